This is an optimization exercise on Yosys and OpenROAD, whose aim is a short achievable clock period and few clock cycles per item, not a production implementation. In this exercise RTL edits were held to simulation tests only and were not proved equivalent to the original. Order is by start time. A run may have started before the one above it ended, and the first run may already hold edits. The series may have gaps, and a smaller design here may also do less where the tests do not look. The flow treats the clock pin as an ideal source, which a real chip does not have. Power and IR drop assume default switching activity.

===== design/flow/config.mk =====
export PLATFORM = sky130hd
export DESIGN_NAME = rv_frontend
export DESIGN_NICKNAME = rv_frontend
export VERILOG_FILES = /design/flow/design.v
export SDC_FILE = /design/flow/constraint.sdc
export NUM_CORES = 4
export LEC_CHECK = 0
export CAP_MARGIN = 20
export CORE_MARGIN = 2
export CORE_UTILIZATION = 40
export SLEW_MARGIN = 20

===== design/flow/constraint.sdc =====
create_clock -name core_clock -period 8.0 [get_ports {clk}]
set_input_delay 1.6000 -clock core_clock [delete_from_list [all_inputs] [get_ports {clk}]]
set_output_delay 1.6000 -clock core_clock [all_outputs]
set_load 0.01 [all_outputs]

===== design/flow/design.v =====
`default_nettype none
package fe_pkg;
  typedef logic [31:0]                 addr_t;      
  typedef logic [31:0]                 instr_t;     
  typedef logic [32-1:0]        cnt_t;       
  typedef logic [4-1:0]  btb_idx_t;   
  typedef enum logic [1:0] {
    KIND_OTHER,
    KIND_BRANCH,
    KIND_JAL,
    KIND_JALR
  } instr_kind_e;
  typedef enum logic [1:0] {
    FETCH_IDLE,   
    FETCH_WAIT,   
    FETCH_DROP    
  } fetch_state_e;
  typedef struct packed {
    addr_t       pc;
    instr_t      instr;
    instr_kind_e kind;
    logic        pred_taken;     
    addr_t       pred_next_pc;
  } fetch_rec_t;
  typedef struct packed {
    logic  valid;
    logic  is_branch;   
    logic  taken;
    addr_t pc;
    addr_t target;
  } bp_update_t;
  typedef struct packed {
    logic  valid;   
    addr_t pc;
  } redirect_t;
  typedef struct packed {
    cnt_t cycles;
    cnt_t cond_branches;
    cnt_t uncond_jumps;
    cnt_t bp_correct;   
  } perf_t;
endpackage
`default_nettype wire
`timescale 1ns/100ps
`default_nettype none
module branch_predictor (
  input  wire                     clk,
  input  wire                     rstn,
  input  wire fe_pkg::addr_t      lookup_pc,
  output logic                    hit,
  output logic                    pred_taken,
  output fe_pkg::addr_t           pred_target,
  input  wire fe_pkg::bp_update_t update
);
  localparam int ENTRIES = 1 << 4;
  localparam int TAG_W   = 32 - 2 - 4;   
  typedef logic [TAG_W-1:0] tag_t;
  typedef logic [1:0]       ctr_t;   
  logic [ENTRIES-1:0] valid;
  tag_t               tag_mem [ENTRIES];
  fe_pkg::addr_t              tgt_mem [ENTRIES];
  ctr_t               ctr_mem [ENTRIES];
  fe_pkg::btb_idx_t lk_idx;
  tag_t     lk_tag;
  fe_pkg::btb_idx_t up_idx;
  tag_t     up_tag;
  logic     up_hit;
  ctr_t     up_ctr;
  assign lk_idx = lookup_pc[4+1:2];
  assign lk_tag = lookup_pc[31:4+2];
  assign hit         = valid[lk_idx] && (tag_mem[lk_idx] == lk_tag);
  assign pred_taken  = ctr_mem[lk_idx][1];   
  assign pred_target = tgt_mem[lk_idx];
  assign up_idx = update.pc[4+1:2];
  assign up_tag = update.pc[31:4+2];
  assign up_hit = valid[up_idx] && (tag_mem[up_idx] == up_tag);
  always_comb begin
    up_ctr = ctr_mem[up_idx];
    if (!up_hit) begin
      up_ctr = 2'd2;   
    end else if (update.is_branch) begin
      if (update.taken && up_ctr != 2'd3) begin
        up_ctr = up_ctr + 2'd1;
      end else if (!update.taken && up_ctr != 2'd0) begin
        up_ctr = up_ctr - 2'd1;
      end
    end
  end
  always_ff @(posedge clk) begin
    if (!rstn) begin
      valid <= '0;
    end else if (update.valid && update.taken) begin
      valid[up_idx] <= 1'b1;   
    end
  end
  always_ff @(posedge clk) begin
    if (update.valid && update.taken) begin
      tag_mem[up_idx] <= up_tag;
      tgt_mem[up_idx] <= update.target;   
      ctr_mem[up_idx] <= up_ctr;
    end else if (update.valid && update.is_branch && up_hit) begin
      ctr_mem[up_idx] <= up_ctr;   
    end
  end
endmodule
`default_nettype wire
`timescale 1ns/100ps
`default_nettype none
module fetch_unit (
  input  wire                     clk,
  input  wire                     rstn,
  output logic                    wb_cyc,
  output logic                    wb_stb,
  output fe_pkg::addr_t           wb_adr,
  input  wire                     wb_ack,
  input  wire fe_pkg::instr_t     wb_dat_i,
  output logic                    push,
  output fe_pkg::fetch_rec_t      push_rec,
  input  wire                     full,
  input  wire fe_pkg::redirect_t  redirect,
  input  wire fe_pkg::bp_update_t update
);
  fe_pkg::fetch_state_e state;
  fe_pkg::addr_t        pc;        
  fe_pkg::addr_t        req_adr;   
  logic         open_req;
  logic         bp_hit;
  logic         bp_taken;
  fe_pkg::addr_t        bp_target;
  fe_pkg::instr_kind_e  kind;
  logic         use_btb;
  fe_pkg::addr_t        seq_pc;
  fe_pkg::addr_t        pred_next_pc;
  branch_predictor bp_inst (
    .clk         (clk),
    .rstn        (rstn),
    .lookup_pc   (req_adr),   
    .hit         (bp_hit),
    .pred_taken  (bp_taken),
    .pred_target (bp_target),
    .update      (update)
  );
  always_comb begin
    case (wb_dat_i[6:0])
      7'b1100011: kind = fe_pkg::KIND_BRANCH;
      7'b1101111:    kind = fe_pkg::KIND_JAL;
      7'b1100111:   kind = fe_pkg::KIND_JALR;
      default:       kind = fe_pkg::KIND_OTHER;
    endcase
  end
  assign seq_pc  = req_adr + 32'd4;
  assign use_btb = bp_hit && ((kind == fe_pkg::KIND_JAL) || (kind == fe_pkg::KIND_JALR) ||
                              ((kind == fe_pkg::KIND_BRANCH) && bp_taken));
  assign pred_next_pc = use_btb ? bp_target : seq_pc;
  assign wb_cyc = (state != fe_pkg::FETCH_IDLE);
  assign wb_stb = wb_cyc;   
  assign wb_adr = req_adr;
  assign open_req = (state == fe_pkg::FETCH_IDLE) && !redirect.valid && !full;
  assign push = (state == fe_pkg::FETCH_WAIT) && wb_ack && !redirect.valid;
  always_comb begin
    push_rec.pc           = req_adr;
    push_rec.instr        = wb_dat_i;
    push_rec.kind         = kind;
    push_rec.pred_taken   = use_btb;
    push_rec.pred_next_pc = pred_next_pc;
  end
  always_ff @(posedge clk) begin
    if (!rstn) begin
      state <= fe_pkg::FETCH_IDLE;
      pc    <= 32'h0000_0000;
    end else begin
      case (state)
        fe_pkg::FETCH_IDLE: begin
          if (redirect.valid) begin
            pc <= redirect.pc;
          end else if (open_req) begin
            state <= fe_pkg::FETCH_WAIT;
          end
        end
        fe_pkg::FETCH_WAIT: begin
          if (wb_ack) begin
            state <= fe_pkg::FETCH_IDLE;   
            pc    <= redirect.valid ? redirect.pc : pred_next_pc;
          end else if (redirect.valid) begin
            state <= fe_pkg::FETCH_DROP;   
            pc    <= redirect.pc;
          end
        end
        fe_pkg::FETCH_DROP: begin
          if (redirect.valid) pc <= redirect.pc;
          if (wb_ack) state <= fe_pkg::FETCH_IDLE;   
        end
        default: state <= fe_pkg::FETCH_IDLE;
      endcase
    end
  end
  always_ff @(posedge clk) begin
    if (open_req) req_adr <= pc;
  end
endmodule
`default_nettype wire
`timescale 1ns/100ps
`default_nettype none
module inflight_queue (
  input  wire                     clk,
  input  wire                     rstn,
  input  wire                     push,
  input  wire fe_pkg::fetch_rec_t push_rec,
  output logic                    full,
  input  wire                     pop,
  output fe_pkg::fetch_rec_t      head,
  output logic                    head_valid,
  input  wire                     flush
);
  localparam int DEPTH = 4;
  localparam int PTR_W = (DEPTH > 1) ? $clog2(DEPTH) : 1;
  typedef logic [PTR_W-1:0] ptr_t;
  typedef logic [PTR_W:0]   occ_t;   
  localparam int REC_W = 32 + 32 + 2 + 1 + 32;   
  logic [REC_W-1:0] mem [DEPTH];
  ptr_t       wr_ptr;
  ptr_t       rd_ptr;
  occ_t       count;
  logic       do_push;
  logic       do_pop;
  assign full       = (count == occ_t'(DEPTH));
  assign head_valid = (count != '0);
  assign head       = mem[rd_ptr];   
  assign do_push = push && !full;
  assign do_pop  = pop && head_valid;
  function automatic ptr_t ptr_inc(input ptr_t p);
    ptr_inc = (p == PTR_W'(DEPTH - 1)) ? '0 : p + 1'b1;
  endfunction
  always_ff @(posedge clk) begin
    if (!rstn) begin
      wr_ptr <= '0;
      rd_ptr <= '0;
      count  <= '0;
    end else if (flush) begin
      wr_ptr <= '0;   
      rd_ptr <= '0;
      count  <= '0;
    end else begin
      if (do_push) wr_ptr <= ptr_inc(wr_ptr);
      if (do_pop)  rd_ptr <= ptr_inc(rd_ptr);
      case ({do_push, do_pop})
        2'b10:   count <= count + occ_t'(1);
        2'b01:   count <= count - occ_t'(1);
        default: count <= count;   
      endcase
    end
  end
  always_ff @(posedge clk) begin
    if (do_push && !flush) mem[wr_ptr] <= push_rec;
  end
endmodule
`default_nettype wire
`timescale 1ns/100ps
`default_nettype none
module branch_resolver (
  input  wire                     clk,
  input  wire                     rstn,
  input  wire fe_pkg::fetch_rec_t head,
  input  wire                     head_valid,
  input  wire                     resolve_valid,
  input  wire fe_pkg::addr_t      resolve_next_pc,
  output logic                    pop,
  output fe_pkg::redirect_t       redirect,
  output fe_pkg::bp_update_t      update,
  output fe_pkg::perf_t           perf
);
  logic  complete;
  logic  is_branch;
  logic  is_jump;
  logic  actual_taken;
  logic  pred_ok;
  fe_pkg::addr_t seq_pc;
  assign complete  = head_valid && resolve_valid;
  assign pop       = complete;   
  assign is_branch = (head.kind == fe_pkg::KIND_BRANCH);
  assign is_jump   = (head.kind == fe_pkg::KIND_JAL) || (head.kind == fe_pkg::KIND_JALR);
  assign seq_pc       = head.pc + 32'd4;
  assign actual_taken = (resolve_next_pc != seq_pc);
  assign pred_ok      = (resolve_next_pc == head.pred_next_pc);
  always_comb begin
    redirect.valid = complete && !pred_ok;
    redirect.pc    = resolve_next_pc;
  end
  always_comb begin
    update.valid     = complete && (is_branch || (is_jump && actual_taken));
    update.is_branch = is_branch;
    update.taken     = actual_taken;
    update.pc        = head.pc;
    update.target    = resolve_next_pc;
  end
  always_ff @(posedge clk) begin
    if (!rstn) begin
      perf <= '0;
    end else begin
      perf.cycles <= perf.cycles + fe_pkg::cnt_t'(1);   
      if (complete && is_branch) begin
        perf.cond_branches <= perf.cond_branches + fe_pkg::cnt_t'(1);
      end
      if (complete && is_jump) begin
        perf.uncond_jumps <= perf.uncond_jumps + fe_pkg::cnt_t'(1);
      end
      if (complete && is_branch && pred_ok) begin
        perf.bp_correct <= perf.bp_correct + fe_pkg::cnt_t'(1);
      end
    end
  end
endmodule
`default_nettype wire
`timescale 1ns/100ps
`default_nettype none
module rv_frontend (
  input  wire         clk,
  input  wire         rstn,
  output logic        wb_cyc,
  output logic        wb_stb,
  output logic [31:0] wb_adr,
  input  wire         wb_ack,
  input  wire  [31:0] wb_dat_i,
  output logic [31:0] issue_pc,
  output logic [31:0] issue_instr,
  output logic [1:0]  issue_kind,
  output logic        issue_pred_taken,
  output logic [31:0] issue_pred_next_pc,
  output logic        issue_valid,
  input  wire         resolve_valid,
  input  wire  [31:0] resolve_next_pc,
  output logic        mispredict,
  output logic [31:0] perf_cycles,
  output logic [31:0] perf_cond_branches,
  output logic [31:0] perf_uncond_jumps,
  output logic [31:0] perf_bp_correct
);
  logic       push;
  fe_pkg::fetch_rec_t push_rec;
  logic       full;
  logic       pop;
  fe_pkg::redirect_t  redirect;   
  fe_pkg::bp_update_t update;
  fe_pkg::fetch_rec_t issue;
  fe_pkg::perf_t      perf;
  fetch_unit fetch_unit_inst (
    .clk      (clk),
    .rstn     (rstn),
    .wb_cyc   (wb_cyc),
    .wb_stb   (wb_stb),
    .wb_adr   (wb_adr),
    .wb_ack   (wb_ack),
    .wb_dat_i (wb_dat_i),
    .push     (push),
    .push_rec (push_rec),
    .full     (full),
    .redirect (redirect),
    .update   (update)
  );
  inflight_queue inflight_queue_inst (
    .clk        (clk),
    .rstn       (rstn),
    .push       (push),
    .push_rec   (push_rec),
    .full       (full),
    .pop        (pop),
    .head       (issue),
    .head_valid (issue_valid),
    .flush      (redirect.valid)
  );
  branch_resolver branch_resolver_inst (
    .clk             (clk),
    .rstn            (rstn),
    .head            (issue),
    .head_valid      (issue_valid),
    .resolve_valid   (resolve_valid),
    .resolve_next_pc (resolve_next_pc),
    .pop             (pop),
    .redirect        (redirect),
    .update          (update),
    .perf            (perf)
  );
  assign mispredict = redirect.valid;
  assign issue_pc           = issue.pc;
  assign issue_instr        = issue.instr;
  assign issue_kind         = issue.kind;
  assign issue_pred_taken   = issue.pred_taken;
  assign issue_pred_next_pc = issue.pred_next_pc;
  assign perf_cycles        = perf.cycles;
  assign perf_cond_branches = perf.cond_branches;
  assign perf_uncond_jumps  = perf.uncond_jumps;
  assign perf_bp_correct    = perf.bp_correct;
endmodule
`default_nettype wire

===== design/flow/run.sh =====
#!/bin/bash
# synth_recipe.tcl (not shown) runs the flow's synth.tcl, then flattens the netlist and writes it again
# the make line also repeats each setting of config.mk as NAME=value (left out here)
make -C /OpenROAD-flow-scripts/flow DESIGN_CONFIG=/design/flow/config.mk WORK_HOME=/design/flow/orfs CLKGATE_MAP_FILE= SYNTH_SCRIPT=/design/flow/synth_recipe.tcl finish

==> results of run 1 <==
==> logic make-up (layout without fill, tap and decap cells) <==
kind of cell | after synthesis | after routing | share of synthesized area (%)
compound gates | 309 | 309 | 3.32
xor+xnor | 264 | 264 | 3.38
fa+ha+maj | 20 | 20 | 0.377
buf+inv | 271 | 810 | 1.99
flops | 1579 | 1579 | 66.5
mux | 731 | 731 | 18.1
other cells | 0 | 3 | 0
simple gates | 804 | 804 | 6.27
==> state kept, by name, summed over array words and instances (netlist names), named ones only <==
name,cells
fetch_unit_inst.bp_inst.tgt_mem,512
fetch_unit_inst.bp_inst.tag_mem,416
inflight_queue_inst.mem,396
branch_resolver_inst.perf,128
fetch_unit_inst.bp_inst.ctr_mem,32
fetch_unit_inst.pc,32
fetch_unit_inst.req_adr,32
fetch_unit_inst.bp_inst.valid,16
inflight_queue_inst.count,3
fetch_unit_inst.state,2
inflight_queue_inst.rd_ptr,2
inflight_queue_inst.wr_ptr,2
==> cells in the mapped netlist, types with 12 or more instances <==
library cell	number
a21oi_1	39
inv_1	33
o21a_1	19
and3_1	65
buf_4	22
a221oi_1	16
and2_1	115
mux2_2	51
nand2_1	174
o21ai_0	45
a211oi_1	19
ha_1	19
nor2_1	129
a22o_1	17
xor2_1	62
clkbuf_1	101
buf_2	50
buf_1	40
buf_6	12
nand4_1	61
nor4_1	19
o221ai_1	22
mux4_2	393
mux2i_1	280
dfxtp_1	191
or3_1	17
a21boi_0	13
and4_1	18
nor2b_1	23
a22oi_1	32
nor3_1	31
xnor2_1	202
nand3_1	85
nand2b_1	25
edfxtp_1	1388
==> power breakdown <==
group          internal, mW  total, mW  switching, mW
combinational          3.12       7.98           4.85
clock                  4.29       7.57           3.28
sequential             9.87       10.5          0.587
==> worst max-delay path, stage by stage, from the launching register on <==
cell	delay, ns
dfxtp_4	0.73
buf_4	0.52
mux4_2	0.69
nand4_1	0.30
nor3_1	0.57
a21oi_1	0.19
o311ai_0	0.41
o21ai_0	0.30
and3_1	0.29
buf_4	0.22
nor2_2	0.58
and3_4	0.81
buf_4	0.41
==> worst paths after layout <==
kind / start / endpoint / slack (ns) / depth (start not counted)
worst max-delay path: register / fetch_unit_inst.bp_inst.tag_mem[7][17] / 1.55 / 12
worst min-delay path: fetch_unit_inst.pc[16] / fetch_unit_inst.req_adr[16] / 0.43 / 0
worst max register to register: register / fetch_unit_inst.bp_inst.tag_mem[7][17] / 1.55 / 12
worst min register to register: fetch_unit_inst.pc[16] / fetch_unit_inst.req_adr[16] / 0.43 / 0
==> cell type report <==
class / count / area [um^2] / share of cell area (%)
Antenna cell: 3 / 7.51 / 0.00939
Clock buffer: 228 / 4470 / 5.59
Clock inverter: 78 / 797 / 0.997
Inverter: 38 / 148 / 0.185
Multi-Input combinational cell: 2128 / 21700 / 27.1
Sequential cell: 1579 / 45500 / 56.9
Tap cell: 2218 / 2780 / 3.47
Timing Repair Buffer: 466 / 4580 / 5.73
==> through the flow <==
step / std cells / area (um^2) / power [mW] / hold slack [ns] / worst slack [ns]
after detailed placement: 6429 / 74700 / 18.6 / 0.417 / 1.73
after floorplan: 3978 / 68400 / 15.1 / 0.409 / 1.55
final: 6738 / 80000 / 26.0 / 0.431 / 1.55
after global routing: 6737 / 80000 / 26.8 / 0.437 / 1.27
after global placement: 6429 / 74700 / 18.5 / 0.412 / 1.73
after CTS: 6735 / 79900 / 26.1 / 0.431 / 1.50
==> metal layers <==
layer	wire, um	GRT usage (%)	share of wire, %
met4	8120	8.88	3.9
met3	16300	4.67	7.8
met1	82500	31.3	39
met5	46	0	0.022
met2	103000	39.1	49
==> flow_summary.ini, run 1 <==
[run_status]
status = timing/DRC/antenna clean

[floorplanning]
dieWidth_um = 417
io-pin-count = 331
die-area_mm2 = 0.174
die_height_um = 417
initial_core_util_pct = 40.3
core_mm2 = 0.170
std_cell_rows = 151

[yosys]
yosys.area.top_type_share_pct = 61.0
syn_area_per_cell_um2 = 17.2
ys.flop_type = edfxtp_1
ys_top_cells_by_area = edfxtp_1 (61%), mux4_2 (13%), dfxtp_1 (5.6%), mux2i_1 (4.1%), xnor2_1 (2.6%)
syn_nets = 4066
ys_types = 86
syn_inst = 3978
yosys.area.top_type = edfxtp_1
synth_edf_count = 1388
synth_area_mm2 = 0.0684
ys_ff_latch = 1579
synthArstFlopShare_pct = 0
yosysWarnings = 4
synth_seq_area_share_pct = 66.5

[global_routing]
grt_usage_pct = 23.8
grt_max_degree = 113
grt_first_pass_wirelength_mm = 297
first_global_vias = 39500
gr-total-overflow = 0
antenna_found_initial = 13

[worst_setup_path]
arrival_ns = 6.92
crit_required_ns = 8.48
worstSetupEndpointType = register
crit_type = reg2reg
crit_fanout = 30
startpoint_type = register

[power_and_ir_drop]
leakagePower_nw = 25.8
ir_drop_mv = 0.226
powerDensity_mw_per_mm2 = 325

[placement]
io_buffers = 330
dp_hpwl_mm = 136
gp_congestion = 0.932

[clock_network]
insertion_delay_ns = 0.82
clock_path_buffers = 3
cts_tree = done
clockRootBuffer = clkbuf_16
cts_resized = 0
hold_buffers = 0
clock-sinks = 1579
post_cts_buffers = 0
cts_max_level = 4
clk_pin_slew_ns = 0.06
cts_buffers = 166

[detailed_routing]
drt_iter0_drc = 4424
drt-total-wl_mm = 210
vias = 39900
drc = 0
ant_nets = 0
viasPerCell = 5.92
drt_first_pass_iters = 6
wire_per_inst_um = 31.1

[sta]
relSlewSlack_pct = 23.6
min_period_ns = 6.45
max_freq_ghz = 0.155
setup-tns-final_ns = 0
tightest_slew_ns = 1.11
finalSetupViolCount = 0
final-max-slew-violation-count = 0
rsz0062_at_grt = false
finalClockSkew_ns = 0.0349
finalCritPeriodShare_pct = 80.6
hold_viol_final = 0

[finish]
drive_above_1_share_pct = 19.4
nFillCells = 14300
final_cell_mix = edfxtp_1 (1388), mux4_2 (392), clkdlybuf4s50_1 (328), mux2i_1 (280), xnor2_1 (202)
fin_nets = 4467
fin_util_pct = 47.1
final_common_cell = edfxtp_1
syn_to_final_growth_pct = 16.9

[flow_run]
drv_cap = 0

[min_path]
hold_class = reg2reg
Testbench counts, summed over its fixed seeds: cycles 48,168, instrs 16,000.
==> run 2, diff against run 1 <==
==> design/flow/design.v (replaced) <==
`default_nettype none
package fe_pkg;
  typedef logic [31:0]                 addr_t;      
  typedef logic [31:0]                 instr_t;     
  typedef logic [32-1:0]        cnt_t;       
  typedef logic [4-1:0]  btb_idx_t;   
  typedef enum logic [1:0] {
    KIND_OTHER,
    KIND_BRANCH,
    KIND_JAL,
    KIND_JALR
  } instr_kind_e;
  typedef enum logic [1:0] {
    FETCH_IDLE,   
    FETCH_WAIT,   
    FETCH_DROP    
  } fetch_state_e;
  typedef struct packed {
    addr_t       pc;
    instr_t      instr;
    instr_kind_e kind;
    logic        pred_taken;     
    addr_t       pred_next_pc;
  } fetch_rec_t;
  typedef struct packed {
    fetch_rec_t rec;
    addr_t      seq_pc;        
  } queue_rec_t;
  typedef struct packed {
    logic  valid;
    logic  is_branch;   
    logic  taken;
    addr_t pc;
    addr_t target;
  } bp_update_t;
  typedef struct packed {
    logic  valid;   
    addr_t pc;
  } redirect_t;
  typedef struct packed {
    cnt_t cycles;
    cnt_t cond_branches;
    cnt_t uncond_jumps;
    cnt_t bp_correct;   
  } perf_t;
endpackage
`default_nettype wire
`timescale 1ns/100ps
`default_nettype none
module branch_predictor (
  input  wire                     clk,
  input  wire                     rstn,
  input  wire fe_pkg::addr_t      cur_pc,
  input  wire fe_pkg::addr_t      seq_pc,      
  input  wire fe_pkg::addr_t      jump_pc,     
  input  wire                     sel_jump,    
  input  wire                     sel_tgt,     
  input  wire                     sel_seq,     
  output logic                    hit_r,
  output logic                    ctr_r,       
  output fe_pkg::addr_t           tgt_r,
  input  wire fe_pkg::bp_update_t update
);
  localparam int ENTRIES = 1 << 4;
  localparam int IW      = 4;
  localparam int TAG_W   = 32 - 2 - IW;
  typedef logic [TAG_W-1:0] tag_t;
  typedef logic [1:0]       ctr_t;
  logic [ENTRIES-1:0] valid;
  tag_t               tag_mem [ENTRIES];
  fe_pkg::addr_t      tgt_mem [ENTRIES];
  ctr_t               ctr_mem [ENTRIES];
  fe_pkg::btb_idx_t up_idx;
  tag_t             up_tag;
  logic             up_hit;
  ctr_t             up_ctr;
  logic             we_all;    
  logic             we_ctr;    
  assign up_idx = update.pc[IW+1:2];
  assign up_tag = update.pc[31:IW+2];
  assign up_hit = valid[up_idx] && (tag_mem[up_idx] == up_tag);
  always_comb begin
    up_ctr = ctr_mem[up_idx];
    if (!up_hit) begin
      up_ctr = 2'd2;
    end else if (update.is_branch) begin
      if (update.taken && up_ctr != 2'd3) begin
        up_ctr = up_ctr + 2'd1;
      end else if (!update.taken && up_ctr != 2'd0) begin
        up_ctr = up_ctr - 2'd1;
      end
    end
  end
  assign we_all = update.valid && update.taken;
  assign we_ctr = update.valid && !update.taken && update.is_branch && up_hit;
  always_ff @(posedge clk) begin
    if (!rstn) begin
      valid <= '0;
    end else if (we_all) begin
      valid[up_idx] <= 1'b1;
    end
  end
  always_ff @(posedge clk) begin
    if (we_all) begin
      tag_mem[up_idx] <= up_tag;
      tgt_mem[up_idx] <= update.target;
      ctr_mem[up_idx] <= up_ctr;
    end else if (we_ctr) begin
      ctr_mem[up_idx] <= up_ctr;
    end
  end
  logic [ENTRIES-1:0] j_m, t_m, s_m;
  always_comb begin
    for (int i = 0; i < ENTRIES; i++) begin
      j_m[i] = valid[i] && (tag_mem[i] == jump_pc[31:IW+2]);
      t_m[i] = valid[i] && (tag_mem[i] == tgt_r[31:IW+2]);
      s_m[i] = valid[i] && (tag_mem[i] == seq_pc[31:IW+2]);
    end
  end
  logic          j_hit, t_hit, s_hit, c_hit;
  logic          j_ctr, t_ctr, s_ctr, c_ctr;
  fe_pkg::addr_t j_tgt, t_tgt, s_tgt, c_tgt;
  always_comb begin
    j_hit = j_m[jump_pc[IW+1:2]];
    j_ctr = ctr_mem[jump_pc[IW+1:2]][1];
    j_tgt = tgt_mem[jump_pc[IW+1:2]];
    if (jump_pc[IW+1:2] == up_idx) begin
      if (we_all) begin
        j_hit = (jump_pc[31:IW+2] == up_tag);
        j_tgt = update.target;
      end
      if (we_all || we_ctr) j_ctr = up_ctr[1];
    end
    t_hit = t_m[tgt_r[IW+1:2]];
    t_ctr = ctr_mem[tgt_r[IW+1:2]][1];
    t_tgt = tgt_mem[tgt_r[IW+1:2]];
    if (tgt_r[IW+1:2] == up_idx) begin
      if (we_all) begin
        t_hit = (tgt_r[31:IW+2] == up_tag);
        t_tgt = update.target;
      end
      if (we_all || we_ctr) t_ctr = up_ctr[1];
    end
    s_hit = s_m[seq_pc[IW+1:2]];
    s_ctr = ctr_mem[seq_pc[IW+1:2]][1];
    s_tgt = tgt_mem[seq_pc[IW+1:2]];
    if (seq_pc[IW+1:2] == up_idx) begin
      if (we_all) begin
        s_hit = (seq_pc[31:IW+2] == up_tag);
        s_tgt = update.target;
      end
      if (we_all || we_ctr) s_ctr = up_ctr[1];
    end
    c_hit = hit_r;
    c_ctr = ctr_r;
    c_tgt = tgt_r;
    if (cur_pc[IW+1:2] == up_idx) begin
      if (we_all) begin
        c_hit = (cur_pc[31:IW+2] == up_tag);
        c_tgt = update.target;
      end
      if (we_all || we_ctr) c_ctr = up_ctr[1];
    end
  end
  always_ff @(posedge clk) begin
    if (!rstn) begin
      hit_r <= 1'b0;
    end else if (sel_jump) begin
      hit_r <= j_hit;
    end else if (sel_tgt) begin
      hit_r <= t_hit;
    end else if (sel_seq) begin
      hit_r <= s_hit;
    end else begin
      hit_r <= c_hit;
    end
  end
  always_ff @(posedge clk) begin
    if (sel_jump) begin
      ctr_r <= j_ctr;
      tgt_r <= j_tgt;
    end else if (sel_tgt) begin
      ctr_r <= t_ctr;
      tgt_r <= t_tgt;
    end else if (sel_seq) begin
      ctr_r <= s_ctr;
      tgt_r <= s_tgt;
    end else begin
      ctr_r <= c_ctr;
      tgt_r <= c_tgt;
    end
  end
endmodule
`default_nettype wire
`timescale 1ns/100ps
`default_nettype none
module fetch_unit (
  input  wire                     clk,
  input  wire                     rstn,
  output logic                    wb_cyc,
  output logic                    wb_stb,
  output fe_pkg::addr_t           wb_adr,
  input  wire                     wb_ack,
  input  wire fe_pkg::instr_t     wb_dat_i,
  output logic                    ack,        
  output fe_pkg::queue_rec_t      ack_rec,    
  output fe_pkg::addr_t           ack_target,
  output logic                    ack_hit,    
  output logic                    ack_ctr,
  input  wire                     room,       
  input  wire fe_pkg::redirect_t  redirect,
  input  wire fe_pkg::bp_update_t update
);
  logic                cyc;
  fe_pkg::addr_t       adr;       
  fe_pkg::addr_t       seq;       
  logic                bp_hit;
  logic                bp_taken;
  fe_pkg::addr_t       bp_target;
  fe_pkg::instr_kind_e kind;
  logic                use_btb;
  logic                sel_tgt;
  logic                sel_seq;
  branch_predictor bp_inst (
    .clk      (clk),
    .rstn     (rstn),
    .cur_pc   (adr),
    .seq_pc   (seq),
    .jump_pc  (redirect.pc),
    .sel_jump (redirect.valid),
    .sel_tgt  (sel_tgt),
    .sel_seq  (sel_seq),
    .hit_r    (bp_hit),
    .ctr_r    (bp_taken),
    .tgt_r    (bp_target),
    .update   (update)
  );
  fe_predecode predecode_inst (
    .op      (wb_dat_i[6:0]),
    .hit     (bp_hit),
    .ctr     (bp_taken),
    .kind    (kind),
    .use_btb (use_btb)
  );
  assign ack        = wb_ack && cyc;
  assign ack_target = bp_target;
  assign ack_hit    = bp_hit;
  assign ack_ctr    = bp_taken;
  always_comb begin
    ack_rec.rec.pc           = adr;
    ack_rec.rec.instr        = wb_dat_i;
    ack_rec.rec.kind         = kind;
    ack_rec.rec.pred_taken   = use_btb;
    ack_rec.rec.pred_next_pc = use_btb ? bp_target : seq;
    ack_rec.seq_pc           = seq;
  end
  assign sel_tgt = !redirect.valid && ack && use_btb;
  assign sel_seq = !redirect.valid && ack && !use_btb;
  assign wb_cyc = cyc;
  assign wb_stb = cyc;
  assign wb_adr = adr;
  always_ff @(posedge clk) begin
    if (!rstn) begin
      cyc <= 1'b0;
      adr <= 32'h0000_0000;
      seq <= 32'h0000_0000 + 32'd4;
    end else if (redirect.valid) begin
      adr <= redirect.pc;
      seq <= redirect.pc + 32'd4;
      cyc <= ack || !cyc;   
    end else if (ack) begin
      adr <= use_btb ? bp_target : seq;
      seq <= use_btb ? bp_target + 32'd4 : seq + 32'd4;
      cyc <= room;
    end else if (!cyc) begin
      cyc <= room;
    end
  end
endmodule
`default_nettype wire
`default_nettype none
module fe_predecode (
  input  wire [6:0]          op,
  input  wire                hit,
  input  wire                ctr,
  output fe_pkg::instr_kind_e kind,
  output logic               use_btb
);
  always_comb begin
    case (op)
      7'b1100011: kind = fe_pkg::KIND_BRANCH;
      7'b1101111:    kind = fe_pkg::KIND_JAL;
      7'b1100111:   kind = fe_pkg::KIND_JALR;
      default:       kind = fe_pkg::KIND_OTHER;
    endcase
  end
  assign use_btb = hit && ((kind == fe_pkg::KIND_JAL) || (kind == fe_pkg::KIND_JALR) ||
                           ((kind == fe_pkg::KIND_BRANCH) && ctr));
endmodule
module fe_ub (
  input  wire  [6:0] op,
  input  wire        hit,
  input  wire        ctr,
  output logic       ub
);
  assign ub = hit && op[6] && op[5] && !op[4] && op[1] && op[0] && (op[2] || (!op[3] && ctr));
endmodule
module fe_mux32 (
  input  wire        sel,
  input  wire [31:0] a,
  input  wire [31:0] b,
  output logic [31:0] y
);
  assign y = sel ? a : b;
endmodule
`default_nettype wire
`timescale 1ns/100ps
`default_nettype none
module inflight_queue (
  input  wire                     clk,
  input  wire                     rstn,
  input  wire                     push,
  input  wire fe_pkg::queue_rec_t push_rec,
  input  wire                     pop,
  input  wire                     flush,
  output fe_pkg::queue_rec_t      head,
  output logic                    head_valid,
  output logic                    room        
);
  localparam int DEPTH = 4;
  localparam int REC_W = 32 + 32 + 2 + 1 + 32 + 32;   
  logic [REC_W-1:0] mem [DEPTH];
  logic [DEPTH-1:0] vld;         
  logic [DEPTH-1:0] vld_pop;
  logic [DEPTH-1:0] vld_nxt;
  logic [DEPTH-1:0] vld_prev;    
  assign head       = mem[0];
  assign head_valid = vld[0];
  assign vld_pop = pop ? (vld >> 1) : vld;
  assign vld_nxt = push ? {vld_pop[DEPTH-2:0], 1'b1} : vld_pop;
  assign vld_prev = {vld_pop[DEPTH-2:0], 1'b1};
  assign room    = flush || !vld_nxt[DEPTH-1];
  always_ff @(posedge clk) begin
    if (!rstn || flush) begin
      vld <= '0;
    end else begin
      vld <= vld_nxt;
    end
  end
  always_ff @(posedge clk) begin
    for (int i = 0; i < DEPTH; i++) begin
      if (push && !vld_pop[i] && vld_prev[i]) begin
        mem[i] <= push_rec;
      end else if (pop && i < DEPTH - 1) begin
        mem[i] <= mem[(i < DEPTH - 1) ? i + 1 : i];
      end
    end
  end
endmodule
`default_nettype wire
`timescale 1ns/100ps
`default_nettype none
module branch_resolver (
  input  wire                     clk,
  input  wire                     rstn,
  input  wire fe_pkg::queue_rec_t head,
  input  wire                     head_valid,
  input  wire                     resolve_valid,
  input  wire fe_pkg::addr_t      resolve_next_pc,
  input  wire                     q_valid,     
  input  wire fe_pkg::addr_t      q_pred_next_pc,
  input  wire                     ack,         
  input  wire                     byp_taken,   
  input  wire fe_pkg::addr_t      byp_target,
  input  wire fe_pkg::addr_t      byp_seq_pc,
  output logic                    complete,
  output fe_pkg::redirect_t       redirect,
  output fe_pkg::bp_update_t      update,
  output fe_pkg::perf_t           perf
);
  logic  is_branch;
  logic  is_jump;
  logic  actual_taken;
  logic  pred_ok;
  logic  ne_q;
  logic  ne_t;
  logic  ne_s;
  logic  mis;
  logic  mis_a;
  logic  mis_b;
  assign complete  = head_valid && resolve_valid;
  assign is_branch = (head.rec.kind == fe_pkg::KIND_BRANCH);
  assign is_jump   = (head.rec.kind == fe_pkg::KIND_JAL) || (head.rec.kind == fe_pkg::KIND_JALR);
  assign actual_taken = (resolve_next_pc != head.seq_pc);
  fe_ne32 ne_q_inst (.a(resolve_next_pc), .b(q_pred_next_pc), .ne(ne_q));
  fe_ne32 ne_t_inst (.a(resolve_next_pc), .b(byp_target),     .ne(ne_t));
  fe_ne32 ne_s_inst (.a(resolve_next_pc), .b(byp_seq_pc),     .ne(ne_s));
  fe_mis_ab mis_ab_inst (
    .q_valid (q_valid),
    .ack     (ack),
    .ne_q    (ne_q),
    .ne_t    (ne_t),
    .ne_s    (ne_s),
    .a       (mis_a),
    .b       (mis_b)
  );
  fe_mis_sel mis_inst (
    .resolve_valid (resolve_valid),
    .sel           (byp_taken),
    .a             (mis_a),
    .b             (mis_b),
    .mis           (mis)
  );
  assign pred_ok = !mis;
  always_comb begin
    redirect.valid = mis;
    redirect.pc    = resolve_next_pc;
  end
  always_comb begin
    update.valid     = complete && (is_branch || (is_jump && actual_taken));
    update.is_branch = is_branch;
    update.taken     = actual_taken;
    update.pc        = head.rec.pc;
    update.target    = resolve_next_pc;
  end
  always_ff @(posedge clk) begin
    if (!rstn) begin
      perf <= '0;
    end else begin
      perf.cycles <= perf.cycles + fe_pkg::cnt_t'(1);
      if (complete && is_branch) begin
        perf.cond_branches <= perf.cond_branches + fe_pkg::cnt_t'(1);
      end
      if (complete && is_jump) begin
        perf.uncond_jumps <= perf.uncond_jumps + fe_pkg::cnt_t'(1);
      end
      if (complete && is_branch && pred_ok) begin
        perf.bp_correct <= perf.bp_correct + fe_pkg::cnt_t'(1);
      end
    end
  end
endmodule
`default_nettype wire
`default_nettype none
module fe_ne32 (
  input  wire [31:0] a,
  input  wire [31:0] b,
  output logic       ne
);
  assign ne = |(a ^ b);
endmodule
module fe_mis_ab (
  input  wire  q_valid,
  input  wire  ack,
  input  wire  ne_q,
  input  wire  ne_t,
  input  wire  ne_s,
  output logic a,
  output logic b
);
  assign a = q_valid ? ne_q : (ack && ne_t);
  assign b = q_valid ? ne_q : (ack && ne_s);
endmodule
module fe_mis_sel (
  input  wire  resolve_valid,
  input  wire  sel,
  input  wire  a,
  input  wire  b,
  output logic mis
);
  assign mis = resolve_valid && (sel ? a : b);
endmodule
`default_nettype wire
`timescale 1ns/100ps
`default_nettype none
module rv_frontend (
  input  wire         clk,
  input  wire         rstn,
  output logic        wb_cyc,
  output logic        wb_stb,
  output logic [31:0] wb_adr,
  input  wire         wb_ack,
  input  wire  [31:0] wb_dat_i,
  output logic [31:0] issue_pc,
  output logic [31:0] issue_instr,
  output logic [1:0]  issue_kind,
  output logic        issue_pred_taken,
  output logic [31:0] issue_pred_next_pc,
  output logic        issue_valid,
  input  wire         resolve_valid,
  input  wire  [31:0] resolve_next_pc,
  output logic        mispredict,
  output logic [31:0] perf_cycles,
  output logic [31:0] perf_cond_branches,
  output logic [31:0] perf_uncond_jumps,
  output logic [31:0] perf_bp_correct
);
  logic               ack;
  fe_pkg::queue_rec_t ack_rec;
  fe_pkg::addr_t      ack_target;
  logic               ack_hit;
  logic               ack_ctr;
  logic               ub_out;
  logic               ub_mis;
  fe_pkg::addr_t      pn_a;
  fe_pkg::addr_t      pn_b;
  logic               room;
  logic               q_valid;
  fe_pkg::queue_rec_t q_head;
  logic               complete;
  logic               push;
  logic               pop;
  fe_pkg::redirect_t  redirect;
  fe_pkg::bp_update_t update;
  fe_pkg::queue_rec_t issue;
  fe_pkg::perf_t      perf;
  fetch_unit fetch_unit_inst (
    .clk        (clk),
    .rstn       (rstn),
    .wb_cyc     (wb_cyc),
    .wb_stb     (wb_stb),
    .wb_adr     (wb_adr),
    .wb_ack     (wb_ack),
    .wb_dat_i   (wb_dat_i),
    .ack        (ack),
    .ack_rec    (ack_rec),
    .ack_target (ack_target),
    .ack_hit    (ack_hit),
    .ack_ctr    (ack_ctr),
    .room       (room),
    .redirect   (redirect),
    .update     (update)
  );
  assign issue       = q_valid ? q_head : ack_rec;
  assign issue_valid = q_valid || ack;
  assign pop  = complete && q_valid;
  assign push = ack && !(complete && !q_valid);
  inflight_queue inflight_queue_inst (
    .clk        (clk),
    .rstn       (rstn),
    .push       (push),
    .push_rec   (ack_rec),
    .pop        (pop),
    .flush      (redirect.valid),
    .head       (q_head),
    .head_valid (q_valid),
    .room       (room)
  );
  fe_ub ub_out_inst (.op(wb_dat_i[6:0]), .hit(ack_hit), .ctr(ack_ctr), .ub(ub_out));
  fe_ub ub_mis_inst (.op(wb_dat_i[6:0]), .hit(ack_hit), .ctr(ack_ctr), .ub(ub_mis));
  branch_resolver branch_resolver_inst (
    .clk             (clk),
    .rstn            (rstn),
    .head            (issue),
    .head_valid      (issue_valid),
    .resolve_valid   (resolve_valid),
    .resolve_next_pc (resolve_next_pc),
    .q_valid         (q_valid),
    .q_pred_next_pc  (q_head.rec.pred_next_pc),
    .ack             (ack),
    .byp_taken       (ub_mis),
    .byp_target      (ack_target),
    .byp_seq_pc      (ack_rec.seq_pc),
    .complete        (complete),
    .redirect        (redirect),
    .update          (update),
    .perf            (perf)
  );
  assign mispredict = redirect.valid;
  assign issue_pc           = issue.rec.pc;
  assign issue_instr        = issue.rec.instr;
  assign issue_kind         = issue.rec.kind;
  assign issue_pred_taken   = q_valid ? q_head.rec.pred_taken : ub_out;
  assign pn_a = q_valid ? q_head.rec.pred_next_pc : ack_target;
  assign pn_b = q_valid ? q_head.rec.pred_next_pc : ack_rec.seq_pc;
  fe_mux32 pn_mux_inst (.sel(ub_out), .a(pn_a), .b(pn_b), .y(issue_pred_next_pc));
  assign perf_cycles        = perf.cycles;
  assign perf_cond_branches = perf.cond_branches;
  assign perf_uncond_jumps  = perf.uncond_jumps;
  assign perf_bp_correct    = perf.bp_correct;
endmodule
`default_nettype wire
--- a/design/flow/config.mk
+++ b/design/flow/config.mk
@@ -10,2 +10,4 @@
 export CORE_UTILIZATION = 40
+export SETUP_SLACK_MARGIN = 3.8
 export SLEW_MARGIN = 20
+export SYNTH_HIERARCHICAL = 1
==> flow_summary.ini, run 2 <==
[worst_setup_path]
reg2reg_depth = 11
crit_required_ns = 8.81
crit_fanout = 17
startpoint_type = register
crit_type = reg2reg
arrival_ns = 5.81
worstSetupEndpointType = register

[global_routing]
grt_first_pass_wirelength_mm = 625
first_global_vias = 71500
grt_max_degree = 138
gr-total-overflow = 0
antenna_found_initial = 46
grt_usage_pct = 35.6

[placement]
placed_cells = 10800
gp_congestion = 1.06
io_buffers = 330
dpl_cell_area_mm2 = 0.107
dp_hpwl_mm = 279

[clock_network]
cts_max_level = 4
insertion_delay_ns = 0.90
clk_pin_slew_ns = 0.06
hold_buffers = 0
clock_path_buffers = 3
cts_tree = done
cts_buffers = 192
clock-sinks = 1735
clockRootBuffer = clkbuf_16

[finish]
final_cell_mix = edfxtp_1 (1517), xnor2_1 (931), xor2_1 (719), mux4_2 (529), buf_4 (369)
largest_register_ffs = 524
fin_util_pct = 47.5
top_register = inflight_queue_inst.mem
nFillCells = 21800
drive_above_1_share_pct = 26.7
final_common_cell = edfxtp_1
fin_area_mm2 = 0.119
final_cells = 11400
syn_to_final_growth_pct = 18.2
fin_nets = 7986
reg_top3 = inflight_queue_inst.mem: 524 flops, fetch_unit_inst.bp_inst.tgt_mem: 512 flops, fetch_unit_inst.bp_inst.tag_mem: 416 flops

[sta]
final-max-slew-violation-count = 0
finalSetupViolCount = 0
relSlewSlack_pct = 5.88
rsz0062_at_grt = true
tightest_slew_ns = 1.41
max_freq_ghz = 0.200
finalCritPeriodShare_pct = 62.5
min_period_ns = 5.00
finalClockSkew_ns = 0.0699
hold_viol_final = 0
setup-tns-final_ns = 0
timing.hold.ws_ns = 0.491

[detailed_routing]
drt_iter0_drc = 13400
ant_nets = 0
drc = 0
drt-total-wl_mm = 473
viasPerCell = 6.74
drt_first_pass_iters = 10
vias = 77200
wire_per_inst_um = 41.3

[yosys]
yosysWarnings = 12
syn_inst = 7551
synth_area_mm2 = 0.101
syn_nets = 7631
syn_area_per_cell_um2 = 13.4

[floorplanning]
std_cell_rows = 184
core_mm2 = 0.251
die-area_mm2 = 0.256
dieWidth_um = 506
io-pin-count = 331
initial_core_util_pct = 40.2
die_height_um = 506

[min_path]
whs_path_depth = 2
hold_class = reg2reg

[power_and_ir_drop]
leakagePower_nw = 39.7
powerDensity_mw_per_mm2 = 210
ir_drop_mv = 0.189

[flow_run]
drv_cap = 0

[run_status]
status = timing/DRC/antenna clean
## run 2: per-stage QoR
stage | total power, mW | setup WS (ns)
final | 25.1 | 3.00
after global placement | 15.4 | 1.11
after floorplan | 13.5 | 2.95
after CTS | 24.6 | 3.21
after global routing | 25.4 | 3.11
after detailed placement | 15.4 | 1.14
## run 2: path summary, 6_finish.rpt
path / startpoint / endpoint / slack (ns)
max: fetch_unit_inst.bp_inst.tgt_r[15] / fetch_unit_inst.bp_inst.hit_r / 3.00
min: branch_resolver_inst.perf[63] / branch_resolver_inst.perf[63] / 0.49
min reg2reg: branch_resolver_inst.perf[63] / branch_resolver_inst.perf[63] / 0.49
max reg2reg: fetch_unit_inst.bp_inst.tgt_r[15] / fetch_unit_inst.bp_inst.hit_r / 3.00
## run 2: power breakdown
part / internal (mW) / switching [mW] / leakage, nW
Sequential: 10.1 / 0.326 / 15.7
Clock: 4.99 / 3.94 / 3.04
Combinational: 2.21 / 3.56 / 20.9
Total: 17.3 / 7.82 / 39.7
## run 2: area by class of cell
cell class                 instances  area [um^2]  share of cell area (%)
inverter                          75          300                   0.252
clock buffer                     251         5220                    4.37
tap                             3348         4190                    3.51
sequential                      1735        50000                    41.9
antenna                           32         80.1                  0.0671
multi-input combinational       5017        48700                    40.8
clock inverter                   104          976                   0.818
timing repair buffer             885         9870                    8.27
## run 2: critical path, cell delays in order (launching register included)
cell and delay, ns:
edfxtp_1 0.82, buf_4 0.72, xor2_1 0.13, nor4_1 0.38, nand4_1 0.13, nor3_1 0.34
a31oi_1 0.25, a21oi_1 1.21, mux4_2 0.52, a21o_1 0.14, o211ai_1 0.08, a21oi_1 0.15
## run 2: metal layers
layer  wire length [um]  global-route usage (%)  vias to the layer above
met4              40700                    23.8                       28
li1                   -                       -                    29100
met2             193000                    50.1                     7000
met5                600                   0.963                        -
met1             166000                    43.5                    38900
met3              72500                    16.1                     2191
## run 2: timing repair
item,in CTS,in global routing
endpoints found under the setup margin,1602,698
gates resized for setup,676,260
pin swaps,37,75
setup buffers,140,105
cloned,46,15
Testbench counts for the RTL of run 2, summed over its fixed seeds: cycles 31,955, instrs 16,000.
==> run 3, diff against run 2 <==
==> design/flow/design.v (replaced) <==
`default_nettype none
package fe_pkg;
  typedef logic [31:0]                 addr_t;      
  typedef logic [31:0]                 instr_t;     
  typedef logic [32-1:0]        cnt_t;       
  typedef logic [4-1:0]  btb_idx_t;   
  typedef enum logic [1:0] {
    KIND_OTHER,
    KIND_BRANCH,
    KIND_JAL,
    KIND_JALR
  } instr_kind_e;
  typedef enum logic [1:0] {
    FETCH_IDLE,   
    FETCH_WAIT,   
    FETCH_DROP    
  } fetch_state_e;
  typedef struct packed {
    addr_t       pc;
    instr_t      instr;
    instr_kind_e kind;
    logic        pred_taken;     
    addr_t       pred_next_pc;
  } fetch_rec_t;
  typedef struct packed {
    addr_t       pc;
    instr_t      instr;
    instr_kind_e kind;
    logic        pred_taken;     
    addr_t       pred_next_pc;
    addr_t       seq_pc;         
  } queue_rec_t;
  typedef struct packed {
    logic  valid;
    logic  is_branch;   
    logic  taken;
    addr_t pc;
    addr_t target;
  } bp_update_t;
  typedef struct packed {
    logic  valid;   
    addr_t pc;
  } redirect_t;
  typedef struct packed {
    cnt_t cycles;
    cnt_t cond_branches;
    cnt_t uncond_jumps;
    cnt_t bp_correct;   
  } perf_t;
endpackage
`default_nettype wire
`timescale 1ns/100ps
`default_nettype none
module branch_predictor (
  input  wire                     clk,
  input  wire                     rstn,
  input  wire fe_pkg::addr_t      lookup_pc,
  output logic                    hit,
  output logic                    pred_taken,
  output fe_pkg::addr_t           pred_target,
  input  wire fe_pkg::bp_update_t update
);
  localparam int ENTRIES = 1 << 4;
  localparam int IW      = 4;
  localparam int TAG_W   = 32 - 2 - IW;
  typedef logic [TAG_W-1:0] tag_t;
  typedef logic [1:0]       ctr_t;
  logic [ENTRIES-1:0] valid;
  tag_t               tag_mem [ENTRIES];
  fe_pkg::addr_t      tgt_mem [ENTRIES];
  ctr_t               ctr_mem [ENTRIES];
  logic               pw_all;    
  logic               pw_ctr;    
  fe_pkg::btb_idx_t   pw_idx;
  tag_t               pw_tag;
  fe_pkg::addr_t      pw_tgt;
  ctr_t               pw_ctr_val;
  fe_pkg::btb_idx_t   lk_idx;
  tag_t               lk_tag;
  logic [ENTRIES-1:0] lk_match;
  fe_pkg::btb_idx_t   up_idx;
  tag_t               up_tag;
  logic               up_hit;
  ctr_t               up_old;
  ctr_t               up_ctr;
  assign lk_idx = lookup_pc[IW+1:2];
  assign lk_tag = lookup_pc[31:IW+2];
  for (genvar i = 0; i < ENTRIES; i++) begin : g_match
    fe_tag_eq lk_eq (.a(tag_mem[i]), .b(lk_tag), .eq(lk_match[i]));
  end
  logic               lk_hit;
  logic [ENTRIES-1:0] ctr_msb;
  for (genvar i = 0; i < ENTRIES; i++) begin : g_msb
    assign ctr_msb[i] = ctr_mem[i][1];
  end
  fe_sel16 hit_sel (.d(valid & lk_match), .s(lk_idx), .y(lk_hit));
  always_comb begin
    hit         = lk_hit;
    pred_taken  = ctr_msb[lk_idx];
    pred_target = tgt_mem[lk_idx];
    if (lk_idx == pw_idx) begin
      if (pw_all) begin
        hit         = (pw_tag == lk_tag);
        pred_target = pw_tgt;
      end
      if (pw_all || pw_ctr) pred_taken = pw_ctr_val[1];
    end
  end
  assign up_idx = update.pc[IW+1:2];
  assign up_tag = update.pc[31:IW+2];
  always_comb begin
    up_hit = valid[up_idx] && (tag_mem[up_idx] == up_tag);
    up_old = ctr_mem[up_idx];
    if (up_idx == pw_idx) begin
      if (pw_all) up_hit = (pw_tag == up_tag);
      if (pw_all || pw_ctr) up_old = pw_ctr_val;
    end
  end
  always_comb begin
    up_ctr = up_old;
    if (!up_hit) begin
      up_ctr = 2'd2;
    end else if (update.is_branch) begin
      if (update.taken && up_ctr != 2'd3) begin
        up_ctr = up_ctr + 2'd1;
      end else if (!update.taken && up_ctr != 2'd0) begin
        up_ctr = up_ctr - 2'd1;
      end
    end
  end
  always_ff @(posedge clk) begin
    if (!rstn) begin
      pw_all <= 1'b0;
      pw_ctr <= 1'b0;
    end else begin
      pw_all <= update.valid && update.taken;
      pw_ctr <= update.valid && !update.taken && update.is_branch && up_hit;
    end
  end
  always_ff @(posedge clk) begin
    pw_idx     <= up_idx;
    pw_tag     <= up_tag;
    pw_tgt     <= update.target;
    pw_ctr_val <= up_ctr;
  end
  always_ff @(posedge clk) begin
    if (!rstn) begin
      valid <= '0;
    end else if (pw_all) begin
      valid[pw_idx] <= 1'b1;
    end
  end
  always_ff @(posedge clk) begin
    if (pw_all) begin
      tag_mem[pw_idx] <= pw_tag;
      tgt_mem[pw_idx] <= pw_tgt;
      ctr_mem[pw_idx] <= pw_ctr_val;
    end else if (pw_ctr) begin
      ctr_mem[pw_idx] <= pw_ctr_val;
    end
  end
endmodule
module fe_sel16 (
  input  wire  [15:0] d,
  input  wire  [3:0]  s,
  output logic        y
);
  assign y = d[s];
endmodule
module fe_tag_eq (
  input  wire [31-4-2:0] a,
  input  wire [31-4-2:0] b,
  output logic                         eq
);
  assign eq = (a == b);
endmodule
`default_nettype wire
`timescale 1ns/100ps
`default_nettype none
module fetch_unit (
  input  wire                     clk,
  input  wire                     rstn,
  output logic                    wb_cyc,
  output logic                    wb_stb,
  output fe_pkg::addr_t           wb_adr,
  input  wire                     wb_ack,
  input  wire fe_pkg::instr_t     wb_dat_i,
  output logic                    ack,        
  output fe_pkg::queue_rec_t      ack_rec,    
  input  wire                     room,       
  input  wire                     q_empty,    
  input  wire fe_pkg::redirect_t  redirect,
  input  wire fe_pkg::bp_update_t update
);
  logic                cyc;
  fe_pkg::addr_t       adr;       
  fe_pkg::addr_t       seq;
  logic                bp_hit;
  logic                bp_taken;
  fe_pkg::addr_t       bp_target;
  fe_pkg::instr_kind_e kind;
  logic                use_btb;
  logic                hold;      
  logic                sure_miss;
  branch_predictor bp_inst (
    .clk         (clk),
    .rstn        (rstn),
    .lookup_pc   (adr),
    .hit         (bp_hit),
    .pred_taken  (bp_taken),
    .pred_target (bp_target),
    .update      (update)
  );
  always_comb begin
    case (wb_dat_i[6:0])
      7'b1100011: kind = fe_pkg::KIND_BRANCH;
      7'b1101111:    kind = fe_pkg::KIND_JAL;
      7'b1100111:   kind = fe_pkg::KIND_JALR;
      default:       kind = fe_pkg::KIND_OTHER;
    endcase
  end
  assign seq     = adr + 32'd4;
  assign use_btb = bp_hit && ((kind == fe_pkg::KIND_JAL) || (kind == fe_pkg::KIND_JALR) ||
                              ((kind == fe_pkg::KIND_BRANCH) && bp_taken));
  assign ack = wb_ack && cyc;
  always_comb begin
    ack_rec.pc         = adr;
    ack_rec.instr      = wb_dat_i;
    ack_rec.kind       = kind;
    ack_rec.pred_taken = use_btb;
    ack_rec.pred_next_pc = use_btb ? bp_target : seq;
    ack_rec.seq_pc     = seq;
  end
  assign wb_cyc = cyc;
  assign wb_stb = cyc;
  assign wb_adr = adr;
  assign sure_miss = ((kind == fe_pkg::KIND_JAL) || (kind == fe_pkg::KIND_JALR)) && !use_btb;
  always_ff @(posedge clk) begin
    if (!rstn || redirect.valid) begin
      hold <= 1'b0;
    end else if (ack) begin
      hold <= sure_miss;
    end else if (q_empty) begin
      hold <= 1'b0;
    end
  end
  always_ff @(posedge clk) begin
    if (!rstn) begin
      cyc <= 1'b0;
      adr <= 32'h0000_0000;
    end else if (redirect.valid) begin
      adr <= redirect.pc;
      cyc <= ack || !cyc;   
    end else if (ack) begin
      adr <= ack_rec.pred_next_pc;
      cyc <= room && !sure_miss;
    end else if (!cyc) begin
      cyc <= room && (!hold || q_empty);
    end
  end
endmodule
`default_nettype wire
`timescale 1ns/100ps
`default_nettype none
module inflight_queue (
  input  wire                     clk,
  input  wire                     rstn,
  input  wire                     push,
  input  wire fe_pkg::queue_rec_t push_rec,
  input  wire                     pop,
  input  wire                     flush,
  output fe_pkg::queue_rec_t      head,
  output logic                    head_valid,
  output logic                    room,       
  output logic                    empty       
);
  localparam int DEPTH = 4;
  localparam int REC_W = 32 + 32 + 2 + 1 + 32 + 32;   
  logic [REC_W-1:0] mem [DEPTH];
  logic [DEPTH-1:0] vld;         
  logic [DEPTH-1:0] vld_pop;
  logic [DEPTH-1:0] vld_nxt;
  logic [DEPTH-1:0] vld_prev;    
  assign head       = mem[0];
  assign head_valid = vld[0];
  assign vld_pop = pop ? (vld >> 1) : vld;
  assign vld_nxt = push ? {vld_pop[DEPTH-2:0], 1'b1} : vld_pop;
  assign vld_prev = {vld_pop[DEPTH-2:0], 1'b1};
  assign empty   = flush || !vld_nxt[0];
  assign room    = flush || !vld_nxt[DEPTH-1];
  always_ff @(posedge clk) begin
    if (!rstn || flush) begin
      vld <= '0;
    end else begin
      vld <= vld_nxt;
    end
  end
  always_ff @(posedge clk) begin
    for (int i = 0; i < DEPTH; i++) begin
      if (push && !vld_pop[i] && vld_prev[i]) begin
        mem[i] <= push_rec;
      end else if (pop && i < DEPTH - 1) begin
        mem[i] <= mem[(i < DEPTH - 1) ? i + 1 : i];
      end
    end
  end
endmodule
`default_nettype wire
`timescale 1ns/100ps
`default_nettype none
module branch_resolver (
  input  wire                     clk,
  input  wire                     rstn,
  input  wire fe_pkg::queue_rec_t head,
  input  wire                     head_valid,
  input  wire                     resolve_valid,
  input  wire fe_pkg::addr_t      resolve_next_pc,
  input  wire                     q_valid,
  input  wire fe_pkg::addr_t      q_pred_next_pc,
  output logic                    complete,
  output fe_pkg::redirect_t       redirect,
  output fe_pkg::bp_update_t      update,
  output fe_pkg::perf_t           perf
);
  logic  is_branch;
  logic  is_jump;
  logic  actual_taken;
  logic  pred_ok;
  logic  mis;
  assign complete  = head_valid && resolve_valid;
  assign is_branch = (head.kind == fe_pkg::KIND_BRANCH);
  assign is_jump   = (head.kind == fe_pkg::KIND_JAL) || (head.kind == fe_pkg::KIND_JALR);
  assign actual_taken = (resolve_next_pc != head.seq_pc);
  logic [31:0] eq1;
  logic [15:0] ne2;
  logic [7:0]  eq4;
  logic [3:0]  ne8;
  logic [1:0]  eq16;
  logic        no_head;
  for (genvar i = 0; i < 32; i++) begin : g_eq1
    fe_xnor2 u (.a(resolve_next_pc[i]), .b(q_pred_next_pc[i]), .y(eq1[i]));
  end
  for (genvar i = 0; i < 16; i++) begin : g_ne2
    fe_nand2 u (.a(eq1[2*i]), .b(eq1[2*i+1]), .y(ne2[i]));
  end
  for (genvar i = 0; i < 8; i++) begin : g_eq4
    fe_nor2 u (.a(ne2[2*i]), .b(ne2[2*i+1]), .y(eq4[i]));
  end
  for (genvar i = 0; i < 4; i++) begin : g_ne8
    fe_nand2 u (.a(eq4[2*i]), .b(eq4[2*i+1]), .y(ne8[i]));
  end
  for (genvar i = 0; i < 2; i++) begin : g_eq16
    fe_nor2 u (.a(ne8[2*i]), .b(ne8[2*i+1]), .y(eq16[i]));
  end
  fe_nand2 no_head_inst (.a(resolve_valid), .b(q_valid), .y(no_head));
  fe_a21oi mis_inst (.a1(eq16[0]), .a2(eq16[1]), .b1(no_head), .y(mis));
  assign pred_ok = !mis;
  always_comb begin
    redirect.valid = mis;
    redirect.pc    = resolve_next_pc;
  end
  always_comb begin
    update.valid     = complete && (is_branch || (is_jump && actual_taken));
    update.is_branch = is_branch;
    update.taken     = actual_taken;
    update.pc        = head.pc;
    update.target    = resolve_next_pc;
  end
  always_ff @(posedge clk) begin
    if (!rstn) begin
      perf <= '0;
    end else begin
      perf.cycles <= perf.cycles + fe_pkg::cnt_t'(1);
      if (complete && is_branch) begin
        perf.cond_branches <= perf.cond_branches + fe_pkg::cnt_t'(1);
      end
      if (complete && is_jump) begin
        perf.uncond_jumps <= perf.uncond_jumps + fe_pkg::cnt_t'(1);
      end
      if (complete && is_branch && pred_ok) begin
        perf.bp_correct <= perf.bp_correct + fe_pkg::cnt_t'(1);
      end
    end
  end
endmodule
`default_nettype wire
`default_nettype none
module fe_xnor2 (
  input  wire  a,
  input  wire  b,
  output logic y
);
  assign y = !(a ^ b);
endmodule
module fe_nand2 (
  input  wire  a,
  input  wire  b,
  output logic y
);
  assign y = !(a && b);
endmodule
module fe_nor2 (
  input  wire  a,
  input  wire  b,
  output logic y
);
  assign y = !(a || b);
endmodule
module fe_a21oi (
  input  wire  a1,
  input  wire  a2,
  input  wire  b1,
  output logic y
);
  assign y = !((a1 && a2) || b1);
endmodule
`default_nettype wire
`timescale 1ns/100ps
`default_nettype none
module rv_frontend (
  input  wire         clk,
  input  wire         rstn,
  output logic        wb_cyc,
  output logic        wb_stb,
  output logic [31:0] wb_adr,
  input  wire         wb_ack,
  input  wire  [31:0] wb_dat_i,
  output logic [31:0] issue_pc,
  output logic [31:0] issue_instr,
  output logic [1:0]  issue_kind,
  output logic        issue_pred_taken,
  output logic [31:0] issue_pred_next_pc,
  output logic        issue_valid,
  input  wire         resolve_valid,
  input  wire  [31:0] resolve_next_pc,
  output logic        mispredict,
  output logic [31:0] perf_cycles,
  output logic [31:0] perf_cond_branches,
  output logic [31:0] perf_uncond_jumps,
  output logic [31:0] perf_bp_correct
);
  logic               ack;
  fe_pkg::queue_rec_t ack_rec;
  logic               room;
  logic               q_empty;
  logic               q_valid;
  fe_pkg::queue_rec_t q_head;
  logic               complete;
  logic               push;
  logic               pop;
  fe_pkg::redirect_t  redirect;
  fe_pkg::bp_update_t update;
  fe_pkg::queue_rec_t issue;
  fe_pkg::addr_t      q_pred_next_pc;
  fe_pkg::perf_t      perf;
  fetch_unit fetch_unit_inst (
    .clk        (clk),
    .rstn       (rstn),
    .wb_cyc     (wb_cyc),
    .wb_stb     (wb_stb),
    .wb_adr     (wb_adr),
    .wb_ack     (wb_ack),
    .wb_dat_i   (wb_dat_i),
    .ack        (ack),
    .ack_rec    (ack_rec),
    .room       (room),
    .q_empty    (q_empty),
    .redirect   (redirect),
    .update     (update)
  );
  assign q_pred_next_pc = q_head.pred_next_pc;
  assign issue       = q_head;
  assign issue_valid = q_valid;
  assign pop  = complete && q_valid;
  assign push = ack;
  inflight_queue inflight_queue_inst (
    .clk        (clk),
    .rstn       (rstn),
    .push       (push),
    .push_rec   (ack_rec),
    .pop        (pop),
    .flush      (redirect.valid),
    .head       (q_head),
    .head_valid (q_valid),
    .room       (room),
    .empty      (q_empty)
  );
  branch_resolver branch_resolver_inst (
    .clk             (clk),
    .rstn            (rstn),
    .head            (issue),
    .head_valid      (issue_valid),
    .resolve_valid   (resolve_valid),
    .resolve_next_pc (resolve_next_pc),
    .q_valid         (q_valid),
    .q_pred_next_pc  (q_pred_next_pc),
    .complete        (complete),
    .redirect        (redirect),
    .update          (update),
    .perf            (perf)
  );
  assign mispredict = redirect.valid;
  assign issue_pc           = issue.pc;
  assign issue_instr        = issue.instr;
  assign issue_kind         = issue.kind;
  assign issue_pred_taken   = issue.pred_taken;
  assign issue_pred_next_pc = q_pred_next_pc;
  assign perf_cycles        = perf.cycles;
  assign perf_cond_branches = perf.cond_branches;
  assign perf_uncond_jumps  = perf.uncond_jumps;
  assign perf_bp_correct    = perf.bp_correct;
endmodule
`default_nettype wire
==> design/flow/flow/run.sh (new file) <==
#!/bin/bash
set -euo pipefail
bash standard.sh MATCH_CELL_FOOTPRINT=0 finish > flow_make.log 2>&1
==> design/flow/standard.sh (new file) <==
#!/bin/bash
# synth_recipe.tcl (not shown) runs the flow's synth.tcl, then flattens the netlist and writes it again
# the make line also repeats each setting of config.mk as NAME=value (left out here)
make -C /OpenROAD-flow-scripts/flow DESIGN_CONFIG=/design/flow/config.mk WORK_HOME=/design/flow/orfs CLKGATE_MAP_FILE= SYNTH_SCRIPT=/design/flow/synth_recipe.tcl "${@:-finish}"
removed: design/flow/run.sh
==> flow_summary.ini, run 3 <==
[run_status]
status = timing/DRC/antenna clean

[sta]
hold_viol_final = 0
finalClockSkew_ns = 0.0466
fin_ws_ns = 3.58
finalSetupViolCount = 0
timing.hold.ws_ns = 0.484
tightest_slew_ns = 1.13
min_period_ns = 4.42
rsz0062_at_grt = true
max_freq_ghz = 0.226
relSlewSlack_pct = 23.8
final-max-slew-violation-count = 0
setup-tns-final_ns = 0
finalCritPeriodShare_pct = 55.2

[power_and_ir_drop]
leakagePower_nw = 29.7
powerDensity_mw_per_mm2 = 218
ir_drop_mv = 0.212
power_mw = 19.8

[detailed_routing]
topRoutingLayerUsed = met4
drt_first_pass_iters = 5
wl_met1_mm = 96.8
drt-total-wl_mm = 236
ant_nets = 0
met3_wirelength_mm = 16.5
vias = 44600
drc = 0
drt_iter0_drc = 4710
wl_met2_mm = 114
viasPerCell = 5.70
wire_per_inst_um = 30.2

[worst_setup_path]
crit_required_ns = 8.55
worstSetupStartpoint = fetch_unit_inst.adr[15]
slowest_stage = dfxtp_4
worstPathCellList = buf_8 > buf_12 > xor2_1 > nor4_2 > nand3_1 > nor4_2 > and2_1 > mux4_2 > mux2i_2 > mux2i_2 > nand2_1 > o21ai_1 > buf_4 > o2111ai_4 > buf_12 > buf_16 > mux2_4 > mux2_2
worstSetupEndpointType = register
max_stage_delay_ns = 0.41
r2r-start = fetch_unit_inst.adr[15]
startpoint_type = register
crit_fanout = 10
crit_type = reg2reg
arrival_ns = 4.96

[yosys]
syn_nets = 4837
synth_area_mm2 = 0.0764
syn_area_per_cell_um2 = 16.1
syn_inst = 4757
yosysWarnings = 11

[placement]
dp_hpwl_mm = 148
dpl_cell_area_mm2 = 0.0819
gp_congestion = 0.922
placement.setup.worst_slack_ns = 2.00
io_buffers = 330

[finish]
syn_to_final_growth_pct = 18.7
final_cell_mix = edfxtp_1 (1484), xor2_1 (338), xnor2_1 (333), clkdlybuf4s50_1 (295), mux4_2 (278)
fin_nets = 5227
final_common_cell = edfxtp_1
drive_above_1_share_pct = 26.0
reg_top3 = inflight_queue_inst.mem: 524 flops, fetch_unit_inst.bp_inst.tgt_mem: 512 flops, fetch_unit_inst.bp_inst.tag_mem: 416 flops
largest_register_ffs = 524
top_register = inflight_queue_inst.mem
fin_area_mm2 = 0.0907

[floorplanning]
core_mm2 = 0.190
die-area_mm2 = 0.195
std_cell_rows = 160
initial_core_util_pct = 40.2
die_height_um = 441
io-pin-count = 331
dieWidth_um = 441

[clock_network]
clockRootBuffer = clkbuf_16
clock_path_buffers = 3
cts_tree = done
hold_buffers = 0
insertion_delay_ns = 0.83
clock-sinks = 1732
cts_max_level = 4
cts_buffers = 178
clk_pin_slew_ns = 0.07

[global_routing]
antenna_found_initial = 9
grt_usage_pct = 23.7
grt_max_degree = 132
grt_first_pass_wirelength_mm = 330
first_global_vias = 43600
gr-total-overflow = 0

[flow_run]
drv_cap = 0

[min_path]
hold_class = reg2reg
min-delay-start = branch_resolver_inst.perf[96]
==> run 3: area by class of cell <==
| cell class | count | area, um^2 |
|---|---|---|
| Fill cell | 16000 | 99200 |
| Antenna cell | 1 | 2.50 |
| Sequential cell | 1732 | 49600 |
| Clock buffer | 258 | 5000 |
| Tap cell | 2511 | 3140 |
| Multi-Input combinational cell | 2639 | 26200 |
| Clock inverter | 79 | 843 |
| Inverter | 43 | 166 |
| Timing Repair Buffer | 553 | 5790 |
==> run 3: worst max-delay path: cells and delay by family (launching register included) <==
| family | cells | cell delay, ns |
|---|---|---|
| xor+xnor | 1 | 0.17 |
| flops | 1 | 0.41 |
| simple gates | 5 | 1.13 |
| mux | 5 | 1.23 |
| compound gates | 2 | 0.28 |
| buf+inv | 5 | 0.86 |
==> run 3: stage by stage <==
stage | utilization, % | cells
floorplan | - | 4757
global placement | 43.1 | 7356
detailed placement | 43.1 | 7356
CTS | 47.2 | 7768
global route | 47.8 | 7815
finish | 47.8 | 7816
==> run 3: routing by layer <==
layer / GRT usage [%] / up-vias
li1: - / 18900
met1: 32.0 / 23500
met2: 38.3 / 1772
met3: 4.41 / 377
met4: 8.52 / 0
met5: 0 / -
==> run 3: worst paths after layout <==
path,endpoint,slack (ns),depth (start not counted)
worst max register to register,inflight_queue_inst.mem[1][37],3.58,18
worst min register to register,branch_resolver_inst.perf[96],0.48,1
worst max-delay path,inflight_queue_inst.mem[1][37],3.58,18
worst min-delay path,branch_resolver_inst.perf[96],0.48,1
==> run 3: what timing repair did <==
action / in CTS / in global routing
gates cloned: 10 / 4
setup buffers: 65 / 43
resized for setup: 338 / 162
endpoints found under the setup margin: 335 / 275
pin swaps: 73 / 51
==> run 3: power by group <==
| part | internal (mW) | switching (mW) | leakage (nW) |
|---|---|---|---|
| logic | 0.585 | 0.747 | 11.4 |
| clock network | 4.73 | 3.62 | 2.85 |
| registers | 9.89 | 0.193 | 15.5 |
Testbench counts for the RTL of run 3, summed over its fixed seeds: cycles 33,614, instrs 16,000.
==> run 4, diff against run 3 <==
--- a/design/flow/design.v
+++ b/design/flow/design.v
@@ -170,7 +170,29 @@
 module fe_tag_eq (
-  input  wire [31-4-2:0] a,
-  input  wire [31-4-2:0] b,
-  output logic                         eq
+  input  wire [25:0] a,
+  input  wire [25:0] b,
+  output logic       eq
 );
-  assign eq = (a == b);
+  logic [25:0] e1;    
+  logic [12:0] n2;    
+  logic [6:0]  e4;    
+  logic [3:0]  n8;
+  logic [1:0]  e16;
+  for (genvar i = 0; i < 26; i++) begin : g_e1
+    fe_xnor2 u (.a(a[i]), .b(b[i]), .y(e1[i]));
+  end
+  for (genvar i = 0; i < 13; i++) begin : g_n2
+    fe_nand2 u (.a(e1[2*i]), .b(e1[2*i+1]), .y(n2[i]));
+  end
+  for (genvar i = 0; i < 6; i++) begin : g_e4
+    fe_nor2 u (.a(n2[2*i]), .b(n2[2*i+1]), .y(e4[i]));
+  end
+  fe_nor2 e4_last (.a(n2[12]), .b(n2[12]), .y(e4[6]));
+  for (genvar i = 0; i < 3; i++) begin : g_n8
+    fe_nand2 u (.a(e4[2*i]), .b(e4[2*i+1]), .y(n8[i]));
+  end
+  fe_nand2 n8_last (.a(e4[6]), .b(e4[6]), .y(n8[3]));
+  for (genvar i = 0; i < 2; i++) begin : g_e16
+    fe_nor2 u (.a(n8[2*i]), .b(n8[2*i+1]), .y(e16[i]));
+  end
+  assign eq = e16[0] && e16[1];
 endmodule
==> design/flow/flow/run.sh (replaced) <==
#!/bin/bash
set -euo pipefail
here="$(pwd)"
bash standard.sh MATCH_CELL_FOOTPRINT=0 IO_CONSTRAINTS="$here/flow/io.tcl" finish > flow_make.log 2>&1
==> design/flow/flow/io.tcl (new file) <==
# Pin placement: the resolve port and the mispredict output side by side on
# one edge, so the combinational compare between them stays short.
set_io_pin_constraint -group -order -region top:* -pin_names {resolve_next_pc[0] resolve_next_pc[1] resolve_next_pc[2] resolve_next_pc[3] resolve_next_pc[4] resolve_next_pc[5] resolve_next_pc[6] resolve_next_pc[7] resolve_next_pc[8] resolve_next_pc[9] resolve_next_pc[10] resolve_next_pc[11] resolve_next_pc[12] resolve_next_pc[13] resolve_next_pc[14] resolve_next_pc[15] resolve_valid mispredict resolve_next_pc[16] resolve_next_pc[17] resolve_next_pc[18] resolve_next_pc[19] resolve_next_pc[20] resolve_next_pc[21] resolve_next_pc[22] resolve_next_pc[23] resolve_next_pc[24] resolve_next_pc[25] resolve_next_pc[26] resolve_next_pc[27] resolve_next_pc[28] resolve_next_pc[29] resolve_next_pc[30] resolve_next_pc[31]}
==> flow_summary.ini, run 4 <==
[run_status]
status = timing/DRC/antenna clean

[placement]
dp_hpwl_mm = 150
io_buffers = 330
placement.setup.worst_slack_ns = 2.26
dpl_cell_area_mm2 = 0.0826
gp_congestion = 0.935

[global_routing]
grt_first_pass_wirelength_mm = 342
grtUsageMet1_pct = 31.9
grtUsageMet2_pct = 40.5
grt_usage_pct = 24.3
grt_use_met3_pct = 3.70
first_global_vias = 44800
grt_max_degree = 132
antenna_found_initial = 10
top_usage_layer = met2
gr-total-overflow = 0

[detailed_routing]
drt_iter0_drc = 4771
drt_first_pass_iters = 6
ant_nets = 0
drc = 0
drt-total-wl_mm = 243
viasPerCell = 5.61
vias = 45300
wire_per_inst_um = 30.1

[yosys]
syn_area_per_cell_um2 = 15.3
synth_area_mm2 = 0.0771
syn_nets = 5125
yosysWarnings = 11
syn_inst = 5045

[worst_setup_path]
crit_fanout = 12
worstSetupEndpointType = register
critPathBufInv = 3
max_stage_delay_ns = 0.52
reg2reg_depth = 19
arrival_ns = 4.82
worst-r2r-setup-slack_ns = 3.75
startpoint_type = register
r2r-start = fetch_unit_inst.adr[17]
r2r_end = inflight_queue_inst.mem[1][53]
worstPathCellList = clkbuf_16 > xnor2_2 > nand2_1 > nor2_2 > nand2_2 > nor2_4 > and2_4 > and2_4 > mux4_2 > mux2i_1 > mux2i_1 > nand2_1 > o21ai_2 > buf_6 > buf_4 > o2111ai_2 > nor2_1 > a21oi_1 > mux2_1
crit_type = reg2reg
crit_required_ns = 8.57
cpLargestDelayFamily = simple AND/OR/NAND/NOR gates
slowest_stage = dfxtp_4

[power_and_ir_drop]
pwr-share-seq_pct = 50.6
pwr-share-clk_pct = 42.6
swShare_pct = 23.3
ir_drop_mv = 0.250
p_switching_mw = 4.64
powerDensity_mw_per_mm2 = 220
combPwrFrac_pct = 6.8
leakagePower_nw = 28.7
p_int_mw = 15.3

[sta]
max_freq_ghz = 0.235
min_period_ns = 4.25
tightest_slew_ns = 1.09
rsz0062_at_grt = true
finalSetupViolCount = 0
timing.hold.ws_ns = 0.494
hold_viol_final = 0
setup-tns-final_ns = 0
final-max-slew-violation-count = 0
finalCritPeriodShare_pct = 53.1
fin_ws_ns = 3.75
finalClockSkew_ns = 0.0381
relSlewSlack_pct = 27.0

[floorplanning]
core_mm2 = 0.192
std_cell_rows = 161
dieWidth_um = 443
io-pin-count = 331
die-area_mm2 = 0.196
initial_core_util_pct = 40.1
die_height_um = 443

[clock_network]
clock_path_buffers = 3
clk_pin_slew_ns = 0.06
hold_buffers = 0
clock-sinks = 1732
cts_buffers = 185
clockRootBuffer = clkbuf_16
cts_max_level = 4
cts_tree = done
insertion_delay_ns = 0.84

[flow_run]
drv_cap = 0

[finish]
fin_area_mm2 = 0.0905
reg_top3 = inflight_queue_inst.mem: 524 flops, fetch_unit_inst.bp_inst.tgt_mem: 512 flops, fetch_unit_inst.bp_inst.tag_mem: 416 flops
fin_nets = 5476
fin_util_pct = 47.1
drive_above_1_share_pct = 22.0
final_common_cell = edfxtp_1
top_register = inflight_queue_inst.mem
syn_to_final_growth_pct = 17.4
nFillCells = 16500
final_cell_mix = edfxtp_1 (1484), xnor2_1 (595), nand2_1 (405), nor2_1 (296), clkdlybuf4s50_1 (294)
largest_register_ffs = 524

[min_path]
hold_class = reg2reg
min-delay-start = branch_resolver_inst.perf[96]
holdPathEnd = branch_resolver_inst.perf[96]
whs_path_depth = 1
==> run 4: area by class of cell <==
class,instances,area [um^2],share of cell area [%]
antenna,8,20.0,0.0221
clock buffer,267,5180,5.72
clock inverter,77,801,0.885
inverter,43,166,0.184
multi-input combinational,2928,26100,28.8
sequential,1732,49600,54.8
tap,2526,3160,3.49
timing repair buffer,504,5490,6.07
timing repair inverter,2,12.5,0.0138
==> run 4: per-stage QoR <==
step | power [mW] | std cells
2_1_floorplan | 11.0 | 5045
3_3_place_gp | 11.5 | 7648
3_5_place_dp | 11.5 | 7648
4_1_cts | 20.0 | 8061
5_1_grt | 20.5 | 8083
6_report | 19.9 | 8087
==> run 4: power groups by stage <==
stage	clock network, mW	registers, mW	logic [mW]
after floorplan	0	10.2	0.792
after global placement	0	10.3	1.22
after detailed placement	0	10.3	1.22
after CTS	8.61	10.1	1.34
after global routing	8.99	10.1	1.42
final	8.48	10.1	1.36
==> run 4: layer usage <==
layer  wire length, um  vias to the layer above
met5                 0                        -
met1             97400                    23600
met4             10900                        0
met3             15800                      449
li1                  -                    19500
met2            119000                     1804
==> run 4: worst max path at each step <==
stage | start | end | cells after the start
3_3_place_gp | fetch_unit_inst.adr[9] | fetch_unit_inst.adr[20] | 19
2_1_floorplan | resolve_valid | inflight_queue_inst.mem[3][0] | 6
3_5_place_dp | fetch_unit_inst.adr[9] | fetch_unit_inst.adr[20] | 19
6_report | fetch_unit_inst.adr[17] | inflight_queue_inst.mem[1][53] | 19
4_1_cts | fetch_unit_inst.adr[17] | inflight_queue_inst.mem[2][35] | 20
5_1_grt | fetch_unit_inst.adr[17] | inflight_queue_inst.mem[1][60] | 19
==> run 4: what timing repair did <==
action | CTS | global route
endpoints found under the setup margin | 345 | 179
resized for setup | 298 | 63
cloned | 15 | 4
pin swaps | 28 | 20
setup buffers | 54 | 12
==> run 4: worst register-to-register path, cell delays in order (launching register included) <==
cell,delay (ns)
dfxtp_4,0.52
clkbuf_16,0.25
xnor2_2,0.11
nand2_1,0.09
nor2_2,0.18
nand2_2,0.09
nor2_4,0.14
and2_4,0.16
and2_4,0.14
mux4_2,0.22
mux2i_1,0.08
mux2i_1,0.25
nand2_1,0.14
o21ai_2,0.12
buf_6,0.16
buf_4,0.17
o2111ai_2,0.47
nor2_1,0.23
a21oi_1,0.10
mux2_1,0.35
Testbench counts for the RTL of run 4, summed over its fixed seeds: cycles 33,614, instrs 16,000.
==> run 5, diff against run 4 <==
--- a/design/flow/design.v
+++ b/design/flow/design.v
@@ -90,20 +90,17 @@
   end
-  logic               lk_hit;
-  logic [ENTRIES-1:0] ctr_msb;
-  for (genvar i = 0; i < ENTRIES; i++) begin : g_msb
-    assign ctr_msb[i] = ctr_mem[i][1];
-  end
-  fe_sel16 hit_sel (.d(valid & lk_match), .s(lk_idx), .y(lk_hit));
-  always_comb begin
-    hit         = lk_hit;
-    pred_taken  = ctr_msb[lk_idx];
-    pred_target = tgt_mem[lk_idx];
-    if (lk_idx == pw_idx) begin
-      if (pw_all) begin
-        hit         = (pw_tag == lk_tag);
-        pred_target = pw_tgt;
-      end
-      if (pw_all || pw_ctr) pred_taken = pw_ctr_val[1];
-    end
-  end
+  logic [ENTRIES-1:0] pw_sel_all;    
+  logic [ENTRIES-1:0] pw_sel_ctr;    
+  logic               pw_eq;         
+  logic [ENTRIES-1:0] eff_hit;
+  logic [ENTRIES-1:0] eff_msb;
+  for (genvar i = 0; i < ENTRIES; i++) begin : g_eff
+    assign pw_sel_all[i] = pw_all && (pw_idx == i);
+    assign pw_sel_ctr[i] = (pw_all || pw_ctr) && (pw_idx == i);
+    assign eff_hit[i]    = pw_sel_all[i] ? pw_eq : (valid[i] && lk_match[i]);
+    assign eff_msb[i]    = pw_sel_ctr[i] ? pw_ctr_val[1] : ctr_mem[i][1];
+  end
+  fe_tag_eq pw_eq_inst (.a(pw_tag), .b(lk_tag), .eq(pw_eq));
+  fe_sel16 hit_sel (.d(eff_hit), .s(lk_idx), .y(hit));
+  fe_sel16 msb_sel (.d(eff_msb), .s(lk_idx), .y(pred_taken));
+  assign pred_target = (pw_all && lk_idx == pw_idx) ? pw_tgt : tgt_mem[lk_idx];
   assign up_idx = update.pc[IW+1:2];
@@ -244,4 +241,9 @@
   assign seq     = adr + 32'd4;
-  assign use_btb = bp_hit && ((kind == fe_pkg::KIND_JAL) || (kind == fe_pkg::KIND_JALR) ||
-                              ((kind == fe_pkg::KIND_BRANCH) && bp_taken));
+  logic [3:0]    ub;
+  fe_pkg::addr_t pred_pc;
+  for (genvar g = 0; g < 4; g++) begin : g_ub
+    fe_ub ub_inst (.op(wb_dat_i[6:0]), .hit(bp_hit), .ctr(bp_taken), .ub(ub[g]));
+    assign pred_pc[8*g +: 8] = ub[g] ? bp_target[8*g +: 8] : seq[8*g +: 8];
+  end
+  assign use_btb = ub[0];
   assign ack = wb_ack && cyc;
@@ -252,3 +254,3 @@
     ack_rec.pred_taken = use_btb;
-    ack_rec.pred_next_pc = use_btb ? bp_target : seq;
+    ack_rec.pred_next_pc = pred_pc;
     ack_rec.seq_pc     = seq;
@@ -283,2 +285,12 @@
 endmodule
+`default_nettype wire
+`default_nettype none
+module fe_ub (
+  input  wire  [6:0] op,
+  input  wire        hit,
+  input  wire        ctr,
+  output logic       ub
+);
+  assign ub = hit && op[6] && op[5] && !op[4] && op[1] && op[0] && (op[2] || (!op[3] && ctr));
+endmodule
 `default_nettype wire
==> flow_summary.ini, run 5 <==
[power_and_ir_drop]
p_int_mw = 15.2
swShare_pct = 23.4
p_switching_mw = 4.63
power_mw = 19.8
leakagePower_nw = 29.2
powerDensity_mw_per_mm2 = 216
pwr-share-clk_pct = 41.9
pwr-share-seq_pct = 51.0
ir_drop_mv = 0.194
combPwrFrac_pct = 7.1

[clock_network]
hold_buffers = 0
cts_tree = done
cts_buffers = 182
clock-sinks = 1732
cts_max_level = 4
insertion_delay_ns = 0.85
clock_path_buffers = 3
clockRootBuffer = clkbuf_16
clk_pin_slew_ns = 0.06

[sta]
max_freq_ghz = 0.235
relSlewSlack_pct = 29.2
fin_ws_ns = 3.74
tightest_slew_ns = 1.06
finalCritPeriodShare_pct = 53.2
finalSetupViolCount = 0
setup-tns-final_ns = 0
rsz0062_at_grt = true
final-max-slew-violation-count = 0
finalClockSkew_ns = 0.0485
hold_viol_final = 0
min_period_ns = 4.26
timing.hold.ws_ns = 0.434

[placement]
placement.setup.worst_slack_ns = 2.19
io_buffers = 330
dp_hpwl_mm = 153
gp_congestion = 0.981

[floorplanning]
die_height_um = 445
dieWidth_um = 445
die-area_mm2 = 0.198
io-pin-count = 331
std_cell_rows = 162
initial_core_util_pct = 40.1
core_mm2 = 0.194

[finish]
largest_register_ffs = 524
final_common_cell = edfxtp_1
drive_above_1_share_pct = 24.4
fin_util_pct = 47.2
syn_to_final_growth_pct = 17.8
reg_top3 = inflight_queue_inst.mem: 524 flops, fetch_unit_inst.bp_inst.tgt_mem: 512 flops, fetch_unit_inst.bp_inst.tag_mem: 416 flops
top_register = inflight_queue_inst.mem
final_cell_mix = edfxtp_1 (1484), xnor2_1 (580), nand2_1 (433), mux2_2 (299), clkdlybuf4s50_1 (295)
nFillCells = 16700
fin_nets = 5591

[detailed_routing]
drt-total-wl_mm = 244
drt_first_pass_iters = 5
viasPerCell = 5.66
drc = 0
drt_iter0_drc = 4912
ant_nets = 0
vias = 46500
wire_per_inst_um = 29.7

[min_path]
hold_class = reg2reg
min-delay-start = fetch_unit_inst.bp_inst.pw_tag[18]
holdPathEnd = fetch_unit_inst.bp_inst.tag_mem[12][18]
whs_path_depth = 0

[global_routing]
first_global_vias = 45400
grt_max_degree = 132
grt_usage_pct = 23.7
grt_first_pass_wirelength_mm = 339
gr-total-overflow = 0
antenna_found_initial = 17

[yosys]
yosysWarnings = 11
syn_inst = 5122
synth_area_mm2 = 0.0780
syn_nets = 5202
syn_area_per_cell_um2 = 15.2

[worst_setup_path]
worstSetupEndpointType = register
cpLargestDelayFamily = simple AND/OR/NAND/NOR gates
timing.critical_path.mode_cell = nand2_1
max_stage_delay_ns = 0.44
slowest_stage = dfxtp_4
arrival_ns = 4.81
crit_fanout = 8
worstSetupStartpoint = fetch_unit_inst.adr[12]
startpoint_type = register
r2r_end = inflight_queue_inst.mem[1][53]
crit_required_ns = 8.56
reg2reg_depth = 19
critPathBufInv = 3
worst-r2r-setup-slack_ns = 3.74
r2r-start = fetch_unit_inst.adr[12]
worstPathCellList = buf_8 > xnor2_1 > nand2_1 > nor2_2 > nand2_1 > nor2_4 > and2_1 > nand2_1 > o21ai_1 > mux4_2 > mux2i_2 > mux2i_4 > buf_12 > and4b_1 > o2111a_2 > buf_12 > a311oi_2 > a221o_2 > mux2_1
crit_type = reg2reg

[flow_run]
drv_cap = 0

[run_status]
status = timing/DRC/antenna clean
-- run 5: layer usage --
layer / GRT usage, % / vias up / wire, um
met5: 0 / - / 10
met4: 10.4 / 2 / 12400
met3: 3.59 / 518 / 15800
met2: 39.5 / 1950 / 119000
met1: 30.7 / 24200 / 97000
li1: - / 19900 / -
-- run 5: layout make-up --
class	count	area [um^2]	area share, %
antenna	7	17.5	0.0191
clock inverter	98	848	0.924
multi-input combinational	3003	27100	29.5
sequential	1732	49700	54.1
timing repair buffer	553	5890	6.41
tap	2542	3180	3.46
inverter	39	151	0.165
clock buffer	244	4980	5.42
-- run 5: worst max path at each step --
| stage | cells past startpoint | to | slack [ns] |
|---|---|---|---|
| after global routing | 19 | inflight_queue_inst.mem[1][45] | 3.72 |
| after floorplan | 6 | inflight_queue_inst.mem[3][0] | 3.38 |
| after CTS | 18 | inflight_queue_inst.mem[1][53] | 3.80 |
| final | 19 | inflight_queue_inst.mem[1][53] | 3.74 |
| after global placement | 14 | fetch_unit_inst.adr[19] | 2.17 |
| after detailed placement | 14 | fetch_unit_inst.adr[19] | 2.19 |
-- run 5: power groups by stage --
stage	clock (mW)	combinational (mW)	sequential, mW
global route	8.79	1.46	10.1
CTS	8.44	1.32	10.1
finish	8.30	1.40	10.1
global placement	0	1.27	10.3
floorplan	0	0.827	10.2
detailed placement	0	1.27	10.3
-- run 5: what timing repair did --
| item | in CTS | in global routing |
|---|---|---|
| setup endpoints to repair | 586 | 307 |
| setup buffers | 47 | 61 |
| resized for setup | 302 | 205 |
| pin swaps | 26 | 51 |
| gates cloned | 4 | 14 |
-- run 5: through the flow --
stage,std cells,area (um^2)
finish,8218,91800
floorplan,5122,78200
global route,8216,91800
CTS,8136,90200
global placement,7741,83400
detailed placement,7743,83400
Testbench counts for the RTL of run 5, summed over its fixed seeds: cycles 33,614, instrs 16,000.
==> run 6, diff against run 5 <==
--- a/design/flow/design.v
+++ b/design/flow/design.v
@@ -310,3 +310,3 @@
 );
-  localparam int DEPTH = 4;
+  localparam int DEPTH = 6;
   localparam int REC_W = 32 + 32 + 2 + 1 + 32 + 32;   
==> flow_summary.ini, run 6 <==
[worst_setup_path]
startpoint_type = input port
crit_type = in2reg
worstPathCellList = clkdlybuf4s50_1 > nand2_4 > inv_2 > clkbuf_8 > and4bb_2 > a31oi_4 > buf_6 > mux2_2
r2r-start = fetch_unit_inst.adr[25]
crit_fanout = 65
worstSetupEndpointType = register
max_stage_delay_ns = 0.60
worstSetupStartpoint = wb_ack
arrival_ns = 4.88
crit_required_ns = 8.60
slowest_stage = buf_6

[global_routing]
grt_first_pass_wirelength_mm = 390
grt_usage_pct = 24.1
first_global_vias = 51300
gr-total-overflow = 0
grt_max_degree = 132
antenna_found_initial = 21

[finish]
reg_top3 = inflight_queue_inst.mem: 786 flops, fetch_unit_inst.bp_inst.tgt_mem: 512 flops, fetch_unit_inst.bp_inst.tag_mem: 416 flops
syn_to_final_growth_pct = 17.9
nFillCells = 18900
final_cell_mix = edfxtp_1 (1746), mux2_2 (598), xnor2_1 (568), nand2_1 (417), clkdlybuf4s50_1 (294)
final_common_cell = edfxtp_1
top_register = inflight_queue_inst.mem
largest_register_ffs = 786
fin_nets = 6174
drive_above_1_share_pct = 29.1

[sta]
rsz0062_at_grt = true
hold_viol_final = 0
finalSetupViolCount = 0
setup-tns-final_ns = 0
finalClockSkew_ns = 0.0462
max_freq_ghz = 0.233
finalCritPeriodShare_pct = 53.5
final-max-slew-violation-count = 0
timing.hold.ws_ns = 0.488
relSlewSlack_pct = 24.2
tightest_slew_ns = 1.13
min_period_ns = 4.28

[clock_network]
hold_buffers = 0
clockRootBuffer = clkbuf_16
insertion_delay_ns = 0.87
cts_max_level = 4
cts_tree = done
clk_pin_slew_ns = 0.06
clock_path_buffers = 3
clock-sinks = 1996
cts_buffers = 206

[power_and_ir_drop]
powerDensity_mw_per_mm2 = 219
leakagePower_nw = 33.5
ir_drop_mv = 0.195

[floorplanning]
std_cell_rows = 173
core_mm2 = 0.222
initial_core_util_pct = 40.2
die_height_um = 476
io-pin-count = 331
die-area_mm2 = 0.227
dieWidth_um = 476

[yosys]
syn_area_per_cell_um2 = 15.7
syn_inst = 5692
synth_area_mm2 = 0.0891
yosysWarnings = 11
syn_nets = 5772

[placement]
gp_congestion = 0.972
io_buffers = 330
dp_hpwl_mm = 170

[min_path]
hold_class = reg2reg
min-delay-start = branch_resolver_inst.perf[62]

[detailed_routing]
viasPerCell = 5.64
drt-total-wl_mm = 279
drc = 0
drt_iter0_drc = 5899
wire_per_inst_um = 30.1
vias = 52200
drt_first_pass_iters = 6
ant_nets = 0

[run_status]
status = timing/DRC/antenna clean

[flow_run]
drv_cap = 0
-- run 6: cell types whose count changed in the layout (fill, tap and decap cells not counted), moves of 12 or more --
cell        change
mux2_1         -34
nand2_1        -16
clkbuf_16      +25
xnor2_1        -12
nor2_2         +26
bufinv_16      +16
edfxtp_1      +262
mux2_2        +299
clkinvlp_4     +13
nor2_1         -37
-- run 6: final timing paths --
kind                                endpoint  slack (ns)  cells past startpoint
min            branch_resolver_inst.perf[62]        0.49                      2
min reg2reg    branch_resolver_inst.perf[62]        0.49                      2
max reg2reg   inflight_queue_inst.mem[0][42]        3.77                     19
max          inflight_queue_inst.mem[1][106]        3.72                      8
-- run 6: critical path: cells and delay by family --
kind,cells,cell delay [ns]
muxes,1,0.42
and+or+nand+nor,2,0.81
buffers and inverters,4,1.53
AOI/OAI and AO/OA,1,0.27
-- run 6: cell type report --
cell class	count	area, um^2	area share [%]
Timing Repair inverter	2	10.0	0.00952
Inverter	40	160	0.152
Timing Repair Buffer	568	6090	5.80
Clock inverter	124	1350	1.28
Tap cell	2975	3720	3.54
Multi-Input combinational cell	3280	30600	29.1
Sequential cell	1996	57600	54.8
Clock buffer	266	5560	5.28
Antenna cell	10	25.0	0.0238
-- run 6: per-layer routing --
layer	global-route usage, %	vias up	share of wire (%)
li1	-	22200	-
met1	32.2	27300	41
met2	38.6	2190	47
met3	4.63	559	7.3
met4	9.86	4	4.4
met5	0	-	0.0075
-- run 6: repair_timing --
item                                    CTS  global route
endpoints found under the setup margin  638           398
setup buffers                            78            34
gates resized for setup                 391           191
pin swaps                                47            79
cloned                                   19             6
-- run 6: report_power, final --
group / internal [mW] / switching (mW) / total, mW
Sequential: 11.4 / 0.200 / 11.6
Combinational: 0.641 / 0.857 / 1.50
Clock: 5.69 / 4.20 / 9.88
Total: 17.7 / 5.25 / 23.0
-- run 6: through the flow --
stage	cell area [um^2]	instances	util, %	total power, mW	worst slack [ns]
after floorplan	89500	5692	-	12.6	3.27
after global placement	95000	8721	42.8	13.2	1.85
after detailed placement	95100	8724	42.9	13.2	1.77
after CTS	104000	9211	46.8	23.1	3.77
after global routing	105000	9257	47.4	23.6	3.67
final	105000	9261	47.4	23.0	3.72
Testbench counts for the RTL of run 6, summed over its fixed seeds: cycles 33,178, instrs 16,000.
==> run 7, diff against run 6 <==
--- a/design/flow/design.v
+++ b/design/flow/design.v
@@ -56,6 +56,11 @@
   input  wire                     rstn,
-  input  wire fe_pkg::addr_t      lookup_pc,
-  output logic                    hit,
-  output logic                    pred_taken,
-  output fe_pkg::addr_t           pred_target,
+  input  wire fe_pkg::addr_t      cur_pc,
+  input  wire fe_pkg::addr_t      seq_pc,      
+  input  wire fe_pkg::addr_t      jump_pc,     
+  input  wire                     sel_jump,    
+  input  wire                     sel_tgt,     
+  input  wire                     sel_seq,     
+  output logic                    hit_r,
+  output logic                    ctr_r,       
+  output fe_pkg::addr_t           tgt_r,
   input  wire fe_pkg::bp_update_t update
@@ -71,48 +76,13 @@
   ctr_t               ctr_mem [ENTRIES];
-  logic               pw_all;    
-  logic               pw_ctr;    
-  fe_pkg::btb_idx_t   pw_idx;
-  tag_t               pw_tag;
-  fe_pkg::addr_t      pw_tgt;
-  ctr_t               pw_ctr_val;
-  fe_pkg::btb_idx_t   lk_idx;
-  tag_t               lk_tag;
-  logic [ENTRIES-1:0] lk_match;
-  fe_pkg::btb_idx_t   up_idx;
-  tag_t               up_tag;
-  logic               up_hit;
-  ctr_t               up_old;
-  ctr_t               up_ctr;
-  assign lk_idx = lookup_pc[IW+1:2];
-  assign lk_tag = lookup_pc[31:IW+2];
-  for (genvar i = 0; i < ENTRIES; i++) begin : g_match
-    fe_tag_eq lk_eq (.a(tag_mem[i]), .b(lk_tag), .eq(lk_match[i]));
-  end
-  logic [ENTRIES-1:0] pw_sel_all;    
-  logic [ENTRIES-1:0] pw_sel_ctr;    
-  logic               pw_eq;         
-  logic [ENTRIES-1:0] eff_hit;
-  logic [ENTRIES-1:0] eff_msb;
-  for (genvar i = 0; i < ENTRIES; i++) begin : g_eff
-    assign pw_sel_all[i] = pw_all && (pw_idx == i);
-    assign pw_sel_ctr[i] = (pw_all || pw_ctr) && (pw_idx == i);
-    assign eff_hit[i]    = pw_sel_all[i] ? pw_eq : (valid[i] && lk_match[i]);
-    assign eff_msb[i]    = pw_sel_ctr[i] ? pw_ctr_val[1] : ctr_mem[i][1];
-  end
-  fe_tag_eq pw_eq_inst (.a(pw_tag), .b(lk_tag), .eq(pw_eq));
-  fe_sel16 hit_sel (.d(eff_hit), .s(lk_idx), .y(hit));
-  fe_sel16 msb_sel (.d(eff_msb), .s(lk_idx), .y(pred_taken));
-  assign pred_target = (pw_all && lk_idx == pw_idx) ? pw_tgt : tgt_mem[lk_idx];
+  fe_pkg::btb_idx_t up_idx;
+  tag_t             up_tag;
+  logic             up_hit;
+  ctr_t             up_ctr;
+  logic             we_all;    
+  logic             we_ctr;    
   assign up_idx = update.pc[IW+1:2];
   assign up_tag = update.pc[31:IW+2];
+  assign up_hit = valid[up_idx] && (tag_mem[up_idx] == up_tag);
   always_comb begin
-    up_hit = valid[up_idx] && (tag_mem[up_idx] == up_tag);
-    up_old = ctr_mem[up_idx];
-    if (up_idx == pw_idx) begin
-      if (pw_all) up_hit = (pw_tag == up_tag);
-      if (pw_all || pw_ctr) up_old = pw_ctr_val;
-    end
-  end
-  always_comb begin
-    up_ctr = up_old;
+    up_ctr = ctr_mem[up_idx];
     if (!up_hit) begin
@@ -127,9 +97,9 @@
   end
+  assign we_all = update.valid && update.taken;
+  assign we_ctr = update.valid && !update.taken && update.is_branch && up_hit;
   always_ff @(posedge clk) begin
     if (!rstn) begin
-      pw_all <= 1'b0;
-      pw_ctr <= 1'b0;
-    end else begin
-      pw_all <= update.valid && update.taken;
-      pw_ctr <= update.valid && !update.taken && update.is_branch && up_hit;
+      valid <= '0;
+    end else if (we_all) begin
+      valid[up_idx] <= 1'b1;
     end
@@ -137,6 +107,74 @@
   always_ff @(posedge clk) begin
-    pw_idx     <= up_idx;
-    pw_tag     <= up_tag;
-    pw_tgt     <= update.target;
-    pw_ctr_val <= up_ctr;
+    if (we_all) begin
+      tag_mem[up_idx] <= up_tag;
+      tgt_mem[up_idx] <= update.target;
+      ctr_mem[up_idx] <= up_ctr;
+    end else if (we_ctr) begin
+      ctr_mem[up_idx] <= up_ctr;
+    end
+  end
+  logic [ENTRIES-1:0] j_m, t_m, s_m;
+  logic [ENTRIES-1:0] ctr_msb;
+  logic               j_sel, t_sel, s_sel;
+  logic               j_msb, t_msb, s_msb;
+  for (genvar i = 0; i < ENTRIES; i++) begin : g_m
+    logic j_eq, t_eq, s_eq;
+    fe_tag_eq j_eq_inst (.a(tag_mem[i]), .b(jump_pc[31:IW+2]), .eq(j_eq));
+    fe_tag_eq t_eq_inst (.a(tag_mem[i]), .b(tgt_r[31:IW+2]),   .eq(t_eq));
+    fe_tag_eq s_eq_inst (.a(tag_mem[i]), .b(seq_pc[31:IW+2]),  .eq(s_eq));
+    assign j_m[i]     = valid[i] && j_eq;
+    assign t_m[i]     = valid[i] && t_eq;
+    assign s_m[i]     = valid[i] && s_eq;
+    assign ctr_msb[i] = ctr_mem[i][1];
+  end
+  fe_sel16 j_hit_sel (.d(j_m), .s(jump_pc[IW+1:2]), .y(j_sel));
+  fe_sel16 t_hit_sel (.d(t_m), .s(tgt_r[IW+1:2]),   .y(t_sel));
+  fe_sel16 s_hit_sel (.d(s_m), .s(seq_pc[IW+1:2]),  .y(s_sel));
+  fe_sel16 j_msb_sel (.d(ctr_msb), .s(jump_pc[IW+1:2]), .y(j_msb));
+  fe_sel16 t_msb_sel (.d(ctr_msb), .s(tgt_r[IW+1:2]),   .y(t_msb));
+  fe_sel16 s_msb_sel (.d(ctr_msb), .s(seq_pc[IW+1:2]),  .y(s_msb));
+  logic          j_hit, t_hit, s_hit, c_hit;
+  logic          j_ctr, t_ctr, s_ctr, c_ctr;
+  fe_pkg::addr_t j_tgt, t_tgt, s_tgt, c_tgt;
+  always_comb begin
+    j_hit = j_sel;
+    j_ctr = j_msb;
+    j_tgt = tgt_mem[jump_pc[IW+1:2]];
+    if (jump_pc[IW+1:2] == up_idx) begin
+      if (we_all) begin
+        j_hit = (jump_pc[31:IW+2] == up_tag);
+        j_tgt = update.target;
+      end
+      if (we_all || we_ctr) j_ctr = up_ctr[1];
+    end
+    t_hit = t_sel;
+    t_ctr = t_msb;
+    t_tgt = tgt_mem[tgt_r[IW+1:2]];
+    if (tgt_r[IW+1:2] == up_idx) begin
+      if (we_all) begin
+        t_hit = (tgt_r[31:IW+2] == up_tag);
+        t_tgt = update.target;
+      end
+      if (we_all || we_ctr) t_ctr = up_ctr[1];
+    end
+    s_hit = s_sel;
+    s_ctr = s_msb;
+    s_tgt = tgt_mem[seq_pc[IW+1:2]];
+    if (seq_pc[IW+1:2] == up_idx) begin
+      if (we_all) begin
+        s_hit = (seq_pc[31:IW+2] == up_tag);
+        s_tgt = update.target;
+      end
+      if (we_all || we_ctr) s_ctr = up_ctr[1];
+    end
+    c_hit = hit_r;
+    c_ctr = ctr_r;
+    c_tgt = tgt_r;
+    if (cur_pc[IW+1:2] == up_idx) begin
+      if (we_all) begin
+        c_hit = (cur_pc[31:IW+2] == up_tag);
+        c_tgt = update.target;
+      end
+      if (we_all || we_ctr) c_ctr = up_ctr[1];
+    end
   end
@@ -144,5 +182,11 @@
     if (!rstn) begin
-      valid <= '0;
-    end else if (pw_all) begin
-      valid[pw_idx] <= 1'b1;
+      hit_r <= 1'b0;
+    end else if (sel_jump) begin
+      hit_r <= j_hit;
+    end else if (sel_tgt) begin
+      hit_r <= t_hit;
+    end else if (sel_seq) begin
+      hit_r <= s_hit;
+    end else begin
+      hit_r <= c_hit;
     end
@@ -150,8 +194,14 @@
   always_ff @(posedge clk) begin
-    if (pw_all) begin
-      tag_mem[pw_idx] <= pw_tag;
-      tgt_mem[pw_idx] <= pw_tgt;
-      ctr_mem[pw_idx] <= pw_ctr_val;
-    end else if (pw_ctr) begin
-      ctr_mem[pw_idx] <= pw_ctr_val;
+    if (sel_jump) begin
+      ctr_r <= j_ctr;
+      tgt_r <= j_tgt;
+    end else if (sel_tgt) begin
+      ctr_r <= t_ctr;
+      tgt_r <= t_tgt;
+    end else if (sel_seq) begin
+      ctr_r <= s_ctr;
+      tgt_r <= s_tgt;
+    end else begin
+      ctr_r <= c_ctr;
+      tgt_r <= c_tgt;
     end
@@ -215,3 +265,3 @@
   fe_pkg::addr_t       adr;       
-  fe_pkg::addr_t       seq;
+  fe_pkg::addr_t       seq;       
   logic                bp_hit;
@@ -223,10 +273,17 @@
   logic                sure_miss;
+  logic                sel_tgt;
+  logic                sel_seq;
   branch_predictor bp_inst (
-    .clk         (clk),
-    .rstn        (rstn),
-    .lookup_pc   (adr),
-    .hit         (bp_hit),
-    .pred_taken  (bp_taken),
-    .pred_target (bp_target),
-    .update      (update)
+    .clk      (clk),
+    .rstn     (rstn),
+    .cur_pc   (adr),
+    .seq_pc   (seq),
+    .jump_pc  (redirect.pc),
+    .sel_jump (redirect.valid),
+    .sel_tgt  (sel_tgt),
+    .sel_seq  (sel_seq),
+    .hit_r    (bp_hit),
+    .ctr_r    (bp_taken),
+    .tgt_r    (bp_target),
+    .update   (update)
   );
@@ -240,3 +297,2 @@
   end
-  assign seq     = adr + 32'd4;
   logic [3:0]    ub;
@@ -249,2 +305,4 @@
   assign ack = wb_ack && cyc;
+  assign sel_tgt = !redirect.valid && ack && use_btb;
+  assign sel_seq = !redirect.valid && ack && !use_btb;
   always_comb begin
@@ -274,4 +332,6 @@
       adr <= 32'h0000_0000;
+      seq <= 32'h0000_0000 + 32'd4;
     end else if (redirect.valid) begin
       adr <= redirect.pc;
+      seq <= redirect.pc + 32'd4;
       cyc <= ack || !cyc;   
@@ -279,2 +339,3 @@
       adr <= ack_rec.pred_next_pc;
+      seq <= use_btb ? bp_target + 32'd4 : seq + 32'd4;
       cyc <= room && !sure_miss;
@@ -354,2 +415,3 @@
   output logic                    complete,
+  output logic                    mis_out,     
   output fe_pkg::redirect_t       redirect,
@@ -390,2 +452,3 @@
   fe_a21oi mis_inst (.a1(eq16[0]), .a2(eq16[1]), .b1(no_head), .y(mis));
+  fe_a21oi mis_out_inst (.a1(eq16[0]), .a2(eq16[1]), .b1(no_head), .y(mis_out));
   assign pred_ok = !mis;
@@ -531,2 +594,3 @@
     .complete        (complete),
+    .mis_out         (mispredict),
     .redirect        (redirect),
@@ -535,3 +599,2 @@
   );
-  assign mispredict = redirect.valid;
   assign issue_pc           = issue.pc;
==> design/flow/flow/run.sh (replaced) <==
#!/bin/bash
set -euo pipefail
here="$(pwd)"
bash standard.sh MATCH_CELL_FOOTPRINT=0 IO_CONSTRAINTS="$here/flow/io.tcl" \
  POST_CTS_TCL="$here/flow/post_cts.tcl" finish > flow_make.log 2>&1
==> design/flow/flow/post_cts.tcl (new file) <==
# After the standard clock tree step and its timing repair: one more setup
# repair pass, then legalize the placement again.
estimate_parasitics -placement
repair_timing -setup -setup_margin 4.0 -skip_last_gasp -verbose
detailed_placement
check_placement -verbose
==> flow_summary.ini, run 7 <==
[run_status]
status = timing/DRC/antenna clean

[detailed_routing]
drt-total-wl_mm = 421
drt_iter0_drc = 10600
drt_first_pass_iters = 7
ant_nets = 0
viasPerCell = 6.04
vias = 77500
wire_per_inst_um = 32.8
drc = 0

[worst_setup_path]
crit_required_ns = 8.54
slowest_stage = edfxtp_1
path_depth = 13
crit_type = reg2reg
startpoint_type = register
crit_end = fetch_unit_inst.bp_inst.ctr_mem[1][1]
critPathBufInv = 4
cpLargestDelayFamily = compound AO/OA/AOI/OAI gates
worst-r2r-setup-slack_ns = 3.81
r2r-start = inflight_queue_inst.mem[0][102]
worstSetupStartpoint = inflight_queue_inst.mem[0][102]
worstPathCellList = buf_12 > buf_12 > buf_16 > buf_4 > mux4_2 > a221o_1 > a211oi_2 > a31o_2 > o211a_4 > nor4b_4 > or2_4 > nand2_2 > nor2_2
reg2reg_depth = 13
r2r_end = fetch_unit_inst.bp_inst.ctr_mem[1][1]
timing.critical_path.mode_cell = buf_12
crit_fanout = 13
worstSetupEndpointType = register
max_stage_delay_ns = 0.50
arrival_ns = 4.73

[floorplanning]
io-pin-count = 331
core_mm2 = 0.277
dieWidth_um = 532
std_cell_rows = 193
die_height_um = 532
die-area_mm2 = 0.283
initial_core_util_pct = 40.2

[min_path]
hold_class = reg2reg
whs_path_depth = 1

[sta]
final-max-slew-violation-count = 0
finalSetupViolCount = 0
rsz0062_at_grt = true
setup-tns-final_ns = 0
max_freq_ghz = 0.239
relSlewSlack_pct = 20.7
tightest_slew_ns = 1.19
finalCritPeriodShare_pct = 52.4
finalClockSkew_ns = 0.109
min_period_ns = 4.19
hold_viol_final = 0

[clock_network]
clk_pin_slew_ns = 0.06
clock-sinks = 2000
insertion_delay_ns = 0.94
cts_tree = done

[flow_run]
drv_cap = 0

[power_and_ir_drop]
swShare_pct = 26.0
ir_drop_mv = 0.191
powerDensity_mw_per_mm2 = 199
p_int_mw = 18.9
pwr-share-seq_pct = 45.6
pwr-share-clk_pct = 41.5
leakagePower_nw = 41.5
combPwrFrac_pct = 12.9
p_switching_mw = 6.67

[finish]
nFillCells = 24400
multi_input_area_mm2 = 0.0514
fin_nets = 9012
reg_top3 = inflight_queue_inst.mem: 786 flops, fetch_unit_inst.bp_inst.tgt_mem: 512 flops, fetch_unit_inst.bp_inst.tag_mem: 416 flops
final_cells = 12800
regArea_mm2 = 0.0579
final_common_cell = edfxtp_1
drive_above_1_share_pct = 21.8
syn_to_final_growth_pct = 15.6
largest_register_ffs = 786
top_register = inflight_queue_inst.mem
final_cell_mix = edfxtp_1 (1779), xnor2_1 (1414), nand2_1 (940), nor2_1 (686), mux2_2 (565)

[yosys]
syn_area_per_cell_um2 = 13.0
syn_inst = 8545
syn_nets = 8625
yosysWarnings = 11
synth_area_mm2 = 0.111

[global_routing]
grt_use_met3_pct = 7.53
grt_max_degree = 133
top_usage_layer = met2
gr-total-overflow = 0
grt_usage_pct = 28.9
grtUsageMet1_pct = 38.8
grtUsageMet2_pct = 43.6
first_global_vias = 75000
grt_first_pass_wirelength_mm = 584
antenna_found_initial = 31

[placement]
dp_hpwl_mm = 259
gp_congestion = 0.979
placed_cells = 12300
io_buffers = 330
-- run 7: cell types whose count changed in the layout (fill, tap and decap cells not counted), sizes merged, moves of 163 or more --
cell and delta:
xnor2 +831, nor2 +372, a211oi +168, nand2 +499
mux4 +243, mux2i +163
-- run 7: power by group through the flow --
stage          logic [mW]  registers, mW  clock network (mW)
2_1_floorplan        1.91           11.9                   0
3_3_place_gp         3.03           11.9                   0
3_5_place_dp         3.06           11.9                   0
5_1_grt              3.43           11.7                11.1
6_report             3.31           11.7                10.6
-- run 7: how the worst min path moves through the flow --
stage	from	to	slack, ns
after floorplan	branch_resolver_inst.perf[96]	branch_resolver_inst.perf[96]	0.48
after global placement	branch_resolver_inst.perf[96]	branch_resolver_inst.perf[96]	0.47
after detailed placement	branch_resolver_inst.perf[96]	branch_resolver_inst.perf[96]	0.48
after global routing	inflight_queue_inst.mem[5][107]	inflight_queue_inst.mem[4][107]	0.50
final	branch_resolver_inst.perf[96]	branch_resolver_inst.perf[96]	0.49
-- run 7: area by class of cell --
type / instances / share of cell area, %
antenna: 7 / 0.0136
clock buffer: 271 / 4.58
clock inverter: 139 / 1.18
inverter: 45 / 0.139
multi-input combinational: 5967 / 39.9
sequential: 2000 / 44.9
tap: 3705 / 3.60
timing repair buffer: 695 / 5.73
-- run 7: worst register-to-register path: stages (launching register included) --
cell,delay (ns)
edfxtp_1,0.50
buf_12,0.20
buf_12,0.15
buf_16,0.17
buf_4,0.18
mux4_2,0.40
a221o_1,0.40
a211oi_2,0.45
a31o_2,0.23
o211a_4,0.23
nor4b_4,0.30
or2_4,0.25
nand2_2,0.17
nor2_2,0.19
-- run 7: per-stage QoR --
step	hold WS, ns	instance area (um^2)	utilization [%]	setup WS (ns)	power, mW
floorplan	0.480	112000	-	3.27	13.8
global placement	0.467	119000	42.8	1.72	15.0
detailed placement	0.479	119000	42.8	1.65	15.0
global route	0.500	129000	46.5	3.77	26.2
finish	0.493	129000	46.5	3.81	25.6
-- run 7: metal layers --
metal	share of wire (%)	wire length (um)
met4	5.5	23100
met5	0.035	149
met1	39	163000
met2	44	185000
met3	12	49300
Testbench counts for the RTL of run 7, summed over its fixed seeds: cycles 33,178, instrs 16,000.
==> run 8, diff against run 7 <==
==> design/flow/design.v: back to that of run 5 <==
==> flow_summary.ini, run 8 <==
[clock_network]
cts_tree = done
insertion_delay_ns = 0.84
clock-sinks = 1732
clk_pin_slew_ns = 0.06

[finish]
final_common_cell = edfxtp_1
final_cell_mix = edfxtp_1 (1484), xnor2_1 (581), nand2_1 (428), mux2_2 (303), clkdlybuf4s50_1 (292)
top_register = inflight_queue_inst.mem
final_cells = 8225
fin_nets = 5599
drive_above_1_share_pct = 24.6
syn_to_final_growth_pct = 18.0
largest_register_ffs = 524
reg_top3 = inflight_queue_inst.mem: 524 flops, fetch_unit_inst.bp_inst.tgt_mem: 512 flops, fetch_unit_inst.bp_inst.tag_mem: 416 flops

[worst_setup_path]
crit_type = in2out
slowest_stage = nor2_4
startpoint_type = input port
crit_fanout = 4
r2r-start = fetch_unit_inst.adr[12]
crit_required_ns = 6.40
reg2reg_depth = 18
r2r_end = inflight_queue_inst.mem[1][41]
timing.critical_path.mode_cell = nor2_4
max_stage_delay_ns = 0.18
worst-r2r-setup-slack_ns = 3.86
worstSetupEndpointType = output pin
arrival_ns = 2.59
worstPathCellList = buf_8 > xnor2_2 > nand2_1 > nor2_4 > nand2_4 > nor2_4 > a21oi_4 > buf_6

[yosys]
syn_nets = 5202
synth_area_mm2 = 0.0780
syn_inst = 5122
yosysWarnings = 11
syn_area_per_cell_um2 = 15.2

[floorplanning]
core_mm2 = 0.194
die-area_mm2 = 0.198
initial_core_util_pct = 40.1
io-pin-count = 331
die_height_um = 445
std_cell_rows = 162
dieWidth_um = 445

[sta]
finalClockSkew_ns = 0.0462
timing.hold.ws_ns = 0.431
hold_viol_final = 0
tightest_slew_ns = 1.03
finalCritPeriodShare_pct = 52.4
final-max-slew-violation-count = 0
setup-tns-final_ns = 0
rsz0062_at_grt = true
min_period_ns = 4.19
max_freq_ghz = 0.239
finalSetupViolCount = 0
relSlewSlack_pct = 31.6

[global_routing]
gr-total-overflow = 0
grt_max_degree = 108
first_global_vias = 46000
grt_first_pass_wirelength_mm = 350
grt_usage_pct = 24.6
antenna_found_initial = 15

[power_and_ir_drop]
powerDensity_mw_per_mm2 = 215
ir_drop_mv = 0.196
leakagePower_nw = 29.3

[placement]
gp_congestion = 0.981
dp_hpwl_mm = 153
io_buffers = 330
placed_cells = 7743

[min_path]
min-delay-start = fetch_unit_inst.bp_inst.pw_tag[18]
hold_class = reg2reg
whs_path_depth = 0
holdPathEnd = fetch_unit_inst.bp_inst.tag_mem[12][18]

[detailed_routing]
ant_nets = 0
drt-total-wl_mm = 248
viasPerCell = 5.67
drc = 0
wire_per_inst_um = 30.2
drt_first_pass_iters = 6
drt_iter0_drc = 4891
vias = 46600

[flow_run]
drv_cap = 0

[run_status]
status = timing/DRC/antenna clean
run 8: routing by layer:
| layer | vias to the layer above | wire (um) | GRT usage (%) |
|---|---|---|---|
| li1 | 19900 | - | - |
| met3 | 530 | 17500 | 3.78 |
| met1 | 24200 | 97100 | 32.1 |
| met4 | 2 | 13000 | 11.4 |
| met2 | 2040 | 121000 | 40.5 |
| met5 | - | 9 | 0 |
run 8: report_power, final:
group	internal, mW	switching [mW]	total (mW)
Combinational	0.619	0.808	1.43
Sequential	9.90	0.190	10.1
Clock	4.66	3.64	8.30
Total	15.2	4.64	19.8
run 8: worst max-delay path by stage:
stage / start / to / cells after the start
3_3_place_gp: resolve_next_pc[17] / fetch_unit_inst.adr[19] / 14
3_5_place_dp: resolve_next_pc[17] / fetch_unit_inst.adr[19] / 14
5_1_grt: fetch_unit_inst.adr[8] / inflight_queue_inst.mem[1][41] / 19
2_1_floorplan: resolve_valid / inflight_queue_inst.mem[3][0] / 6
6_report: resolve_next_pc[18] / mispredict / 8
run 8: stage by stage:
stage	worst slack (ns)	power (mW)	utilization [%]	cell area [um^2]
2_1_floorplan	3.38	11.1	-	78200
3_3_place_gp	2.17	11.6	42.9	83400
3_5_place_dp	2.19	11.6	42.9	83400
5_1_grt	3.71	20.4	47.3	92000
6_report	3.81	19.8	47.3	92000
run 8: worst max-delay path: cells and delay by family:
family	cells	cell delay (ns)
buffers and inverters	2	0.27
AOI/OAI and AO/OA	1	0.07
and+or+nand+nor	4	0.52
xor gates and xnor gates	1	0.12
run 8: layout make-up:
class	count	area, um^2
antenna	6	15.0
clock buffer	244	4980
clock inverter	98	848
fill	16700	102000
inverter	39	151
multi-input combinational	3004	27200
sequential	1732	49700
tap	2542	3180
timing repair buffer	560	6030
Testbench counts for the RTL of run 8, summed over its fixed seeds: cycles 33,614, instrs 16,000.
==> run 9, diff against run 8 <==
--- a/design/flow/design.v
+++ b/design/flow/design.v
@@ -56,6 +56,11 @@
   input  wire                     rstn,
-  input  wire fe_pkg::addr_t      lookup_pc,
-  output logic                    hit,
-  output logic                    pred_taken,
-  output fe_pkg::addr_t           pred_target,
+  input  wire fe_pkg::addr_t      cur_pc,
+  input  wire fe_pkg::addr_t      seq_pc,      
+  input  wire fe_pkg::addr_t      jump_pc,     
+  input  wire                     sel_jump,    
+  input  wire                     sel_tgt,     
+  input  wire                     sel_seq,     
+  output logic                    hit_r,
+  output logic                    ctr_r,       
+  output fe_pkg::addr_t           tgt_r,
   input  wire fe_pkg::bp_update_t update
@@ -71,48 +76,13 @@
   ctr_t               ctr_mem [ENTRIES];
-  logic               pw_all;    
-  logic               pw_ctr;    
-  fe_pkg::btb_idx_t   pw_idx;
-  tag_t               pw_tag;
-  fe_pkg::addr_t      pw_tgt;
-  ctr_t               pw_ctr_val;
-  fe_pkg::btb_idx_t   lk_idx;
-  tag_t               lk_tag;
-  logic [ENTRIES-1:0] lk_match;
-  fe_pkg::btb_idx_t   up_idx;
-  tag_t               up_tag;
-  logic               up_hit;
-  ctr_t               up_old;
-  ctr_t               up_ctr;
-  assign lk_idx = lookup_pc[IW+1:2];
-  assign lk_tag = lookup_pc[31:IW+2];
-  for (genvar i = 0; i < ENTRIES; i++) begin : g_match
-    fe_tag_eq lk_eq (.a(tag_mem[i]), .b(lk_tag), .eq(lk_match[i]));
-  end
-  logic [ENTRIES-1:0] pw_sel_all;    
-  logic [ENTRIES-1:0] pw_sel_ctr;    
-  logic               pw_eq;         
-  logic [ENTRIES-1:0] eff_hit;
-  logic [ENTRIES-1:0] eff_msb;
-  for (genvar i = 0; i < ENTRIES; i++) begin : g_eff
-    assign pw_sel_all[i] = pw_all && (pw_idx == i);
-    assign pw_sel_ctr[i] = (pw_all || pw_ctr) && (pw_idx == i);
-    assign eff_hit[i]    = pw_sel_all[i] ? pw_eq : (valid[i] && lk_match[i]);
-    assign eff_msb[i]    = pw_sel_ctr[i] ? pw_ctr_val[1] : ctr_mem[i][1];
-  end
-  fe_tag_eq pw_eq_inst (.a(pw_tag), .b(lk_tag), .eq(pw_eq));
-  fe_sel16 hit_sel (.d(eff_hit), .s(lk_idx), .y(hit));
-  fe_sel16 msb_sel (.d(eff_msb), .s(lk_idx), .y(pred_taken));
-  assign pred_target = (pw_all && lk_idx == pw_idx) ? pw_tgt : tgt_mem[lk_idx];
+  fe_pkg::btb_idx_t up_idx;
+  tag_t             up_tag;
+  logic             up_hit;
+  ctr_t             up_ctr;
+  logic             we_all;    
+  logic             we_ctr;    
   assign up_idx = update.pc[IW+1:2];
   assign up_tag = update.pc[31:IW+2];
+  assign up_hit = valid[up_idx] && (tag_mem[up_idx] == up_tag);
   always_comb begin
-    up_hit = valid[up_idx] && (tag_mem[up_idx] == up_tag);
-    up_old = ctr_mem[up_idx];
-    if (up_idx == pw_idx) begin
-      if (pw_all) up_hit = (pw_tag == up_tag);
-      if (pw_all || pw_ctr) up_old = pw_ctr_val;
-    end
-  end
-  always_comb begin
-    up_ctr = up_old;
+    up_ctr = ctr_mem[up_idx];
     if (!up_hit) begin
@@ -127,9 +97,9 @@
   end
+  assign we_all = update.valid && update.taken;
+  assign we_ctr = update.valid && !update.taken && update.is_branch && up_hit;
   always_ff @(posedge clk) begin
     if (!rstn) begin
-      pw_all <= 1'b0;
-      pw_ctr <= 1'b0;
-    end else begin
-      pw_all <= update.valid && update.taken;
-      pw_ctr <= update.valid && !update.taken && update.is_branch && up_hit;
+      valid <= '0;
+    end else if (we_all) begin
+      valid[up_idx] <= 1'b1;
     end
@@ -137,6 +107,74 @@
   always_ff @(posedge clk) begin
-    pw_idx     <= up_idx;
-    pw_tag     <= up_tag;
-    pw_tgt     <= update.target;
-    pw_ctr_val <= up_ctr;
+    if (we_all) begin
+      tag_mem[up_idx] <= up_tag;
+      tgt_mem[up_idx] <= update.target;
+      ctr_mem[up_idx] <= up_ctr;
+    end else if (we_ctr) begin
+      ctr_mem[up_idx] <= up_ctr;
+    end
+  end
+  logic [ENTRIES-1:0] j_m, t_m, s_m;
+  logic [ENTRIES-1:0] ctr_msb;
+  logic               j_sel, t_sel, s_sel;
+  logic               j_msb, t_msb, s_msb;
+  for (genvar i = 0; i < ENTRIES; i++) begin : g_m
+    logic j_eq, t_eq, s_eq;
+    fe_tag_eq j_eq_inst (.a(tag_mem[i]), .b(jump_pc[31:IW+2]), .eq(j_eq));
+    fe_tag_eq t_eq_inst (.a(tag_mem[i]), .b(tgt_r[31:IW+2]),   .eq(t_eq));
+    fe_tag_eq s_eq_inst (.a(tag_mem[i]), .b(seq_pc[31:IW+2]),  .eq(s_eq));
+    assign j_m[i]     = valid[i] && j_eq;
+    assign t_m[i]     = valid[i] && t_eq;
+    assign s_m[i]     = valid[i] && s_eq;
+    assign ctr_msb[i] = ctr_mem[i][1];
+  end
+  fe_sel16 j_hit_sel (.d(j_m), .s(jump_pc[IW+1:2]), .y(j_sel));
+  fe_sel16 t_hit_sel (.d(t_m), .s(tgt_r[IW+1:2]),   .y(t_sel));
+  fe_sel16 s_hit_sel (.d(s_m), .s(seq_pc[IW+1:2]),  .y(s_sel));
+  fe_sel16 j_msb_sel (.d(ctr_msb), .s(jump_pc[IW+1:2]), .y(j_msb));
+  fe_sel16 t_msb_sel (.d(ctr_msb), .s(tgt_r[IW+1:2]),   .y(t_msb));
+  fe_sel16 s_msb_sel (.d(ctr_msb), .s(seq_pc[IW+1:2]),  .y(s_msb));
+  logic          j_hit, t_hit, s_hit, c_hit;
+  logic          j_ctr, t_ctr, s_ctr, c_ctr;
+  fe_pkg::addr_t j_tgt, t_tgt, s_tgt, c_tgt;
+  always_comb begin
+    j_hit = j_sel;
+    j_ctr = j_msb;
+    j_tgt = tgt_mem[jump_pc[IW+1:2]];
+    if (jump_pc[IW+1:2] == up_idx) begin
+      if (we_all) begin
+        j_hit = (jump_pc[31:IW+2] == up_tag);
+        j_tgt = update.target;
+      end
+      if (we_all || we_ctr) j_ctr = up_ctr[1];
+    end
+    t_hit = t_sel;
+    t_ctr = t_msb;
+    t_tgt = tgt_mem[tgt_r[IW+1:2]];
+    if (tgt_r[IW+1:2] == up_idx) begin
+      if (we_all) begin
+        t_hit = (tgt_r[31:IW+2] == up_tag);
+        t_tgt = update.target;
+      end
+      if (we_all || we_ctr) t_ctr = up_ctr[1];
+    end
+    s_hit = s_sel;
+    s_ctr = s_msb;
+    s_tgt = tgt_mem[seq_pc[IW+1:2]];
+    if (seq_pc[IW+1:2] == up_idx) begin
+      if (we_all) begin
+        s_hit = (seq_pc[31:IW+2] == up_tag);
+        s_tgt = update.target;
+      end
+      if (we_all || we_ctr) s_ctr = up_ctr[1];
+    end
+    c_hit = hit_r;
+    c_ctr = ctr_r;
+    c_tgt = tgt_r;
+    if (cur_pc[IW+1:2] == up_idx) begin
+      if (we_all) begin
+        c_hit = (cur_pc[31:IW+2] == up_tag);
+        c_tgt = update.target;
+      end
+      if (we_all || we_ctr) c_ctr = up_ctr[1];
+    end
   end
@@ -144,5 +182,11 @@
     if (!rstn) begin
-      valid <= '0;
-    end else if (pw_all) begin
-      valid[pw_idx] <= 1'b1;
+      hit_r <= 1'b0;
+    end else if (sel_jump) begin
+      hit_r <= j_hit;
+    end else if (sel_tgt) begin
+      hit_r <= t_hit;
+    end else if (sel_seq) begin
+      hit_r <= s_hit;
+    end else begin
+      hit_r <= c_hit;
     end
@@ -150,8 +194,14 @@
   always_ff @(posedge clk) begin
-    if (pw_all) begin
-      tag_mem[pw_idx] <= pw_tag;
-      tgt_mem[pw_idx] <= pw_tgt;
-      ctr_mem[pw_idx] <= pw_ctr_val;
-    end else if (pw_ctr) begin
-      ctr_mem[pw_idx] <= pw_ctr_val;
+    if (sel_jump) begin
+      ctr_r <= j_ctr;
+      tgt_r <= j_tgt;
+    end else if (sel_tgt) begin
+      ctr_r <= t_ctr;
+      tgt_r <= t_tgt;
+    end else if (sel_seq) begin
+      ctr_r <= s_ctr;
+      tgt_r <= s_tgt;
+    end else begin
+      ctr_r <= c_ctr;
+      tgt_r <= c_tgt;
     end
@@ -215,3 +265,3 @@
   fe_pkg::addr_t       adr;       
-  fe_pkg::addr_t       seq;
+  fe_pkg::addr_t       seq;       
   logic                bp_hit;
@@ -223,10 +273,17 @@
   logic                sure_miss;
+  logic                sel_tgt;
+  logic                sel_seq;
   branch_predictor bp_inst (
-    .clk         (clk),
-    .rstn        (rstn),
-    .lookup_pc   (adr),
-    .hit         (bp_hit),
-    .pred_taken  (bp_taken),
-    .pred_target (bp_target),
-    .update      (update)
+    .clk      (clk),
+    .rstn     (rstn),
+    .cur_pc   (adr),
+    .seq_pc   (seq),
+    .jump_pc  (redirect.pc),
+    .sel_jump (redirect.valid),
+    .sel_tgt  (sel_tgt),
+    .sel_seq  (sel_seq),
+    .hit_r    (bp_hit),
+    .ctr_r    (bp_taken),
+    .tgt_r    (bp_target),
+    .update   (update)
   );
@@ -240,3 +297,2 @@
   end
-  assign seq     = adr + 32'd4;
   logic [3:0]    ub;
@@ -249,2 +305,4 @@
   assign ack = wb_ack && cyc;
+  assign sel_tgt = !redirect.valid && ack && use_btb;
+  assign sel_seq = !redirect.valid && ack && !use_btb;
   always_comb begin
@@ -274,4 +332,6 @@
       adr <= 32'h0000_0000;
+      seq <= 32'h0000_0000 + 32'd4;
     end else if (redirect.valid) begin
       adr <= redirect.pc;
+      seq <= redirect.pc + 32'd4;
       cyc <= ack || !cyc;   
@@ -279,2 +339,3 @@
       adr <= ack_rec.pred_next_pc;
+      seq <= use_btb ? bp_target + 32'd4 : seq + 32'd4;
       cyc <= room && !sure_miss;
@@ -310,3 +371,3 @@
 );
-  localparam int DEPTH = 4;
+  localparam int DEPTH = 6;
   localparam int REC_W = 32 + 32 + 2 + 1 + 32 + 32;   
@@ -354,2 +415,3 @@
   output logic                    complete,
+  output logic                    mis_out,     
   output fe_pkg::redirect_t       redirect,
@@ -366,3 +428,23 @@
   assign is_jump   = (head.kind == fe_pkg::KIND_JAL) || (head.kind == fe_pkg::KIND_JALR);
-  assign actual_taken = (resolve_next_pc != head.seq_pc);
+  logic [31:0] t_eq1;
+  logic [15:0] t_ne2;
+  logic [7:0]  t_eq4;
+  logic [3:0]  t_ne8;
+  logic [1:0]  t_eq16;
+  for (genvar i = 0; i < 32; i++) begin : g_t_eq1
+    fe_xnor2 u (.a(resolve_next_pc[i]), .b(head.seq_pc[i]), .y(t_eq1[i]));
+  end
+  for (genvar i = 0; i < 16; i++) begin : g_t_ne2
+    fe_nand2 u (.a(t_eq1[2*i]), .b(t_eq1[2*i+1]), .y(t_ne2[i]));
+  end
+  for (genvar i = 0; i < 8; i++) begin : g_t_eq4
+    fe_nor2 u (.a(t_ne2[2*i]), .b(t_ne2[2*i+1]), .y(t_eq4[i]));
+  end
+  for (genvar i = 0; i < 4; i++) begin : g_t_ne8
+    fe_nand2 u (.a(t_eq4[2*i]), .b(t_eq4[2*i+1]), .y(t_ne8[i]));
+  end
+  for (genvar i = 0; i < 2; i++) begin : g_t_eq16
+    fe_nor2 u (.a(t_ne8[2*i]), .b(t_ne8[2*i+1]), .y(t_eq16[i]));
+  end
+  fe_nand2 taken_inst (.a(t_eq16[0]), .b(t_eq16[1]), .y(actual_taken));
   logic [31:0] eq1;
@@ -390,2 +472,3 @@
   fe_a21oi mis_inst (.a1(eq16[0]), .a2(eq16[1]), .b1(no_head), .y(mis));
+  fe_a21oi mis_out_inst (.a1(eq16[0]), .a2(eq16[1]), .b1(no_head), .y(mis_out));
   assign pred_ok = !mis;
@@ -531,2 +614,3 @@
     .complete        (complete),
+    .mis_out         (mispredict),
     .redirect        (redirect),
@@ -535,3 +619,2 @@
   );
-  assign mispredict = redirect.valid;
   assign issue_pc           = issue.pc;
==> flow_summary.ini, run 9 <==
[run_status]
status = timing/DRC/antenna clean

[sta]
final-max-slew-violation-count = 0
fin_ws_ns = 3.75
relSlewSlack_pct = 20.8
timing.hold.ws_ns = 0.467
max_freq_ghz = 0.235
finalSetupViolCount = 0
setup-tns-final_ns = 0
hold_viol_final = 0
min_period_ns = 4.25
rsz0062_at_grt = true
tightest_slew_ns = 1.19
finalClockSkew_ns = 0.159
finalCritPeriodShare_pct = 53.1

[placement]
gp_congestion = 0.946
dp_hpwl_mm = 256
io_buffers = 330
placement.setup.worst_slack_ns = 1.94

[finish]
fin_util_pct = 46.4
fin_nets = 9084
largest_register_ffs = 786
drive_above_1_share_pct = 21.2
syn_to_final_growth_pct = 15.7
final_common_cell = edfxtp_1
top_register = inflight_queue_inst.mem
final_cell_mix = edfxtp_1 (1779), xnor2_1 (1378), nand2_1 (974), nor2_1 (638), mux2_2 (565)
reg_top3 = inflight_queue_inst.mem: 786 flops, fetch_unit_inst.bp_inst.tgt_mem: 512 flops, fetch_unit_inst.bp_inst.tag_mem: 416 flops

[clock_network]
clock-sinks = 2000
insertion_delay_ns = 0.96
cts_tree = done
clk_pin_slew_ns = 0.06

[worst_setup_path]
crit_type = in2reg
arrival_ns = 4.86
worstSetupEndpointType = register
startpoint_type = input port
crit_required_ns = 8.61
crit_fanout = 131

[detailed_routing]
drt-total-wl_mm = 418
drc = 0
viasPerCell = 6.04
drt_first_pass_iters = 6
ant_nets = 0
wire_per_inst_um = 32.4
drt_iter0_drc = 10300
vias = 78000

[floorplanning]
initial_core_util_pct = 40.1
core_mm2 = 0.279
std_cell_rows = 194
dieWidth_um = 533
die-area_mm2 = 0.284
io-pin-count = 331
die_height_um = 533

[global_routing]
grt_usage_pct = 28.6
antenna_found_initial = 22
grt_max_degree = 137
first_global_vias = 76400
grt_first_pass_wirelength_mm = 584
gr-total-overflow = 0

[flow_run]
drv_cap = 0

[yosys]
syn_area_per_cell_um2 = 13.0
syn_inst = 8621
synth_area_mm2 = 0.112
yosysWarnings = 11
syn_nets = 8701

[min_path]
hold_class = reg2reg

[power_and_ir_drop]
ir_drop_mv = 0.180
powerDensity_mw_per_mm2 = 199
leakagePower_nw = 41.7
[run 9: area by class of cell]
| cell class | count | area [um^2] |
|---|---|---|
| clock buffer | 278 | 5970 |
| clock inverter | 130 | 1480 |
| multi-input combinational | 6019 | 51400 |
| fill | 24500 | 149000 |
| timing repair buffer | 714 | 7860 |
| inverter | 43 | 169 |
| tap | 3724 | 4660 |
| sequential | 2000 | 57900 |
| antenna | 11 | 27.5 |
[run 9: final timing paths]
kind | start | slack (ns) | cells after the start | to
min | inflight_queue_inst.mem[2][121] | 0.47 | 1 | inflight_queue_inst.mem[1][121]
min reg2reg | inflight_queue_inst.mem[2][121] | 0.47 | 1 | inflight_queue_inst.mem[1][121]
max | wb_ack | 3.75 | 8 | inflight_queue_inst.mem[4][103]
max reg2reg | inflight_queue_inst.mem[0][103] | 3.83 | 14 | fetch_unit_inst.bp_inst.ctr_mem[13][0]
[run 9: power by group]
part	internal [mW]	switching [mW]	total, mW
Clock	6.27	4.44	10.7
Sequential	11.5	0.188	11.7
Combinational	1.33	2.00	3.33
[run 9: layer usage]
metal / share of wire (%) / vias up / global-route usage [%] / wire length, um
met2: 44 / 4612 / 43.3 / 185000
met1: 39 / 39700 / 38.0 / 164000
met5: 0.011 / - / 0 / 48
met3: 11 / 1046 / 7.76 / 46100
li1: - / 32600 / - / -
met4: 5.5 / 8 / 13.7 / 22800
[run 9: worst max-delay path: stages]
cell and delay [ns]:
clkdlybuf4s50_1 0.47, nand2_2 0.09, buf_4 0.40, inv_4 0.24
and2_1 0.35, a32oi_4 0.44, buf_16 0.62, mux2_1 0.39
[run 9: metrics by stage]
step	instance area, um^2	total power, mW	cells
floorplan	112000	13.8	8621
global placement	119000	15.0	12300
finish	129000	25.7	12900
global route	129000	26.3	12900
detailed placement	119000	15.0	12400
Testbench counts for the RTL of run 9, summed over its fixed seeds: cycles 33,178, instrs 16,000.
==> run 10, diff against run 9 <==
==> design/flow/design.v: back to that of run 6 <==
==> flow_summary.ini, run 10 <==
[global_routing]
top_usage_layer = met2
grt_use_met3_pct = 4.62
grtUsageMet1_pct = 32.6
grt_usage_pct = 24.4
antenna_found_initial = 17
grt_first_pass_wirelength_mm = 394
first_global_vias = 51600
gr-total-overflow = 0
grtUsageMet2_pct = 38.9
grt_max_degree = 132

[worst_setup_path]
reg2reg_depth = 20
r2r_end = fetch_unit_inst.adr[10]
worstSetupStartpoint = fetch_unit_inst.adr[16]
crit_fanout = 16
worstSetupEndpointType = register
startpoint_type = register
worst-r2r-setup-slack_ns = 3.70
crit_required_ns = 8.72
arrival_ns = 5.02
r2r-start = fetch_unit_inst.adr[16]
crit_type = reg2reg

[detailed_routing]
vias = 52400
drt_first_pass_iters = 6
drt-total-wl_mm = 280
wire_per_inst_um = 30.2
ant_nets = 0
viasPerCell = 5.65
drc = 0
drt_iter0_drc = 5635

[finish]
largest_register_ffs = 786
final_cell_mix = edfxtp_1 (1746), mux2_2 (581), xnor2_1 (576), nand2_1 (426), clkdlybuf4s50_1 (289)
fin_area_mm2 = 0.105
final_common_cell = edfxtp_1
fin_nets = 6190
reg_top3 = inflight_queue_inst.mem: 786 flops, fetch_unit_inst.bp_inst.tgt_mem: 512 flops, fetch_unit_inst.bp_inst.tag_mem: 416 flops
top_register = inflight_queue_inst.mem
fin_util_pct = 47.5
drive_above_1_share_pct = 29.0
final_cells = 9272
syn_to_final_growth_pct = 18.1

[power_and_ir_drop]
power_mw = 23.0
ir_drop_mv = 0.195
powerDensity_mw_per_mm2 = 219
leakagePower_nw = 33.7

[placement]
dpl_cell_area_mm2 = 0.0951
dp_hpwl_mm = 170
io_buffers = 330
gp_congestion = 0.972
placement.setup.worst_slack_ns = 1.77
placed_cells = 8724

[sta]
final-max-slew-violation-count = 0
finalCritPeriodShare_pct = 53.7
min_period_ns = 4.30
finalSetupViolCount = 0
finalClockSkew_ns = 0.0485
rsz0062_at_grt = true
hold_viol_final = 0
tightest_slew_ns = 1.12
max_freq_ghz = 0.233
setup-tns-final_ns = 0
relSlewSlack_pct = 25.0
fin_ws_ns = 3.70
timing.hold.ws_ns = 0.488

[min_path]
holdPathEnd = branch_resolver_inst.perf[62]
whs_path_depth = 2
hold_class = reg2reg
min-delay-start = branch_resolver_inst.perf[62]

[floorplanning]
die_height_um = 476
std_cell_rows = 173
die-area_mm2 = 0.227
initial_core_util_pct = 40.2
dieWidth_um = 476
io-pin-count = 331
core_mm2 = 0.222

[clock_network]
cts_tree = done
clk_pin_slew_ns = 0.07
insertion_delay_ns = 0.88
clock-sinks = 1996

[yosys]
syn_nets = 5772
synth_area_mm2 = 0.0891
syn_inst = 5692
syn_area_per_cell_um2 = 15.7
yosysWarnings = 11

[run_status]
status = timing/DRC/antenna clean

[flow_run]
drv_cap = 0
[run 10: cell types whose count changed in the layout (fill, tap and decap cells not counted), sizes merged, moves of 168 or more]
cell	previous run	this run
mux4	515	272
xnor2	1393	609
nor2	666	356
a211oi	175	7
nand2	980	459
mux2i	244	74
a21oi	234	50
[run 10: worst max-delay path by stage]
stage / endpoint
floorplan: inflight_queue_inst.mem[5][0]
global placement: fetch_unit_inst.adr[10]
detailed placement: fetch_unit_inst.adr[10]
global route: inflight_queue_inst.mem[1][47]
finish: fetch_unit_inst.adr[10]
[run 10: per-layer routing]
| metal | vias up | wire [um] |
|---|---|---|
| met5 | - | 188 |
| met4 | 8 | 13600 |
| met3 | 583 | 21100 |
| met2 | 2302 | 132000 |
| met1 | 27300 | 113000 |
| li1 | 22200 | - |
[run 10: final cells by class]
class / instances / area, um^2
Antenna cell: 5 / 12.5
Inverter: 40 / 160
Tap cell: 2975 / 3720
Timing Repair Buffer: 583 / 6330
Clock inverter: 124 / 1350
Sequential cell: 1996 / 57600
Clock buffer: 266 / 5560
Timing Repair inverter: 2 / 12.5
Fill cell: 18800 / 117000
Multi-Input combinational cell: 3281 / 30600
[run 10: power breakdown]
| part | total, mW | leakage, nW | switching (mW) | internal (mW) |
|---|---|---|---|---|
| Combinational | 1.52 | 12.5 | 0.869 | 0.651 |
| Clock | 9.89 | 3.32 | 4.20 | 5.69 |
| Sequential | 11.6 | 17.8 | 0.193 | 11.4 |
[run 10: critical path, cell delays in order, from the launching register on]
cell and delay [ns]:
dfxtp_4 0.44, buf_12 0.20, xnor2_1 0.14, nand2_1 0.08
nor2_1 0.19, nand2_1 0.08, nor2_1 0.19, and2_4 0.23
nand2_1 0.06, o21ai_1 0.09, mux4_2 0.28, mux2i_4 0.08
mux2i_4 0.19, buf_12 0.16, and4b_2 0.24, o2111a_2 0.35
clkinvlp_4 0.30, buf_6 0.19, or3_4 0.36, o2111ai_2 0.11
a21boi_2 0.14
Testbench counts for the RTL of run 10, summed over its fixed seeds: cycles 33,178, instrs 16,000.

what the ideal ports hide:
Ports are ideal in the flow. The routed layouts listed here were re-timed in OpenROAD. Step 1, drivers: a clkbuf_16 drives clk and a buf_2 each remaining input, both assumed. Step 2 times the ports against the registers' clock, not the clock port: input delays grow and output delays shrink by t, the midpoint of the rising clock arrivals with the driver on. a / b / c = ideal / step 1 / step 2; a / b = the first two.
| run | shift t [ns] | setup slack, ns | hold WS [ns] | slew at the worst register clock pin (ns) | worst data-port slew with drivers (ns) |
|---|---|---|---|---|---|
| run 1 | 0.889 | 1.555 / 1.555 / 1.555 | 0.431 / 0.431 / 0.431 | 0.07 / 0.07 | 0.13 |
| run 2 | 0.978 | 3.002 / 2.891 / 2.160 | 0.491 / 0.491 / 0.491 | 0.07 / 0.07 | 0.42 |
| run 3 | 0.893 | 3.582 / 3.582 / 2.973 | 0.484 / 0.484 / 0.484 | 0.07 / 0.07 | 0.10 |
| run 4 | 0.909 | 3.750 / 3.591 / 2.996 | 0.494 / 0.494 / 0.494 | 0.07 / 0.07 | 0.21 |
| run 5 | 0.916 | 3.744 / 3.690 / 2.838 | 0.434 / 0.434 / 0.434 | 0.07 / 0.07 | 0.18 |
| run 6 | 0.953 | 3.717 / 3.625 / 2.807 | 0.488 / 0.488 / 0.488 | 0.07 / 0.07 | 0.17 |
| run 7 | 0.995 | 3.807 / 3.524 / 2.752 | 0.493 / 0.493 / 0.493 | 0.07 / 0.07 | 0.37 |
| run 8 | 0.913 | 3.811 / 3.699 / 2.884 | 0.431 / 0.431 / 0.431 | 0.07 / 0.07 | 0.20 |
| run 9 | 0.983 | 3.749 / 3.475 / 2.588 | 0.467 / 0.467 / 0.467 | 0.07 / 0.07 | 0.43 |
| run 10 | 0.954 | 3.702 / 3.640 / 2.935 | 0.488 / 0.488 / 0.488 | 0.07 / 0.07 | 0.16 |
After both steps setup and hold are still met in every run listed. For run 9, which loses most, drivers alone change the setup slack by -0.274 ns; drivers and shift together by -1.161 ns.
